Background: an optimization exercise with open tools, aiming at small area, a short achievable clock period and few clock cycles per item. Do not read the settings as production practice.
RTL that was checked went through simulation tests only; none was proved equivalent to the original.
Order is by start time. A run may have started before the one above it ended, and the first run may already hold edits.
The series may have gaps, and a smaller design here may also do less where the tests do not look.
Only the layout flow was run in run 3; the RTL was not checked for function there.
Power is estimated from default activity; no workload was simulated.

===== design/flow/config.mk =====
export PLATFORM = sky130hd
export DESIGN_NAME = ring_buffer_deque
export DESIGN_NICKNAME = ring_buffer_deque
export VERILOG_FILES = /design/flow/design.v
export SDC_FILE = /design/flow/constraint.sdc
export NUM_CORES = 4
export LEC_CHECK = 0
export CAP_MARGIN = 20
export CORE_MARGIN = 2
export CORE_UTILIZATION = 30
export SLEW_MARGIN = 20

===== design/flow/constraint.sdc =====
create_clock -name core_clock -period 7.0 [get_ports {clk}]
set_input_delay 1.4000 -clock core_clock [delete_from_list [all_inputs] [get_ports {clk}]]
set_output_delay 1.4000 -clock core_clock [all_outputs]
set_load 0.01 [all_outputs]

===== design/flow/design.v =====
package rbd_pkg;
	localparam int DEPTH      = 64;
	localparam int DATA_WIDTH = 32;
	localparam int SLOT_W = $clog2(DEPTH);
	localparam int CNT_W  = $clog2(DEPTH + 1);
	localparam int SUM_W  = CNT_W + 1;
	localparam int CMD_W   = 3;
	localparam int FIELD_W = 32;
	localparam int RIDX_W  = 6;
	localparam int TOTAL_W = 7;
	localparam int STAT_W  = 2;
	localparam logic [CMD_W-1:0] CMD_PUSH_BACK  = 3'd0;
	localparam logic [CMD_W-1:0] CMD_PUSH_FRONT = 3'd1;
	localparam logic [CMD_W-1:0] CMD_POP_BACK   = 3'd2;
	localparam logic [CMD_W-1:0] CMD_POP_FRONT  = 3'd3;
	localparam logic [CMD_W-1:0] CMD_READ       = 3'd4;
	localparam logic [CMD_W-1:0] CMD_CLEAR      = 3'd5;
	localparam logic [STAT_W-1:0] STAT_OK        = 2'd0;
	localparam logic [STAT_W-1:0] STAT_FULL      = 2'd1;
	localparam logic [STAT_W-1:0] STAT_EMPTY     = 2'd2;
	localparam logic [STAT_W-1:0] STAT_OUT_RANGE = 2'd3;
	typedef struct packed {
		logic [CMD_W-1:0]          cmd;
		logic signed [FIELD_W-1:0] data_in;
		logic [RIDX_W-1:0]         read_index;
	} rbd_req_t;
	typedef struct packed {
		logic signed [FIELD_W-1:0] read_value;
		logic signed [FIELD_W-1:0] front_value;
		logic signed [FIELD_W-1:0] back_value;
		logic [TOTAL_W-1:0]        entry_total;
		logic                      is_empty;
		logic [STAT_W-1:0]         status;
	} rbd_rsp_t;
	typedef struct packed {
		logic                  we;
		logic [SLOT_W-1:0]     waddr;
		logic [DATA_WIDTH-1:0] wdata;
		logic                  re;
		logic [SLOT_W-1:0]     raddr;
	} rbd_mem_t;
endpackage
import rbd_pkg::*;
module ring_buffer_deque (
	input  logic         clk,
	input  logic         arst_n,
	input  logic         req_valid,
	output logic         req_stall,
	input  logic [40:0]  req,
	output logic         rsp_valid,
	input  logic         rsp_stall,
	output logic [105:0] rsp
);
	rbd_pkg::rbd_mem_t mem;
	logic [DATA_WIDTH-1:0] rd_data;
	logic                  res_valid;
	logic                  res_ready;
	rbd_pkg::rbd_rsp_t res;
	logic                  rsp_valid_q;
	rbd_pkg::rbd_rsp_t rsp_q;
	rbd_ctrl u_ctrl (
		.clk       (clk),
		.arst_n    (arst_n),
		.req_valid (req_valid),
		.req_stall (req_stall),
		.req       (req),
		.mem       (mem),
		.rd_data   (rd_data),
		.res_valid (res_valid),
		.res_ready (res_ready),
		.res       (res)
	);
	rbd_store u_store (
		.clk     (clk),
		.mem     (mem),
		.rd_data (rd_data)
	);
	assign res_ready = !rsp_valid_q || !rsp_stall;
	always_ff @(posedge clk or negedge arst_n) begin
		if (!arst_n) begin
			rsp_valid_q <= 1'b0;
		end else if (res_ready) begin
			rsp_valid_q <= res_valid;
		end
	end
	always_ff @(posedge clk) begin
		if (res_ready && res_valid) begin
			rsp_q <= res;
		end
	end
	assign rsp_valid = rsp_valid_q;
	assign rsp       = rsp_q;
endmodule
import rbd_pkg::*;
module rbd_ctrl (
	input  logic                          clk,
	input  logic                          arst_n,
	input  logic                          req_valid,
	output logic                          req_stall,
	input  rbd_pkg::rbd_req_t             req,
	output rbd_pkg::rbd_mem_t             mem,
	input  logic [rbd_pkg::DATA_WIDTH-1:0] rd_data,
	output logic                          res_valid,
	input  logic                          res_ready,
	output rbd_pkg::rbd_rsp_t             res
);
	function automatic logic [SLOT_W-1:0] slot_of(input logic [SLOT_W-1:0] head,
	                                              input logic [CNT_W-1:0] pos);
		logic [SUM_W-1:0] sum;
		sum = SUM_W'(head) + SUM_W'(pos);
		if (sum >= SUM_W'(DEPTH)) begin
			sum = sum - SUM_W'(DEPTH);
		end
		slot_of = sum[SLOT_W-1:0];
	endfunction
	localparam logic [2:0] ST_IDLE     = 3'd0;
	localparam logic [2:0] ST_RD_IDX   = 3'd1;
	localparam logic [2:0] ST_RD_FRONT = 3'd2;
	localparam logic [2:0] ST_RD_BACK  = 3'd3;
	localparam logic [2:0] ST_RESULT   = 3'd4;
	logic [2:0]         state_q;
	logic [SLOT_W-1:0]  head_q;
	logic [CNT_W-1:0]   count_q;
	logic [RIDX_W-1:0]  ridx_q;
	logic [STAT_W-1:0]  status_q;
	logic [FIELD_W-1:0] read_q;
	logic [FIELD_W-1:0] front_q;
	logic               accept;
	logic               full;
	logic               empty;
	logic               idx_ok;
	logic [SLOT_W-1:0]  head_nxt;
	logic [CNT_W-1:0]   count_nxt;
	logic [STAT_W-1:0]  status_nxt;
	logic [SLOT_W-1:0]  head_dec;
	assign req_stall = (state_q != ST_IDLE);
	assign accept    = req_valid && !req_stall;
	assign full      = (count_q == CNT_W'(DEPTH));
	assign empty     = (count_q == '0);
	assign idx_ok    = (32'(req.read_index) < 32'(count_q));
	assign head_dec  = (head_q == '0) ? SLOT_W'(DEPTH - 1) : head_q - 1'b1;
	always_comb begin
		head_nxt   = head_q;
		count_nxt  = count_q;
		status_nxt = STAT_OK;
		mem        = '0;
		mem.wdata  = DATA_WIDTH'(unsigned'(req.data_in));
		case (req.cmd)
			CMD_PUSH_BACK: begin
				if (full) begin
					status_nxt = STAT_FULL;
				end else begin
					mem.we    = accept;
					mem.waddr = slot_of(head_q, count_q);
					count_nxt = count_q + 1'b1;
				end
			end
			CMD_PUSH_FRONT: begin
				if (full) begin
					status_nxt = STAT_FULL;
				end else begin
					mem.we    = accept;
					mem.waddr = head_dec;
					head_nxt  = head_dec;
					count_nxt = count_q + 1'b1;
				end
			end
			CMD_POP_BACK: begin
				if (empty) begin
					status_nxt = STAT_EMPTY;
				end else begin
					count_nxt = count_q - 1'b1;
				end
			end
			CMD_POP_FRONT: begin
				if (empty) begin
					status_nxt = STAT_EMPTY;
				end else begin
					count_nxt = count_q - 1'b1;
					head_nxt  = (32'(head_q) + 1 >= DEPTH) ? '0 : head_q + 1'b1;
				end
			end
			CMD_READ: begin
				if (!idx_ok) begin
					status_nxt = STAT_OUT_RANGE;
				end
			end
			CMD_CLEAR: begin
				head_nxt  = '0;
				count_nxt = '0;
			end
			default: begin
			end
		endcase
		case (state_q)
			ST_RD_IDX: begin
				mem.re    = 1'b1;
				mem.raddr = slot_of(head_q, CNT_W'(ridx_q));
			end
			ST_RD_FRONT: begin
				mem.re    = 1'b1;
				mem.raddr = head_q;
			end
			ST_RD_BACK: begin
				mem.re    = 1'b1;
				mem.raddr = slot_of(head_q, count_q - 1'b1);
			end
			default: begin
			end
		endcase
	end
	always_ff @(posedge clk or negedge arst_n) begin
		if (!arst_n) begin
			state_q <= ST_IDLE;
			head_q  <= '0;
			count_q <= '0;
		end else begin
			case (state_q)
				ST_IDLE: begin
					if (accept) begin
						head_q  <= head_nxt;
						count_q <= count_nxt;
						state_q <= ST_RD_IDX;
					end
				end
				ST_RD_IDX:   state_q <= ST_RD_FRONT;
				ST_RD_FRONT: state_q <= ST_RD_BACK;
				ST_RD_BACK:  state_q <= ST_RESULT;
				ST_RESULT: begin
					if (res_ready) begin
						state_q <= ST_IDLE;
					end
				end
				default: state_q <= ST_IDLE;
			endcase
		end
	end
	always_ff @(posedge clk) begin
		if (accept) begin
			ridx_q   <= req.read_index;
			status_q <= status_nxt;
		end
		if (state_q == ST_RD_FRONT) begin
			read_q <= (32'(ridx_q) < 32'(count_q)) ? FIELD_W'(rd_data) : '0;
		end
		if (state_q == ST_RD_BACK) begin
			front_q <= empty ? '0 : FIELD_W'(rd_data);
		end
	end
	assign res_valid       = (state_q == ST_RESULT);
	assign res.read_value  = read_q;
	assign res.front_value = front_q;
	assign res.back_value  = empty ? '0 : FIELD_W'(rd_data);
	assign res.entry_total = TOTAL_W'(count_q);
	assign res.is_empty    = empty;
	assign res.status      = status_q;
endmodule
import rbd_pkg::*;
module rbd_store (
	input  logic                           clk,
	input  rbd_pkg::rbd_mem_t              mem,
	output logic [rbd_pkg::DATA_WIDTH-1:0] rd_data
);
	logic [DATA_WIDTH-1:0] ram_q [DEPTH];
	always_ff @(posedge clk) begin
		if (mem.we) begin
			ram_q[mem.waddr] <= mem.wdata;
		end
	end
	always_ff @(posedge clk) begin
		if (mem.re) begin
			rd_data <= ram_q[mem.raddr];
		end
	end
endmodule

===== design/flow/run.sh =====
#!/bin/bash
# synth_recipe.tcl (not shown) runs the flow's synth.tcl, then flattens the netlist and writes it again
# the make line also repeats each setting of config.mk as NAME=value (left out here)
make -C /OpenROAD-flow-scripts/flow DESIGN_CONFIG=/design/flow/config.mk WORK_HOME=/design/flow/orfs CLKGATE_MAP_FILE= SYNTH_SCRIPT=/design/flow/synth_recipe.tcl finish

==> results of run 1 <==
-- state kept, by name (all words and copies together), names as in the netlist --
register and flops:
u_ctrl.state_q 3, rsp_valid_q 1, u_store.ram_q 2048, u_ctrl.status_q 2, u_ctrl.head_q 6, u_store.rd_data 32
rsp_q 106, u_ctrl.front_q 32, u_ctrl.read_q 32, u_ctrl.ridx_q 6, u_ctrl.count_q 7
-- power groups by stage --
stage	Combinational, uW	Clock, uW	Sequential, uW
finish	24500	11200	16400
global route	25900	11800	16400
CTS	24100	11300	16400
detailed placement	24000	0	16700
global placement	23800	0	16600
floorplan	14600	0	16300
-- Yosys cell counts (all sizes together), types with 37 or more instances --
library cell     n  share of area (%)
nand2         1108                4.7
o22ai           67               0.47
nor2            96               0.42
a32oi           63               0.62
a31oi           41               0.29
clkbuf         126               0.53
nor2b           38               0.27
nand3           65               0.37
buf            310                1.9
mux2i          110                1.2
a22o            75               0.74
edfxtp        2258                 76
o21ai          135               0.76
and3            37               0.26
a221oi         128                1.3
nor3            45               0.27
a22oi          269                2.3
a21oi          817                4.6
-- how the worst max path moves through the flow --
stage                                       start                            end  cells past startpoint
floorplan                               rsp_stall             rsp_q[0]$_DFFE_PP_                      1
detailed placement  u_ctrl.state_q[0]$_DFFE_PN0P_  u_store.rd_data[23]$_DFFE_PN_                     16
finish              u_ctrl.state_q[0]$_DFFE_PN0P_  u_store.rd_data[23]$_DFFE_PN_                     17
CTS                 u_ctrl.state_q[0]$_DFFE_PN0P_  u_store.rd_data[23]$_DFFE_PN_                     17
global route        u_ctrl.state_q[0]$_DFFE_PN0P_  u_store.rd_data[22]$_DFFE_PN_                     15
global placement    u_ctrl.state_q[0]$_DFFE_PN0P_  u_store.rd_data[23]$_DFFE_PN_                     17
-- worst reg2reg max path: cells and delay by family (launching register included) --
| family | cells | cell delay, ps |
|---|---|---|
| simple gates | 5 | 1380 |
| compound gates | 6 | 1840 |
| fa+ha+maj | 2 | 800 |
| flops | 1 | 830 |
| buf+inv | 4 | 1540 |
-- layout make-up --
| cell class | instances | area (um^2) | share of cell area, % |
|---|---|---|---|
| clock buffers | 265 | 5589 | 5.430 |
| well taps | 3939 | 4928 | 4.788 |
| flip-flops and latches | 2275 | 68230 | 66.29 |
| multi-input cells | 3343 | 19330 | 18.78 |
| inverters | 17 | 63.81 | 0.06200 |
| clock inverters | 124 | 1050 | 1.020 |
| diodes | 4 | 10.01 | 0.009725 |
| repair buffers | 395 | 3724 | 3.618 |
-- logic make-up (layout without fill, tap and decap cells) --
| kind of cell | Yosys count | in the layout | share of synthesized area, % |
|---|---|---|---|
| AND/OR/NAND/NOR | 1461 | 1462 | 6.881 |
| other | 0 | 4 | 0 |
| flip-flops | 2275 | 2275 | 76.48 |
| AO/OA/AOI/OAI | 1730 | 1730 | 12.32 |
| multiplexers | 111 | 111 | 1.247 |
| XOR/XNOR | 12 | 12 | 0.1178 |
| adder cells (fa/ha/maj) | 28 | 28 | 0.4095 |
| buffers and inverters | 453 | 801 | 2.544 |
-- through the flow --
step | util [%] | power, uW | hold slack, ps | instances
finish | 34.74 | 52020 | 416.4 | 10360
global route | 34.74 | 54140 | 423.6 | 10360
CTS | 34.72 | 51760 | 408.8 | 10360
detailed placement | 32.48 | 40680 | 404.5 | 9967
global placement | 32.47 | 40480 | 401.9 | 9965
floorplan | - | 30890 | 400.3 | 6070
-- layer usage --
layer  track usage (%)  up-vias  routed length (um)  share of wire, %
met4             4.610        8                7085               2.6
li1                  -    23790                   -                 -
met3             3.514      387               28930                11
met2             26.25     3179              119800                45
met1             24.67    28350              112500                42
met5                 0        -                  51             0.019
-- repair_timing --
action / 4_1_cts / 5_1_grt
gates resized for setup: 0 / 1
setup endpoints to repair: 0 / 2
hold buffers: 0 / 0
hold endpoints to repair: 0 / 0
==> results.yml, run 1 <==
global_routing:
  grt_first_pass_wirelength_um: 380000
  antenna_found_initial: 34
  first_global_vias: 52360
  track_usage_pct: 17.15
  gr-total-overflow: 0
  grt_start_max_net_pins: 143
run_status:
  status: "complete, no violations"
hold_path:
  holdPathEnd: "rsp_q[67]$_DFFE_PP_"
  holdCritStartpoint: "u_ctrl.front_q[25]$_DFFE_PN_"
  holdPathStages: 0
  hold_path.class: "flip-flop to flip-flop"
final_layout:
  final_cell_mix: "edfxtp_1, nand2_1, a21oi_1, a22oi_1, clkbuf_16"
  drive_above_1_share_pct: 10.44
  final_common_cell: "edfxtp_1"
  final_area_um2: 102900
  nFillCells: 28110
  nets: 6318
  area_growth_pct: 15.37
setup_path:
  path_class: "flip-flop to flip-flop"
  cp_data_arrival_time_ps: 7210
  path_max_fanout: 64
  slowest_stage: "dfrtp_1"
  crit_top_cell: "buf_12"
  path_cells: "nand3b_4, nand2_1, o21ai_0, ha_1, fa_1, nand3b_1, buf_4, and2_4, buf_12, buf_12, buf_12, nand2_1, a22oi_1, a22oi_1, a21oi_1, a21oi_1, o21ai_1"
  r2r-start: "u_ctrl.state_q[0]$_DFFE_PN0P_"
  max_stage_delay_ps: 830
  crit_family: "compound AO/OA/AOI/OAI gates"
  worstRegToRegCells: 17
  critPathBufInv: 4
  end_kind: "flip-flop"
  critPathRequiredTime_ps: 7580
  r2r_slack_ps: 360
  r2r_end: "u_store.rd_data[23]$_DFFE_PN_"
  startpoint_type: "flip-flop"
routing:
  drtAntennaViolNets: 0
  vias_per_cell: 5.377
  drt-initial-drc-count: 8447
  wire_per_inst_um: 25.91
  drc: 0
  vias: 55720
  postRouteWirelength_um: 268400
  firstDrtPassIters: 8
floorplan:
  die_height_um: 549.3
  initial_core_util_pct: 30.11
  die_w_um: 549.3
  io-pin-count: 153
  core_um2: 296300
  dieArea_um2: 301800
  rows: 200
power_and_ir_drop:
  pwr-share-seq_pct: 31.5
  vdd_ir_drop_max_v: 0.0004784
  clkPwrFrac_pct: 21.5
  intPower_uw: 29250
  power_density_nw_per_um2: 505.4
  swShare_pct: 43.76
  switching_power_uw: 22760
  pwr-share-comb_pct: 47.0
  power_leakage_uw: 0.03398
timing:
  clock_skew_ps: 43.13
  fmax_ghz: 0.1507
  rsz0062_at_grt: "false"
  finalSetupViolCount: 0
  report.final.slew_viol_count: 0
  relSlewSlack_pct: 18.07
  period_minus_slack_ps: 6637
  worst_slew_pin_slew_ps: 1216
  finalCritPeriodShare_pct: 94.81
  fin_ws_ps: 363.1
  hold_viol: 0
  fin_tns_setup_ps: 0
synthesis:
  ys_seq_elements: 2275
  yosysSeqAreaShare_pct: 76.48
  synthArstFlopShare_pct: 0.7473
  avgSynthCellArea_um2: 14.70
  syn-num-nets: 6143
  ys_warn_count: 3
  syn_inst: 6070
  syn_area_um2: 89210
  synth-main-ff-cell: "edfxtp_1"
  synth-edff-count: 2258
  synth_cell_types: 80
clock_network:
  post-cts-setup-buffers: 0
  cts_buffers: 213
  clock-sinks: 2275
  cts_max_level: 4
  insertion_delay_ps: 840
  clk_pin_slew_ps: 70
  cts_buffer_depth: 3
  root_buffer: "clkbuf_16"
  cts_tree: "built"
run:
  cap_viol_max_count: 0
placement:
  hpwl_um: 149100
  io_buffers: 152
  place_area_um2: 96240
  place_congestion: 0.8390
  place_ws_ps: 159.6
Testbench counts, summed over its fixed seeds: cycles 60,008, items 12,000.
==> inputs of run 2 (changes only) <==
==> design/flow/design.v (replaced) <==
package rbd_pkg;
	localparam int DEPTH      = 64;
	localparam int DATA_WIDTH = 32;
	localparam int SLOT_W = $clog2(DEPTH);
	localparam int CNT_W  = $clog2(DEPTH + 1);
	localparam int SUM_W  = CNT_W + 1;
	localparam int CMD_W   = 3;
	localparam int FIELD_W = 32;
	localparam int RIDX_W  = 6;
	localparam int TOTAL_W = 7;
	localparam int STAT_W  = 2;
	localparam logic [CMD_W-1:0] CMD_PUSH_BACK  = 3'd0;
	localparam logic [CMD_W-1:0] CMD_PUSH_FRONT = 3'd1;
	localparam logic [CMD_W-1:0] CMD_POP_BACK   = 3'd2;
	localparam logic [CMD_W-1:0] CMD_POP_FRONT  = 3'd3;
	localparam logic [CMD_W-1:0] CMD_READ       = 3'd4;
	localparam logic [CMD_W-1:0] CMD_CLEAR      = 3'd5;
	localparam logic [STAT_W-1:0] STAT_OK        = 2'd0;
	localparam logic [STAT_W-1:0] STAT_FULL      = 2'd1;
	localparam logic [STAT_W-1:0] STAT_EMPTY     = 2'd2;
	localparam logic [STAT_W-1:0] STAT_OUT_RANGE = 2'd3;
	typedef struct packed {
		logic [CMD_W-1:0]          cmd;
		logic signed [FIELD_W-1:0] data_in;
		logic [RIDX_W-1:0]         read_index;
	} rbd_req_t;
	typedef struct packed {
		logic signed [FIELD_W-1:0] read_value;
		logic signed [FIELD_W-1:0] front_value;
		logic signed [FIELD_W-1:0] back_value;
		logic [TOTAL_W-1:0]        entry_total;
		logic                      is_empty;
		logic [STAT_W-1:0]         status;
	} rbd_rsp_t;
	typedef struct packed {
		logic                  we;
		logic [SLOT_W-1:0]     waddr;
		logic [DATA_WIDTH-1:0] wdata;
		logic                  re;
		logic [SLOT_W-1:0]     raddr;
	} rbd_mem_t;
endpackage
import rbd_pkg::*;
module ring_buffer_deque (
	input  logic         clk,
	input  logic         arst_n,
	input  logic         req_valid,
	output logic         req_stall,
	input  logic [40:0]  req,
	output logic         rsp_valid,
	input  logic         rsp_stall,
	output logic [105:0] rsp
);
	logic                  we;
	logic [SLOT_W-1:0]     waddr;
	logic [DATA_WIDTH-1:0] wdata;
	logic [SLOT_W-1:0]     r_slot, f_slot, b_slot;
	logic                  r_ok, fb_ok;
	logic [DATA_WIDTH-1:0] r_data, f_data, b_data;
	logic                  d0_v, drain;
	logic [TOTAL_W-1:0]    d0_cnt;
	logic [STAT_W-1:0]     d0_st;
	logic                  rsp_v;
	logic [105:0]          rsp_q;
	rbd_ctrl u_ctrl (
		.clk       (clk),
		.arst_n    (arst_n),
		.req_valid (req_valid),
		.req_stall (req_stall),
		.req       (req),
		.rsp_stall (rsp_stall),
		.we        (we),
		.waddr     (waddr),
		.wdata     (wdata),
		.r_slot    (r_slot),
		.r_ok      (r_ok),
		.f_slot    (f_slot),
		.b_slot    (b_slot),
		.fb_ok     (fb_ok),
		.d0_v      (d0_v),
		.drain     (drain),
		.d0_cnt    (d0_cnt),
		.d0_st     (d0_st),
		.rsp_v     (rsp_v)
	);
	rbd_store u_store (
		.clk    (clk),
		.we     (we),
		.waddr  (waddr),
		.wdata  (wdata),
		.r_slot (r_slot),
		.r_ok   (r_ok),
		.f_slot (f_slot),
		.b_slot (b_slot),
		.fb_ok  (fb_ok),
		.r_data (r_data),
		.f_data (f_data),
		.b_data (b_data)
	);
	always_ff @(posedge clk or negedge arst_n) begin
		if (!arst_n) begin
			rsp_v <= 1'b0;
		end else begin
			rsp_v <= drain || (rsp_v && rsp_stall);
		end
	end
	always_ff @(posedge clk) begin
		if (drain) begin
			rsp_q <= {r_data, f_data, b_data, d0_cnt, !fb_ok, d0_st};
		end
	end
	assign rsp_valid = rsp_v;
	assign rsp       = rsp_q;
endmodule
import rbd_pkg::*;
module rbd_ctrl (
	input  logic                  clk,
	input  logic                  arst_n,
	input  logic                  req_valid,
	output logic                  req_stall,
	input  logic [40:0]           req,
	input  logic                  rsp_stall,
	output logic                  we,
	output logic [SLOT_W-1:0]     waddr,
	output logic [DATA_WIDTH-1:0] wdata,
	output logic [SLOT_W-1:0]     r_slot,
	output logic                  r_ok,
	output logic [SLOT_W-1:0]     f_slot,
	output logic [SLOT_W-1:0]     b_slot,
	output logic                  fb_ok,
	output logic                  d0_v,
	output logic                  drain,
	output logic [TOTAL_W-1:0]    d0_cnt,
	output logic [STAT_W-1:0]     d0_st,
	input  logic                  rsp_v
);
	logic                  in_v;
	logic [CMD_W-1:0]      in_cmd;
	logic [DATA_WIDTH-1:0] in_data;
	logic [RIDX_W-1:0]     in_ridx;
	logic [SLOT_W-1:0]     head_q;
	logic [SLOT_W-1:0]     tail_q;
	logic [CNT_W-1:0]      cnt_q;
	logic                  t_v;
	logic [RIDX_W-1:0]     t_ridx;
	logic [STAT_W-1:0]     t_st;
	logic [SLOT_W-1:0]     d0_rs, d0_fs, d0_bs;
	logic                  d0_rok, d0_ne;
	logic                  stall_q;
	logic                  exec;
	logic                  accept;
	logic                  full, empty;
	logic [SLOT_W-1:0]     head_n, tail_n;
	logic [CNT_W-1:0]      cnt_n;
	logic [STAT_W-1:0]     st_n;
	assign full  = cnt_q[CNT_W-1];
	assign empty = (cnt_q == '0);
	always_comb begin
		head_n = head_q;
		tail_n = tail_q;
		cnt_n  = cnt_q;
		st_n   = STAT_OK;
		we     = 1'b0;
		waddr  = tail_q;
		case (in_cmd)
			CMD_PUSH_BACK: begin
				if (full) st_n = STAT_FULL;
				else begin
					we     = exec;
					waddr  = tail_q;
					tail_n = tail_q + 1'b1;
					cnt_n  = cnt_q + 1'b1;
				end
			end
			CMD_PUSH_FRONT: begin
				if (full) st_n = STAT_FULL;
				else begin
					we     = exec;
					waddr  = head_q - 1'b1;
					head_n = head_q - 1'b1;
					cnt_n  = cnt_q + 1'b1;
				end
			end
			CMD_POP_BACK: begin
				if (empty) st_n = STAT_EMPTY;
				else begin
					tail_n = tail_q - 1'b1;
					cnt_n  = cnt_q - 1'b1;
				end
			end
			CMD_POP_FRONT: begin
				if (empty) st_n = STAT_EMPTY;
				else begin
					head_n = head_q + 1'b1;
					cnt_n  = cnt_q - 1'b1;
				end
			end
			CMD_READ: begin
				if (!(CNT_W'(in_ridx) < cnt_q)) st_n = STAT_OUT_RANGE;
			end
			CMD_CLEAR: begin
				head_n = '0;
				tail_n = '0;
				cnt_n  = '0;
			end
			default: begin
			end
		endcase
	end
	assign wdata     = in_data;
	assign exec      = in_v && !t_v;
	assign req_stall = stall_q;
	assign accept    = req_valid && !stall_q;
	assign drain     = d0_v && (!rsp_v || !rsp_stall);
	logic d0_new, d0_top;
	assign d0_new = exec && (!d0_v || drain);
	assign d0_top = !exec && drain && t_v;
	logic in_v_n, t_v_n;
	always_comb begin
		in_v_n = in_v;
		if (!in_v || exec) in_v_n = accept;
		t_v_n = t_v;
		if (exec && d0_v && !drain) t_v_n = 1'b1;
		if (d0_top) t_v_n = 1'b0;
	end
	always_ff @(posedge clk or negedge arst_n) begin
		if (!arst_n) begin
			in_v    <= 1'b0;
			head_q  <= '0;
			tail_q  <= '0;
			cnt_q   <= '0;
			t_v     <= 1'b0;
			d0_v    <= 1'b0;
			stall_q <= 1'b0;
		end else begin
			in_v    <= in_v_n;
			t_v     <= t_v_n;
			stall_q <= in_v_n && t_v_n;
			if (exec) begin
				head_q <= head_n;
				tail_q <= tail_n;
				cnt_q  <= cnt_n;
			end
			if (d0_new || d0_top) d0_v <= 1'b1;
			else if (drain) d0_v <= 1'b0;
		end
	end
	always_ff @(posedge clk) begin
		if (!stall_q) begin
			in_cmd  <= req[40:38];
			in_data <= req[37:6];
			in_ridx <= req[5:0];
		end
		if (exec && d0_v && !drain) begin
			t_ridx <= in_ridx;
			t_st   <= st_n;
		end
		if (d0_new) begin
			d0_rs  <= head_n + in_ridx;
			d0_fs  <= head_n;
			d0_bs  <= tail_n - 1'b1;
			d0_rok <= CNT_W'(in_ridx) < cnt_n;
			d0_ne  <= cnt_n != '0;
			d0_cnt <= cnt_n;
			d0_st  <= st_n;
		end else if (d0_top) begin
			d0_rs  <= head_q + t_ridx;
			d0_fs  <= head_q;
			d0_bs  <= tail_q - 1'b1;
			d0_rok <= CNT_W'(t_ridx) < cnt_q;
			d0_ne  <= cnt_q != '0;
			d0_cnt <= cnt_q;
			d0_st  <= t_st;
		end
	end
	assign r_slot = d0_rs;
	assign r_ok   = d0_rok;
	assign f_slot = d0_fs;
	assign b_slot = d0_bs;
	assign fb_ok  = d0_ne;
endmodule
import rbd_pkg::*;
module rbd_store (
	input  logic                  clk,
	input  logic                  we,
	input  logic [SLOT_W-1:0]     waddr,
	input  logic [DATA_WIDTH-1:0] wdata,
	input  logic [SLOT_W-1:0]     r_slot,
	input  logic                  r_ok,
	input  logic [SLOT_W-1:0]     f_slot,
	input  logic [SLOT_W-1:0]     b_slot,
	input  logic                  fb_ok,
	output logic [DATA_WIDTH-1:0] r_data,
	output logic [DATA_WIDTH-1:0] f_data,
	output logic [DATA_WIDTH-1:0] b_data
);
	logic [DATA_WIDTH-1:0] ram_q [DEPTH];
	always_ff @(posedge clk) begin
		if (we) begin
			ram_q[waddr] <= wdata;
		end
	end
	assign r_data = r_ok  ? ram_q[r_slot] : '0;
	assign f_data = fb_ok ? ram_q[f_slot] : '0;
	assign b_data = fb_ok ? ram_q[b_slot] : '0;
endmodule
==> results.yml, run 2 <==
routing:
  firstDrtPassIters: 6
  drt-initial-drc-count: 11580
  vias: 71160
  wire_per_inst_um: 38.05
  vias_per_cell: 6.257
  drtAntennaViolNets: 0
  drc: 0
  postRouteWirelength_um: 432700
synthesis:
  syn-num-nets: 5877
  syn_area_um2: 119500
  synth_top_area_share_pct: 56.11
  yosysSeqAreaShare_pct: 56.61
  synth-compound-area-share_pct: 2.735
  yosys.area_share.simple_pct: 1.502
  syn_inst: 5796
  synthArstFlopShare_pct: 1.064
  synthMuxAreaShare_pct: 36.34
  synth_comb_area_leader: "multiplexers"
  post-synth-top-count-cell: "edfxtp_1"
  synth_xor_area_share_pct: 0.1760
  yosys.area.top_type: "edfxtp_1"
  synth-edff-count: 2232
  avgSynthCellArea_um2: 20.61
  ys_top_cells_by_count: "edfxtp_1, mux4_2, mux2i_1, buf_2, clkbuf_1"
  synth_adder_area_share_pct: 0.3896
  ys_top_cells_by_area: "edfxtp_1, mux4_2, mux2i_1, a211oi_1, buf_2"
  ys_seq_elements: 2256
  synth-main-ff-cell: "edfxtp_1"
  ys_warn_count: 3
  synth_cell_types: 72
setup_path:
  path_max_fanout: 29
  path_class: "flip-flop to flip-flop"
  startpoint_type: "flip-flop"
  cp_data_arrival_time_ps: 5710
  end_kind: "flip-flop"
  critPathRequiredTime_ps: 7600
floorplan:
  rows: 231
  dieArea_um2: 403300
  die_height_um: 635.0
  die_w_um: 635.0
  io-pin-count: 153
  initial_core_util_pct: 30.15
  core_um2: 396300
power_and_ir_drop:
  switching_power_uw: 24270
  power_leakage_uw: 0.04145
  swShare_pct: 39.28
  intPower_uw: 37520
  pwr-share-seq_pct: 27.7
  clkPwrFrac_pct: 22.3
  power_density_nw_per_um2: 452.0
  pwr-share-comb_pct: 50.1
  vdd_ir_drop_max_v: 0.0005994
clock_network:
  cts-hold-fix-buffers: 0
  root_buffer: "clkbuf_16"
  clock-sinks: 2256
  cts-resized-gates: 0
  insertion_delay_ps: 990
  clk_pin_slew_ps: 60
  cts_tree: "built"
  cts_max_level: 4
  post-cts-setup-buffers: 0
  cts_buffers: 244
  cts_buffer_depth: 4
final_layout:
  drive_above_1_share_pct: 41.59
  final_common_cell: "edfxtp_1"
  largestRegisters: "u_store.ram_q (2048), rsp_q (106), u_ctrl.in_data (32)"
  largest_reg_flops: 2048
  final_area_um2: 136700
  nets: 5976
  final_cell_mix: "edfxtp_1, mux4_2, clkbuf_16, mux2i_1, buf_4"
  top_register: "u_store.ram_q"
  area_growth_pct: 14.44
  fin_util_pct: 34.50
run_status:
  status: "complete, no violations"
global_routing:
  track_usage_pct: 20.90
  grt.met3_usage_pct: 5.387
  grt_first_pass_wirelength_um: 593700
  first_global_vias: 70310
  use_met2_pct: 32.74
  busiest_layer: "met2"
  antenna_found_initial: 28
  gr-total-overflow: 0
  grt_start_max_net_pins: 111
  gr-usage-met1_pct: 27.81
timing:
  period_minus_slack_ps: 5101
  finalSetupViolCount: 0
  fin_tns_setup_ps: 0
  fin_ws_ps: 1899
  relSlewSlack_pct: 15.44
  report.final.slew_viol_count: 0
  clock_skew_ps: 103.5
  finalCritPeriodShare_pct: 72.87
  fmax_ghz: 0.1961
  worst_slew_pin_slew_ps: 1268
  hold_viol: 0
  rsz0062_at_grt: "false"
hold_path:
  hold_path.class: "flip-flop to flip-flop"
placement:
  place_congestion: 0.8664
  io_buffers: 152
  hpwl_um: 266100
  place_ws_ps: 2012
  place_area_um2: 128100
run:
  cap_viol_max_count: 0
## run 2: final timing paths
path	start	to	depth (start not counted)	slack, ps
max in group asynchronous	arst_n	u_ctrl.head_q[2]$_DFFE_PN0P_	2	5810
worst min-delay path	u_ctrl.d0_cnt[1]$_DFFE_PP_	rsp_q[4]$_DFFE_PP_	0	430
worst max-delay path	u_ctrl.in_cmd[1]$_DFFE_PN_	u_store.ram_q[5][19]$_DFFE_PP_	6	1900
min in group asynchronous	arst_n	u_ctrl.cnt_q[5]$_DFFE_PN0P_	2	900
worst max register to register	u_ctrl.in_cmd[1]$_DFFE_PN_	u_store.ram_q[5][19]$_DFFE_PP_	6	1900
worst min register to register	u_ctrl.d0_cnt[1]$_DFFE_PP_	rsp_q[4]$_DFFE_PP_	0	430
## run 2: worst max-delay path: stages, from the launching register on
cell	delay (ps)
edfxtp_1	740
nor3_2	480
nand2_1	260
a21oi_1	790
nand3b_1	840
nor2_4	1160
buf_4	500
## run 2: through the flow
stage	cells	total power [uW]	hold WS (ps)
floorplan	5796	36720	400.3
global placement	10880	48070	413.4
detailed placement	10890	48200	411.1
CTS	11340	61910	427.9
global route	11360	63610	440.4
finish	11370	61790	425.4
## run 2: cells by family after synthesis
kind of cell | Yosys count
xor gates and xnor gates | 24
DFF | 2256
muxes | 2059
buffers and inverters | 563
and+or+nand+nor | 350
adders and majority gates | 36
AOI/OAI and AO/OA | 508
## run 2: power groups by stage
| stage | registers (uW) | logic [uW] | clock network (uW) |
|---|---|---|---|
| CTS | 17100 | 30900 | 13900 |
| floorplan | 17300 | 19400 | 0 |
| global route | 17200 | 32000 | 14400 |
| finish | 17100 | 30900 | 13800 |
| global placement | 17400 | 30600 | 0 |
| detailed placement | 17400 | 30800 | 0 |
## run 2: final cells by class
cell class / instances / area, um^2
diodes: 33 / 82.58
clock buffers: 266 / 6231
clock inverters: 183 / 2178
fillers: 36380 / 259500
inverters: 23 / 96.34
multi-input cells: 2977 / 49690
flip-flops and latches: 2256 / 67620
well taps: 5242 / 6559
repair buffers: 393 / 4250
## run 2: routing by layer
layer / wire length [um] / share of wire, % / vias up
met5: 32 / 0.0074 / -
met4: 19460 / 4.5 / 4
met3: 49690 / 11 / 740
met2: 201700 / 47 / 5259
met1: 161800 / 37 / 38850
li1: - / - / 26310
Testbench counts for the RTL of run 2, summed over its fixed seeds: cycles 12,024, items 12,000.
==> inputs of run 3 (changes only) <==
--- a/design/flow/design.v
+++ b/design/flow/design.v
@@ -301,6 +301,21 @@
 		end
 	end
-	assign r_data = r_ok  ? ram_q[r_slot] : '0;
-	assign f_data = fb_ok ? ram_q[f_slot] : '0;
-	assign b_data = fb_ok ? ram_q[b_slot] : '0;
+	logic [DEPTH-1:0] r_sel, f_sel, b_sel;
+	always_comb begin
+		for (int i = 0; i < DEPTH; i++) begin
+			r_sel[i] = r_ok  && (r_slot == SLOT_W'(i));
+			f_sel[i] = fb_ok && (f_slot == SLOT_W'(i));
+			b_sel[i] = fb_ok && (b_slot == SLOT_W'(i));
+		end
+	end
+	always_comb begin
+		r_data = '0;
+		f_data = '0;
+		b_data = '0;
+		for (int i = 0; i < DEPTH; i++) begin
+			r_data = r_data | ({DATA_WIDTH{r_sel[i]}} & ram_q[i]);
+			f_data = f_data | ({DATA_WIDTH{f_sel[i]}} & ram_q[i]);
+			b_data = b_data | ({DATA_WIDTH{b_sel[i]}} & ram_q[i]);
+		end
+	end
 endmodule
--- a/design/flow/config.mk
+++ b/design/flow/config.mk
@@ -8,4 +8,5 @@
 export CAP_MARGIN = 20
 export CORE_MARGIN = 2
-export CORE_UTILIZATION = 30
+export CORE_UTILIZATION = 50
+export SETUP_SLACK_MARGIN = 4.0
 export SLEW_MARGIN = 20
==> results.yml, run 3 <==
synthesis:
  ys_top_cells_by_count: "a22oi_1, edfxtp_1, nand2_1, nor2_1, clkbuf_1"
  syn_inst: 8405
  syn-num-nets: 8484
  synth-main-ff-cell: "edfxtp_1"
  ys_warn_count: 3
  synth_top_area_share_pct: 62.31
  syn_area_um2: 107600
  avgSynthCellArea_um2: 12.80
  synth_cell_types: 89
  synthArstFlopShare_pct: 1.064
  ys_top_cells_by_area: "edfxtp_1, a22oi_1, a222oi_1, nand2_1, a22o_1"
  yosys.area.top_type: "edfxtp_1"
  synth-edff-count: 2232
  post-synth-top-count-cell: "a22oi_1"
  yosysSeqAreaShare_pct: 62.86
  ys_seq_elements: 2256
floorplan:
  io-pin-count: 153
  rows: 170
  die_w_um: 467.8
  die_height_um: 467.8
  initial_core_util_pct: 50.22
placement:
  io_buffers: 152
  hpwl_um: 604400
  place_congestion: 1.308
  dp_cells: 11310
clock_network:
  cts_max_level: 4
  cts_buffers: 236
  root_buffer: "clkbuf_16"
  clock-sinks: 2256
  cts_buffer_depth: 3
global_routing:
  gr-total-overflow: 8922
  grt_first_pass_wirelength_um: 1480000
  grt_start_max_net_pins: 65
  first_global_vias: 137300
  track_usage_pct: 100.5
run_status:
  stop_error: "[ERROR GRT-0116] Global routing finished with congestion. Check the congestion regions in the DRC Viewer."
  failed_stage: "global routing (5_1_grt)"
  status: "aborted with a tool error"
## run 3: stage by stage
step | total power [uW] | setup slack, ps | area [um^2] | util, %
2_1_floorplan | 25080 | 3185 | 107800 | -
4_1_cts | 53570 | 3469 | 138600 | 64.69
3_5_place_dp | 36550 | 2005 | 117700 | 54.96
3_3_place_gp | 36470 | 1538 | 117200 | 54.73
## run 3: how the worst max path moves through the flow
stage                           startpoint                         endpoint  cells past startpoint
2_1_floorplan                    rsp_stall        u_ctrl.d0_bs[0]$_DFFE_PP_                      5
3_3_place_gp    u_ctrl.in_cmd[1]$_DFFE_PN_  u_store.ram_q[32][17]$_DFFE_PP_                      6
3_5_place_dp    u_ctrl.in_cmd[1]$_DFFE_PN_  u_store.ram_q[62][15]$_DFFE_PP_                      6
4_1_cts        u_ctrl.cnt_q[0]$_DFFE_PN0P_        u_ctrl.d0_rs[5]$_DFFE_PP_                     15
## run 3: timing repair
action / 4_1_cts
gates cloned: 52
endpoints found under the setup margin: 2377
hold buffers: 0
pin swaps: 350
setup buffers: 757
gates resized for setup: 1242
## run 3: kinds of logic after synthesis
group / count (synthesis) / share of synthesized area [%]
AO/OA/AOI/OAI: 3540 / 24.91
buffers and inverters: 747 / 3.063
AND/OR/NAND/NOR: 1787 / 8.384
multiplexers: 18 / 0.1803
adder cells (fa/ha/maj): 34 / 0.4094
XOR/XNOR: 23 / 0.1873
flip-flops: 2256 / 62.86
## run 3: power by group through the flow
stage | Clock, uW | Sequential (uW) | Combinational [uW]
4_1_cts | 13400 | 17100 | 23100
3_3_place_gp | 0 | 17400 | 19000
3_5_place_dp | 0 | 17500 | 19100
2_1_floorplan | 0 | 17600 | 7520
## run 3: per-layer routing
layer | GRT usage (%) | GRT overflow
met5 | 90.47 | 221
met3 | 97.15 | 1364
met2 | 105.7 | 3764
met4 | 101.2 | 2046
met1 | 98.70 | 1527
==> inputs of run 4 (changes only) <==
==> design/flow/design.v (replaced) <==
package rbd_pkg;
	localparam int DEPTH      = 64;
	localparam int DATA_WIDTH = 32;
	localparam int SLOT_W = $clog2(DEPTH);
	localparam int CNT_W  = $clog2(DEPTH + 1);
	localparam int SUM_W  = CNT_W + 1;
	localparam int CMD_W   = 3;
	localparam int FIELD_W = 32;
	localparam int RIDX_W  = 6;
	localparam int TOTAL_W = 7;
	localparam int STAT_W  = 2;
	localparam logic [CMD_W-1:0] CMD_PUSH_BACK  = 3'd0;
	localparam logic [CMD_W-1:0] CMD_PUSH_FRONT = 3'd1;
	localparam logic [CMD_W-1:0] CMD_POP_BACK   = 3'd2;
	localparam logic [CMD_W-1:0] CMD_POP_FRONT  = 3'd3;
	localparam logic [CMD_W-1:0] CMD_READ       = 3'd4;
	localparam logic [CMD_W-1:0] CMD_CLEAR      = 3'd5;
	localparam logic [STAT_W-1:0] STAT_OK        = 2'd0;
	localparam logic [STAT_W-1:0] STAT_FULL      = 2'd1;
	localparam logic [STAT_W-1:0] STAT_EMPTY     = 2'd2;
	localparam logic [STAT_W-1:0] STAT_OUT_RANGE = 2'd3;
	typedef struct packed {
		logic [CMD_W-1:0]          cmd;
		logic signed [FIELD_W-1:0] data_in;
		logic [RIDX_W-1:0]         read_index;
	} rbd_req_t;
	typedef struct packed {
		logic signed [FIELD_W-1:0] read_value;
		logic signed [FIELD_W-1:0] front_value;
		logic signed [FIELD_W-1:0] back_value;
		logic [TOTAL_W-1:0]        entry_total;
		logic                      is_empty;
		logic [STAT_W-1:0]         status;
	} rbd_rsp_t;
	typedef struct packed {
		logic                  we;
		logic [SLOT_W-1:0]     waddr;
		logic [DATA_WIDTH-1:0] wdata;
		logic                  re;
		logic [SLOT_W-1:0]     raddr;
	} rbd_mem_t;
endpackage
import rbd_pkg::*;
module ring_buffer_deque (
	input  logic         clk,
	input  logic         arst_n,
	input  logic         req_valid,
	output logic         req_stall,
	input  logic [40:0]  req,
	output logic         rsp_valid,
	input  logic         rsp_stall,
	output logic [105:0] rsp
);
	logic                  we_b, we_f;
	logic [SLOT_W-1:0]     tail, head;
	logic [DATA_WIDTH-1:0] wdata;
	logic [SLOT_W-1:0]     r_slot, x_slot;
	logic                  r_ok, x_ok;
	logic [DATA_WIDTH-1:0] r_data, x_data, f_data, b_data;
	logic                  d0_ne, d0_fm, d0_bm;
	logic                  d0_v, drain;
	logic [TOTAL_W-1:0]    d0_cnt;
	logic [STAT_W-1:0]     d0_st;
	logic                  rsp_v;
	logic [105:0]          rsp_q;
	rbd_ctrl u_ctrl (
		.clk       (clk),
		.arst_n    (arst_n),
		.req_valid (req_valid),
		.req_stall (req_stall),
		.req       (req),
		.rsp_stall (rsp_stall),
		.we_b      (we_b),
		.we_f      (we_f),
		.tail      (tail),
		.head      (head),
		.wdata     (wdata),
		.r_slot    (r_slot),
		.r_ok      (r_ok),
		.x_slot    (x_slot),
		.x_ok      (x_ok),
		.d0_ne     (d0_ne),
		.d0_fm     (d0_fm),
		.d0_bm     (d0_bm),
		.d0_v      (d0_v),
		.drain     (drain),
		.d0_cnt    (d0_cnt),
		.d0_st     (d0_st),
		.rsp_v     (rsp_v)
	);
	rbd_store u_store (
		.clk    (clk),
		.we_b   (we_b),
		.we_f   (we_f),
		.tail   (tail),
		.head   (head),
		.wdata  (wdata),
		.r_slot (r_slot),
		.r_ok   (r_ok),
		.x_slot (x_slot),
		.x_ok   (x_ok),
		.r_data (r_data),
		.x_data (x_data)
	);
	assign f_data = !d0_ne ? '0 : d0_fm ? x_data : rsp_q[73:42];
	assign b_data = !d0_ne ? '0 : d0_bm ? x_data : rsp_q[41:10];
	always_ff @(posedge clk or negedge arst_n) begin
		if (!arst_n) begin
			rsp_v <= 1'b0;
		end else begin
			rsp_v <= drain || (rsp_v && rsp_stall);
		end
	end
	always_ff @(posedge clk) begin
		if (drain) begin
			rsp_q <= {r_data, f_data, b_data, d0_cnt, !d0_ne, d0_st};
		end
	end
	assign rsp_valid = rsp_v;
	assign rsp       = rsp_q;
endmodule
import rbd_pkg::*;
module rbd_ctrl (
	input  logic                  clk,
	input  logic                  arst_n,
	input  logic                  req_valid,
	output logic                  req_stall,
	input  logic [40:0]           req,
	input  logic                  rsp_stall,
	output logic                  we_b,
	output logic                  we_f,
	output logic [SLOT_W-1:0]     tail,
	output logic [SLOT_W-1:0]     head,
	output logic [DATA_WIDTH-1:0] wdata,
	output logic [SLOT_W-1:0]     r_slot,
	output logic                  r_ok,
	output logic [SLOT_W-1:0]     x_slot,
	output logic                  x_ok,
	output logic                  d0_ne,
	output logic                  d0_fm,
	output logic                  d0_bm,
	output logic                  d0_v,
	output logic                  drain,
	output logic [TOTAL_W-1:0]    d0_cnt,
	output logic [STAT_W-1:0]     d0_st,
	input  logic                  rsp_v
);
	logic [CMD_W-1:0]      cmd;
	logic [RIDX_W-1:0]     ridx;
	logic [SLOT_W-1:0]     head_q;
	logic [SLOT_W-1:0]     tail_q;
	logic [CNT_W-1:0]      cnt_q;
	logic                  empty_q, full_q;
	logic                  t_v;
	logic [SLOT_W-1:0]     t_rs, t_xs;
	logic                  t_rok, t_fm, t_bm;
	logic [STAT_W-1:0]     t_st;
	logic [SLOT_W-1:0]     d0_rs, d0_xs;
	logic                  d0_rok;
	assign cmd   = req[40:38];
	assign ridx  = req[5:0];
	assign wdata = req[37:6];
	logic accept;
	assign req_stall = t_v;
	assign accept    = req_valid && !t_v;
	assign drain     = d0_v && (!rsp_v || !rsp_stall);
	logic c_pb, c_pf, c_popb, c_popf, c_rd, c_clr;
	assign c_pb   = (cmd == CMD_PUSH_BACK);
	assign c_pf   = (cmd == CMD_PUSH_FRONT);
	assign c_popb = (cmd == CMD_POP_BACK);
	assign c_popf = (cmd == CMD_POP_FRONT);
	assign c_rd   = (cmd == CMD_READ);
	assign c_clr  = (cmd == CMD_CLEAR);
	logic pb_ok, pf_ok, popb_ok, popf_ok, inc, dec;
	assign pb_ok   = c_pb && !full_q;
	assign pf_ok   = c_pf && !full_q;
	assign popb_ok = c_popb && !empty_q;
	assign popf_ok = c_popf && !empty_q;
	assign inc     = pb_ok || pf_ok;
	assign dec     = popb_ok || popf_ok;
	logic [SLOT_W-1:0] head_m1, head_p1, tail_m1, tail_p1, tail_m2;
	logic [CNT_W-1:0]  cnt_m1, cnt_p1;
	logic              cnt_is1, cnt_is63;
	assign head_m1  = head_q - 1'b1;
	assign head_p1  = head_q + 1'b1;
	assign tail_m1  = tail_q - 1'b1;
	assign tail_p1  = tail_q + 1'b1;
	assign tail_m2  = tail_q - 2'd2;
	assign cnt_m1   = cnt_q - 1'b1;
	assign cnt_p1   = cnt_q + 1'b1;
	assign cnt_is1  = (cnt_q == CNT_W'(1));
	assign cnt_is63 = (cnt_q == CNT_W'(DEPTH - 1));
	logic [SLOT_W-1:0] rs_0, rs_m, rs_p;
	logic              lt_0, lt_p, lt_m;
	assign rs_0 = head_q + ridx;
	assign rs_m = head_m1 + ridx;
	assign rs_p = head_p1 + ridx;
	assign lt_0 = (CNT_W'(ridx) < cnt_q);
	assign lt_p = (CNT_W'(ridx) <= cnt_q);
	assign lt_m = (CNT_W'(ridx) + 1'b1 < cnt_q);
	logic s_pf, s_popf, s_clr, s_hd;
	assign s_pf   = pf_ok;
	assign s_popf = popf_ok;
	assign s_clr  = c_clr;
	assign s_hd   = !(pf_ok || popf_ok || c_clr);
	logic s_pb, s_popb, s_tl;
	assign s_pb   = pb_ok;
	assign s_popb = popb_ok;
	assign s_tl   = !(pb_ok || popb_ok || c_clr);
	logic s_inc, s_dec, s_same;
	assign s_inc  = inc;
	assign s_dec  = dec;
	assign s_same = !(inc || dec || c_clr);
	logic [SLOT_W-1:0] head_n, tail_n, rs_n, bs_n;
	logic [CNT_W-1:0]  cnt_n;
	logic              empty_n, full_n, rok_n;
	logic [STAT_W-1:0] st_n;
	assign head_n = ({SLOT_W{s_hd}}   & head_q)
	              | ({SLOT_W{s_pf}}   & head_m1)
	              | ({SLOT_W{s_popf}} & head_p1);
	assign rs_n   = ({SLOT_W{s_hd}}   & rs_0)
	              | ({SLOT_W{s_pf}}   & rs_m)
	              | ({SLOT_W{s_popf}} & rs_p)
	              | ({SLOT_W{s_clr}}  & ridx);
	assign tail_n = ({SLOT_W{s_tl}}   & tail_q)
	              | ({SLOT_W{s_pb}}   & tail_p1)
	              | ({SLOT_W{s_popb}} & tail_m1);
	assign bs_n   = ({SLOT_W{s_tl}}   & tail_m1)
	              | ({SLOT_W{s_pb}}   & tail_q)
	              | ({SLOT_W{s_popb}} & tail_m2)
	              | ({SLOT_W{s_clr}}  & SLOT_W'(DEPTH - 1));
	assign cnt_n  = ({CNT_W{s_same}}  & cnt_q)
	              | ({CNT_W{s_inc}}   & cnt_p1)
	              | ({CNT_W{s_dec}}   & cnt_m1);
	assign empty_n = (s_same && empty_q) || (s_dec && cnt_is1) || s_clr;
	assign full_n  = (s_same && full_q) || (s_inc && cnt_is63);
	assign rok_n   = (s_same && lt_0) || (s_inc && lt_p) || (s_dec && lt_m);
	logic fm_n, bm_n;
	logic [SLOT_W-1:0] xs_n;
	assign fm_n = pf_ok || popf_ok || (pb_ok && empty_q);
	assign bm_n = pb_ok || popb_ok || (pf_ok && empty_q);
	assign xs_n = (c_pf || c_popf) ? head_n : bs_n;
	always_comb begin
		st_n = STAT_OK;
		if ((c_pb || c_pf) && full_q) st_n = STAT_FULL;
		if ((c_popb || c_popf) && empty_q) st_n = STAT_EMPTY;
		if (c_rd && !lt_0) st_n = STAT_OUT_RANGE;
	end
	assign we_b = accept && pb_ok;
	assign we_f = accept && pf_ok;
	assign tail = tail_q;
	assign head = head_q;
	logic d0_new, d0_top, t_set;
	assign d0_new = accept && (!d0_v || drain);
	assign d0_top = !accept && drain && t_v;
	assign t_set  = accept && d0_v && !drain;
	always_ff @(posedge clk or negedge arst_n) begin
		if (!arst_n) begin
			head_q  <= '0;
			tail_q  <= '0;
			cnt_q   <= '0;
			empty_q <= 1'b1;
			full_q  <= 1'b0;
			t_v     <= 1'b0;
			d0_v    <= 1'b0;
		end else begin
			if (accept) begin
				head_q  <= head_n;
				tail_q  <= tail_n;
				cnt_q   <= cnt_n;
				empty_q <= empty_n;
				full_q  <= full_n;
			end
			if (t_set) t_v <= 1'b1;
			else if (d0_top) t_v <= 1'b0;
			if (d0_new || d0_top) d0_v <= 1'b1;
			else if (drain) d0_v <= 1'b0;
		end
	end
	always_ff @(posedge clk) begin
		if (accept) begin
			t_rs  <= rs_n;
			t_rok <= rok_n;
			t_st  <= st_n;
			t_xs  <= xs_n;
			t_fm  <= fm_n;
			t_bm  <= bm_n;
		end
		if (d0_new) begin
			d0_rs  <= rs_n;
			d0_xs  <= xs_n;
			d0_fm  <= fm_n;
			d0_bm  <= bm_n;
			d0_rok <= rok_n;
			d0_ne  <= !empty_n;
			d0_cnt <= cnt_n;
			d0_st  <= st_n;
		end else if (d0_top) begin
			d0_rs  <= t_rs;
			d0_xs  <= t_xs;
			d0_fm  <= t_fm;
			d0_bm  <= t_bm;
			d0_rok <= t_rok;
			d0_ne  <= !empty_q;
			d0_cnt <= cnt_q;
			d0_st  <= t_st;
		end
	end
	assign r_slot = d0_rs;
	assign r_ok   = d0_rok;
	assign x_slot = d0_xs;
	assign x_ok   = d0_ne && (d0_fm || d0_bm);
endmodule
import rbd_pkg::*;
module rbd_store (
	input  logic                  clk,
	input  logic                  we_b,
	input  logic                  we_f,
	input  logic [SLOT_W-1:0]     tail,
	input  logic [SLOT_W-1:0]     head,
	input  logic [DATA_WIDTH-1:0] wdata,
	input  logic [SLOT_W-1:0]     r_slot,
	input  logic                  r_ok,
	input  logic [SLOT_W-1:0]     x_slot,
	input  logic                  x_ok,
	output logic [DATA_WIDTH-1:0] r_data,
	output logic [DATA_WIDTH-1:0] x_data
);
	logic [DATA_WIDTH-1:0] ram_q [DEPTH];
	logic [7:0] t_hi, t_lo, h_hi, h_lo;
	logic [DEPTH-1:0] wsel;
	always_comb begin
		for (int j = 0; j < 8; j++) begin
			t_hi[j] = (tail[5:3] == 3'(j));
			t_lo[j] = (tail[2:0] == 3'(j));
			h_hi[j] = (head[5:3] == 3'(j));
			h_lo[j] = (head[2:0] == 3'(j));
		end
		for (int i = 0; i < DEPTH; i++) begin
			wsel[i] = (we_b && t_hi[i / 8] && t_lo[i % 8]) ||
			          (we_f && h_hi[((i + 1) % DEPTH) / 8] && h_lo[(i + 1) % 8]);
		end
	end
	always_ff @(posedge clk) begin
		for (int i = 0; i < DEPTH; i++) begin
			if (wsel[i]) begin
				ram_q[i] <= wdata;
			end
		end
	end
	logic [DATA_WIDTH-1:0] r_m [2 * DEPTH - 1];
	logic [DATA_WIDTH-1:0] x_m [2 * DEPTH - 1];
	always_comb begin
		for (int i = 0; i < DEPTH; i++) begin
			r_m[i] = ram_q[i];
			x_m[i] = ram_q[i];
		end
		for (int l = 0; l < SLOT_W; l++) begin
			for (int i = 0; i < (DEPTH >> (l + 1)); i++) begin
				r_m[2 * DEPTH - (DEPTH >> l) + i] =
					r_slot[l] ? r_m[2 * DEPTH - 2 * (DEPTH >> l) + 2 * i + 1]
					          : r_m[2 * DEPTH - 2 * (DEPTH >> l) + 2 * i];
				x_m[2 * DEPTH - (DEPTH >> l) + i] =
					x_slot[l] ? x_m[2 * DEPTH - 2 * (DEPTH >> l) + 2 * i + 1]
					          : x_m[2 * DEPTH - 2 * (DEPTH >> l) + 2 * i];
			end
		end
	end
	assign r_data = r_ok ? r_m[2 * DEPTH - 2] : '0;
	assign x_data = x_ok ? x_m[2 * DEPTH - 2] : '0;
endmodule
==> design/flow/flow/run.sh (new file) <==
#!/bin/bash
# Standard ORFS layout, with timing repair aimed below the clock period only
# after placement (clock tree and global route stages). Each step's full
# output goes to a log file of its own in the work folder.
set -euo pipefail
MARGIN=$(cat flow/margin.txt)
bash standard.sh synth > log_synth.txt 2>&1
bash standard.sh floorplan > log_floorplan.txt 2>&1
bash standard.sh place > log_place.txt 2>&1
SETUP_SLACK_MARGIN=$MARGIN bash standard.sh cts > log_cts.txt 2>&1
SETUP_SLACK_MARGIN=$MARGIN bash standard.sh route > log_route.txt 2>&1
bash standard.sh finish > log_finish.txt 2>&1
==> design/flow/flow/margin.txt (new file) <==
3.7
==> design/flow/standard.sh (new file) <==
#!/bin/bash
# synth_recipe.tcl (not shown) runs the flow's synth.tcl, then flattens the netlist and writes it again
# the make line also repeats each setting of config.mk as NAME=value (left out here)
make -C /OpenROAD-flow-scripts/flow DESIGN_CONFIG=/design/flow/config.mk WORK_HOME=/design/flow/orfs CLKGATE_MAP_FILE= SYNTH_SCRIPT=/design/flow/synth_recipe.tcl "${@:-finish}"
--- a/design/flow/config.mk
+++ b/design/flow/config.mk
@@ -8,5 +8,4 @@
 export CAP_MARGIN = 20
 export CORE_MARGIN = 2
-export CORE_UTILIZATION = 50
-export SETUP_SLACK_MARGIN = 4.0
+export CORE_UTILIZATION = 30
 export SLEW_MARGIN = 20
removed: design/flow/run.sh
==> results.yml, run 4 <==
synthesis:
  synth-edff-count: 2196
  synthArstFlopShare_pct: 1.081
  ys_top_cells_by_count: "edfxtp_1, mux4_2, mux2i_1, nand2_1, buf_2"
  yosysSeqAreaShare_pct: 64.47
  synth_cell_types: 73
  avgSynthCellArea_um2: 20.23
  syn_inst: 5103
  synth_top_area_share_pct: 63.89
  ys_seq_elements: 2220
  post-synth-top-count-cell: "edfxtp_1"
  yosys.area.top_type: "edfxtp_1"
  ys_top_cells_by_area: "edfxtp_1, mux4_2, mux2i_1, buf_2, a21oi_1"
  syn-num-nets: 5198
  syn_area_um2: 103200
  ys_warn_count: 6
  synth-main-ff-cell: "edfxtp_1"
power_and_ir_drop:
  switching_power_uw: 19180
  pwr-share-comb_pct: 43.2
  vdd_ir_drop_max_v: 0.0003408
  swShare_pct: 37.41
  intPower_uw: 32090
  clkPwrFrac_pct: 25.8
  power_density_nw_per_um2: 415.3
  power_leakage_uw: 0.03860
  pwr-share-seq_pct: 30.9
global_routing:
  grt_first_pass_wirelength_um: 498700
  first_global_vias: 60220
  gr-total-overflow: 0
  antenna_found_initial: 39
  grt_start_max_net_pins: 107
  track_usage_pct: 20.40
clock_network:
  cts_buffer_depth: 4
  cts_buffers: 240
  cts-hold-fix-buffers: 0
  clock-sinks: 2220
  clk_pin_slew_ps: 60
  insertion_delay_ps: 940
  cts_max_level: 4
  cts_tree: "built"
  root_buffer: "clkbuf_16"
routing:
  wire_per_inst_um: 35.73
  drt-initial-drc-count: 10050
  met2WireLength_um: 164300
  route.layer.met1.wl_um: 140800
  drtAntennaViolNets: 0
  highest_layer: "met5"
  firstDrtPassIters: 6
  vias: 61060
  vias_per_cell: 5.939
  dr_wl_met3_um: 50460
  postRouteWirelength_um: 367400
  drc: 0
final_layout:
  final_cell_mix: "edfxtp_1, mux4_2, clkbuf_16, buf_4, mux2i_1"
  top_register: "u_store.ram_q"
  final_common_cell: "edfxtp_1"
  area_growth_pct: 19.62
  final_area_um2: 123500
  largest_reg_flops: 2048
  fin_util_pct: 36.02
  drive_above_1_share_pct: 38.22
  largestRegisters: "u_store.ram_q (2048), rsp_q (106)"
  nets: 5603
placement:
  place_congestion: 0.9111
  hpwl_um: 224100
  place_area_um2: 111900
  io_buffers: 152
setup_path:
  cp_data_arrival_time_ps: 4060
  end_kind: "flip-flop"
  startpoint_type: "flip-flop"
  path_class: "flip-flop to flip-flop"
  path_max_fanout: 62
  critPathRequiredTime_ps: 7590
timing:
  finalCritPeriodShare_pct: 49.57
  rsz0062_at_grt: "true"
  hold_viol: 0
  clock_skew_ps: 72.81
  period_minus_slack_ps: 3470
  finalSetupViolCount: 0
  relSlewSlack_pct: 16.57
  worst_slew_pin_slew_ps: 1238
  fin_tns_setup_ps: 0
  fmax_ghz: 0.2882
  report.final.slew_viol_count: 0
floorplan:
  rows: 215
  initial_core_util_pct: 30.12
  io-pin-count: 153
  core_um2: 342700
  die_height_um: 590.6
  die_w_um: 590.6
  dieArea_um2: 348700
run:
  cap_viol_max_count: 0
hold_path:
  hold_path.class: "flip-flop to flip-flop"
run_status:
  status: "complete, no violations"
run 4: cell count changes after synthesis, sizes merged, moves of 119 or more:
cell    before   now
mux2i        7   217
clkbuf     336   107
a22oi     2363    48
nor3       140    19
nand4      248     8
mux4         0  1116
nand2      555   158
buf        382   262
a221oi     133    14
a22o       209     5
a222oi     235     2
nor2       381    81
run 4: worst paths after layout:
kind,to,cells past startpoint,start,slack [ps]
setup / recovery,rsp_q[98]$_SDFFCE_PN0P_,8,u_ctrl.d0_rs[2]$_DFFE_PP_,3530
hold / removal,rsp_q[6]$_DFFE_PP_,0,u_ctrl.d0_cnt[3]$_DFFE_PP_,420
setup reg to reg,rsp_q[98]$_SDFFCE_PN0P_,8,u_ctrl.d0_rs[2]$_DFFE_PP_,3530
hold reg to reg,rsp_q[6]$_DFFE_PP_,0,u_ctrl.d0_cnt[3]$_DFFE_PP_,420
max in group asynchronous,u_ctrl.empty_q$_DFFE_PN1P_,2,arst_n,5810
min in group asynchronous,u_ctrl.head_q[1]$_DFFE_PN0P_,2,arst_n,880
run 4: what timing repair did:
item / CTS / global route
cloned: 24 / 12
endpoints found under the setup margin: 2175 / 1730
setup buffers: 73 / 20
resized for setup: 253 / 118
endpoints found under the hold margin: 0 / 0
pin swaps: 39 / 20
run 4: routing by layer:
| metal | GRT usage, % | up-vias |
|---|---|---|
| li1 | - | 23110 |
| met4 | 5.912 | 10 |
| met5 | 0 | - |
| met3 | 7.439 | 620 |
| met2 | 30.61 | 4329 |
| met1 | 27.70 | 32990 |
run 4: logic make-up after synthesis:
logic type | synth area share (%)
buffers and inverters | 1.977
AND/OR/NAND/NOR | 1.972
XOR/XNOR | 0.2376
multiplexers | 27.07
AO/OA/AOI/OAI | 3.644
adder cells (fa/ha/maj) | 0.6279
flip-flops | 64.47
run 4: area by class of cell:
class	instances	area, um^2
inverter	39	162.7
tap	4557	5702
fill	31410	219300
multi-input combinational	2476	36320
clock inverter	163	1964
timing repair buffer	531	6525
sequential	2220	66550
antenna	15	37.54
clock buffer	280	6197
run 4: stage by stage:
| stage | setup slack (ps) | hold WS [ps] | std cells | power [uW] |
|---|---|---|---|---|
| final | 3530 | 424.8 | 10280 | 51270 |
| after global routing | 3625 | 440.1 | 10270 | 52680 |
| after CTS | 3514 | 432.1 | 10230 | 50650 |
| after detailed placement | 1179 | 406.8 | 9693 | 36210 |
| after global placement | 1424 | 412.5 | 9690 | 36150 |
| after floorplan | 1499 | 400.3 | 5103 | 27920 |
run 4: power by group through the flow:
stage                     Clock [uW]  Combinational (uW)  Sequential [uW]
after floorplan                    0               11800            16100
after global placement             0               19900            16200
after detailed placement           0               20000            16200
after CTS                      13400               21400            15900
after global routing           13900               22900            15900
final                          13200               22200            15900
run 4: critical path, stage by stage (launching register included):
cell and delay [ps]:
edfxtp_1 380, buf_12 150, buf_12 370, mux4_2 390
nor2b_1 140, a211oi_1 800, a21oi_1 110, o22ai_1 460
nor2_2 200
Testbench counts for the RTL of run 4, summed over its fixed seeds: cycles 12,016, items 12,000.
==> inputs of run 5 (changes only) <==
==> design/flow/flow/margin.txt (replaced) <==
3.9
==> results.yml, run 5 <==
clock_network:
  cts_buffer_depth: 4
  clock-sinks: 2220
  root_buffer: "clkbuf_16"
  cts_tree: "built"
  cts_buffers: 240
  insertion_delay_ps: 950
  cts_max_level: 4
  clk_pin_slew_ps: 60
routing:
  drt-initial-drc-count: 11080
  firstDrtPassIters: 9
  drc: 0
  postRouteWirelength_um: 380100
  wire_per_inst_um: 36.57
  vias_per_cell: 6.018
  vias: 62560
  drtAntennaViolNets: 0
synthesis:
  synthArstFlopShare_pct: 1.081
  synth-compound-area-share_pct: 3.644
  yosysSeqAreaShare_pct: 64.47
  synth_adder_area_share_pct: 0.6279
  ys_top_cells_by_count: "edfxtp_1, mux4_2, mux2i_1, nand2_1, buf_2"
  synthMuxAreaShare_pct: 27.07
  synth-edff-count: 2196
  yosys.area.top_type: "edfxtp_1"
  synth-main-ff-cell: "edfxtp_1"
  syn_area_um2: 103200
  ys_seq_elements: 2220
  synth_xor_area_share_pct: 0.2376
  yosys.area_share.simple_pct: 1.972
  synth_cell_types: 73
  ys_warn_count: 6
  post-synth-top-count-cell: "edfxtp_1"
  synth_comb_area_leader: "multiplexers"
  synth_top_area_share_pct: 63.89
  ys_top_cells_by_area: "edfxtp_1, mux4_2, mux2i_1, buf_2, a21oi_1"
  syn_inst: 5103
  syn-num-nets: 5198
  avgSynthCellArea_um2: 20.23
floorplan:
  initial_core_util_pct: 30.12
  dieArea_um2: 348700
  io-pin-count: 153
  die_w_um: 590.6
  rows: 215
  core_um2: 342700
  die_height_um: 590.6
placement:
  place_ws_ps: 1179
  place_congestion: 0.9111
  hpwl_um: 224100
  io_buffers: 152
timing:
  fin_ws_ps: 3775
  period_minus_slack_ps: 3225
  hold_viol: 0
  finalSetupViolCount: 0
  relSlewSlack_pct: 16.98
  fin_tns_setup_ps: 0
  report.final.slew_viol_count: 0
  finalCritPeriodShare_pct: 46.08
  rsz0062_at_grt: "true"
  worst_slew_pin_slew_ps: 1242
  fmax_ghz: 0.3101
  clock_skew_ps: 63.50
power_and_ir_drop:
  vdd_ir_drop_max_v: 0.0003056
  power_leakage_uw: 0.03977
  power_density_nw_per_um2: 419.4
final_layout:
  area_growth_pct: 21.93
  largestRegisters: "u_store.ram_q (2048), rsp_q (106)"
  final_common_cell: "edfxtp_1"
  top_register: "u_store.ram_q"
  nFillCells: 31180
  largest_reg_flops: 2048
  final_cell_mix: "edfxtp_1, mux4_2, clkbuf_16, buf_4, mux2i_1"
  nets: 5723
  multi_input_area_um2: 36840
  drive_above_1_share_pct: 40.59
  fin_util_pct: 36.72
  seq_area_um2: 66550
setup_path:
  path_class: "flip-flop to flip-flop"
  cp_data_arrival_time_ps: 3850
  slowest_stage: "a22oi_2"
  r2r_slack_ps: 3770
  r2r-start: "u_ctrl.d0_xs[0]$_DFFE_PP_"
  critPathRequiredTime_ps: 7620
  startpoint_type: "flip-flop"
  path_cells: "buf_12, buf_16, buf_12, buf_16, mux4_2, nor2b_1, a211oi_2, a21oi_1, a22oi_2, nand2_2"
  end_kind: "flip-flop"
  max_stage_delay_ps: 550
  path_max_fanout: 9
  worstRegToRegCells: 10
  r2r_end: "rsp_q[16]$_SDFFCE_PN0P_"
hold_path:
  hold_path.class: "flip-flop to flip-flop"
  holdPathEnd: "rsp_q[6]$_DFFE_PP_"
  holdPathStages: 0
  holdCritStartpoint: "u_ctrl.d0_cnt[3]$_DFFE_PP_"
global_routing:
  antenna_found_initial: 39
  gr-total-overflow: 0
  track_usage_pct: 20.94
  grt_start_max_net_pins: 107
  first_global_vias: 60950
  grt_first_pass_wirelength_um: 509300
run_status:
  status: "complete, no violations"
run:
  cap_viol_max_count: 0
==> run 5: cell counts after synthesis <==
No cell type changed its count.
==> run 5: critical path, delay by kind of cell (launching register included) <==
family	cells	cell delay, ps
AND/OR/NAND/NOR	2	370
AO/OA/AOI/OAI	3	940
buffers and inverters	4	640
multiplexers	1	510
flip-flops	1	420
==> run 5: worst max path at each step <==
stage,start,endpoint,slack (ps),depth (start not counted)
final,u_ctrl.d0_xs[0]$_DFFE_PP_,rsp_q[16]$_SDFFCE_PN0P_,3770,10
after global routing,u_ctrl.d0_xs[0]$_DFFE_PP_,rsp_q[47]$_SDFFCE_PN0P_,3750,8
after CTS,u_ctrl.d0_xs[1]$_DFFE_PP_,rsp_q[60]$_SDFFCE_PN0P_,3730,8
after detailed placement,req[40],u_store.ram_q[22][12]$_DFFE_PP_,1180,7
after global placement,req[39],u_store.ram_q[62][0]$_DFFE_PP_,1420,9
after floorplan,req[39],u_store.ram_q[58][0]$_DFFE_PP_,1500,6
==> run 5: kinds of logic (layout without fill, tap and decap cells) <==
family / after synthesis / after routing
xor gates and xnor gates: 28 / 28
AOI/OAI and AO/OA: 583 / 584
and+or+nand+nor: 425 / 425
muxes: 1389 / 1389
DFF: 2220 / 2220
other: 0 / 8
buffers and inverters: 408 / 1133
adders and majority gates: 50 / 50
==> run 5: per-layer routing <==
layer,vias to the layer above,GRT usage (%),share of wire (%)
met5,-,0,0.029
met4,18,6.347,3.7
met3,686,7.657,15
met2,4780,31.36,44
met1,33700,28.34,37
li1,23370,-,-
==> run 5: timing repair <==
action                                   CTS  global route
hold buffers                               0             0
endpoints found under the setup margin  2284          1224
cloned                                    46            19
setup buffers                            119            65
pin swaps                                 56            35
gates resized for setup                  531           148
==> run 5: area by class of cell <==
| cell class | count | area share, % |
|---|---|---|
| Clock inverter | 163 | 1.561 |
| Timing Repair Buffer | 651 | 6.679 |
| Inverter | 39 | 0.1342 |
| Tap cell | 4557 | 4.531 |
| Multi-Input combinational cell | 2476 | 29.27 |
| Sequential cell | 2220 | 52.88 |
| Antenna cell | 8 | 0.01591 |
| Clock buffer | 280 | 4.924 |
==> run 5: report_power, final <==
group	switching, uW	internal, uW
clock	5620	7630
sequential	393	15500
combinational	13900	9760
total	19900	32800
==> run 5: per-stage QoR <==
step	total power [uW]	hold slack (ps)	instances	cell area, um^2
global placement	36150	412.5	9690	111800
CTS	51420	432.1	10300	124200
detailed placement	36210	406.8	9693	111900
finish	52780	425.2	10390	125900
floorplan	27920	400.3	5103	103200
global route	54100	440.1	10390	125800
==> inputs of run 6 (changes only) <==
--- a/design/flow/design.v
+++ b/design/flow/design.v
@@ -103,6 +103,6 @@
 		.x_data (x_data)
 	);
-	assign f_data = !d0_ne ? '0 : d0_fm ? x_data : rsp_q[73:42];
-	assign b_data = !d0_ne ? '0 : d0_bm ? x_data : rsp_q[41:10];
+	assign f_data = d0_fm ? x_data : rsp_q[73:42];
+	assign b_data = d0_bm ? x_data : rsp_q[41:10];
 	always_ff @(posedge clk or negedge arst_n) begin
 		if (!arst_n) begin
@@ -238,6 +238,6 @@
 	logic fm_n, bm_n;
 	logic [SLOT_W-1:0] xs_n;
-	assign fm_n = pf_ok || popf_ok || (pb_ok && empty_q);
-	assign bm_n = pb_ok || popb_ok || (pf_ok && empty_q);
+	assign fm_n = pf_ok || popf_ok || (pb_ok && empty_q) || empty_n;
+	assign bm_n = pb_ok || popb_ok || (pf_ok && empty_q) || empty_n;
 	assign xs_n = (c_pf || c_popf) ? head_n : bs_n;
 	always_comb begin
@@ -310,5 +310,5 @@
 	assign r_ok   = d0_rok;
 	assign x_slot = d0_xs;
-	assign x_ok   = d0_ne && (d0_fm || d0_bm);
+	assign x_ok   = d0_ne;
 endmodule
 import rbd_pkg::*;
--- a/design/flow/config.mk
+++ b/design/flow/config.mk
@@ -9,3 +9,5 @@
 export CORE_MARGIN = 2
 export CORE_UTILIZATION = 30
+export CTS_CLUSTER_DIAMETER = 80
+export CTS_CLUSTER_SIZE = 24
 export SLEW_MARGIN = 20
==> results.yml, run 6 <==
timing:
  fmax_ghz: 0.3009
  report.final.slew_viol_count: 0
  hold_viol: 0
  relSlewSlack_pct: 19.02
  fin_tns_setup_ps: 0
  period_minus_slack_ps: 3323
  clock_skew_ps: 87.40
  worst_slew_pin_slew_ps: 1212
  finalCritPeriodShare_pct: 47.47
  rsz0062_at_grt: "true"
  finalSetupViolCount: 0
final_layout:
  final_common_cell: "edfxtp_1"
  area_growth_pct: 20.98
  final_cell_mix: "edfxtp_1, mux4_2, buf_4, mux2i_1, clkbuf_16"
  layout.cells.non_filler: 10380
  nFillCells: 31270
  nets: 5811
  top_register: "u_store.ram_q"
  largestRegisters: "u_store.ram_q (2048), rsp_q (106)"
  largest_reg_flops: 2048
  drive_above_1_share_pct: 41.72
floorplan:
  core_um2: 343300
  dieArea_um2: 349900
  die_w_um: 591.6
  die_height_um: 591.6
  initial_core_util_pct: 30.17
  rows: 215
  io-pin-count: 153
clock_network:
  clock-sinks: 2220
  cts_buffers: 141
  insertion_delay_ps: 920
  root_buffer: "clkbuf_16"
  cts_tree: "built"
  clk_pin_slew_ps: 100
  cts_max_level: 4
  cts_buffer_depth: 4
hold_path:
  hold_path.class: "flip-flop to flip-flop"
synthesis:
  ys_seq_elements: 2220
  synth-main-ff-cell: "edfxtp_1"
  synthArstFlopShare_pct: 1.081
  syn-num-nets: 5260
  synth_cell_types: 74
  avgSynthCellArea_um2: 20.05
  synth-edff-count: 2196
  post-synth-top-count-cell: "edfxtp_1"
  ys_top_cells_by_count: "edfxtp_1, mux4_2, mux2i_1, nand2_1, buf_2"
  ys_top_cells_by_area: "edfxtp_1, mux4_2, mux2i_1, o22ai_1, buf_2"
  yosysSeqAreaShare_pct: 64.25
  syn_inst: 5165
  syn_area_um2: 103600
  ys_warn_count: 6
  synth_top_area_share_pct: 63.67
  yosys.area.top_type: "edfxtp_1"
power_and_ir_drop:
  total_power_uw: 51400
  clkPwrFrac_pct: 18.1
  power_leakage_uw: 0.03935
  power_density_nw_per_um2: 410.2
  pwr-share-seq_pct: 30.7
  pwr-share-comb_pct: 51.2
  vdd_ir_drop_max_v: 0.0002517
  swShare_pct: 40.84
  switching_power_uw: 20990
  intPower_uw: 30410
global_routing:
  antenna_found_initial: 39
  track_usage_pct: 21.81
  grt_start_max_net_pins: 72
  grt_first_pass_wirelength_um: 525000
  gr-total-overflow: 0
  first_global_vias: 60540
routing:
  drtAntennaViolNets: 0
  vias: 63160
  postRouteWirelength_um: 394100
  firstDrtPassIters: 8
  drc: 0
  drt-initial-drc-count: 11060
  vias_per_cell: 6.087
  wire_per_inst_um: 37.99
setup_path:
  critPathRequiredTime_ps: 7600
  end_kind: "flip-flop"
  startpoint_type: "flip-flop"
  path_max_fanout: 23
  path_class: "flip-flop to flip-flop"
  cp_data_arrival_time_ps: 3920
placement:
  dp_cells: 9762
  io_buffers: 152
  place_congestion: 0.9452
  hpwl_um: 238700
run_status:
  status: "complete, no violations"
run:
  cap_viol_max_count: 0
[run 6: changes by cell type after synthesis, moves of 20 or more]
cell / before / now
mux2i_1: 217 / 271
mux4_2: 1116 / 1088
o22ai_1: 82 / 108
buf_1: 51 / 26
nand3_1: 29 / 54
o21ai_0: 101 / 76
nor2b_1: 61 / 81
[run 6: area by class of cell]
cell class                      instances  area, um^2  share of cell area [%]
Clock inverter                         80        1082                  0.8638
Multi-Input combinational cell       2535       37820                   30.19
Clock buffer                          153        3637                   2.903
Timing Repair Buffer                  784       10330                   8.244
Inverter                               34       141.4                  0.1128
Sequential cell                      2220       66550                   53.11
Tap cell                             4557        5702                   4.551
Antenna cell                           12       30.03                 0.02397
[run 6: power groups by stage]
stage / sequential (uW) / combinational, uW / clock (uW)
after CTS: 15800 / 24500 / 9410
after floorplan: 16000 / 12000 / 0
after detailed placement: 16200 / 20800 / 0
final: 15800 / 26300 / 9310
after global placement: 16200 / 20700 / 0
after global routing: 15800 / 26800 / 9830
[run 6: path summary, 6_finish.rpt]
kind                                             from                           end  slack [ps]  cells past startpoint
max                         u_ctrl.d0_xs[1]$_DFFE_PP_           rsp_q[31]$_DFFE_PP_        3680                     10
min                        u_ctrl.d0_cnt[0]$_DFFE_PP_            rsp_q[3]$_DFFE_PP_         430                      0
max reg2reg                 u_ctrl.d0_xs[1]$_DFFE_PP_           rsp_q[31]$_DFFE_PP_        3680                     10
min reg2reg                u_ctrl.d0_cnt[0]$_DFFE_PP_            rsp_q[3]$_DFFE_PP_         430                      0
max in group asynchronous                      arst_n    u_ctrl.empty_q$_DFFE_PN1P_        5740                      2
min in group asynchronous                      arst_n  u_ctrl.head_q[1]$_DFFE_PN0P_         920                      2
[run 6: kinds of logic after synthesis]
kind of cell / after synthesis / synth area share, %
compound gates: 599 / 3.822
xor+xnor: 26 / 0.2199
fa+ha+maj: 50 / 0.6258
buf+inv: 415 / 2.154
flops: 2220 / 64.25
mux: 1405 / 26.78
simple gates: 450 / 2.149
[run 6: metal layers]
metal | vias to the layer above | track usage, % | part of all wire, %
met1 | 33920 | 28.96 | 36
met3 | 751 | 8.061 | 15
li1 | 23560 | - | -
met4 | 26 | 8.013 | 4.4
met2 | 4902 | 32.64 | 44
met5 | - | 0 | 0.064
[run 6: worst max-delay path, stage by stage (launching register included)]
cell	delay, ps
edfxtp_1	350
buf_4	230
buf_8	250
buf_8	250
buf_12	230
mux4_2	370
mux2i_4	280
a21oi_2	120
o211ai_1	600
a221oi_2	80
buf_4	230
[run 6: repair_timing]
item | CTS | global route
setup endpoints to repair | 2289 | 634
pin swaps | 76 | 50
hold buffers | 0 | 0
gates resized for setup | 707 | 174
setup buffers | 181 | 102
cloned | 71 | 12
[run 6: per-stage QoR]
step	instance area, um^2	hold slack (ps)	utilization, %	worst slack [ps]
floorplan	103600	400.3	-	2229
global route	125300	436.9	36.50	3721
detailed placement	112100	406.1	32.65	1047
finish	125300	426.2	36.50	3677
global placement	112000	411.0	32.63	931.4
CTS	123200	427.8	35.90	3689
Testbench counts for the RTL of run 6, summed over its fixed seeds: cycles 12,016, items 12,000.
==> inputs of run 7 (changes only) <==
--- a/design/flow/config.mk
+++ b/design/flow/config.mk
@@ -9,5 +9,4 @@
 export CORE_MARGIN = 2
 export CORE_UTILIZATION = 30
-export CTS_CLUSTER_DIAMETER = 80
-export CTS_CLUSTER_SIZE = 24
+export CTS_BUF_LIST = sky130_fd_sc_hd__clkbuf_8
 export SLEW_MARGIN = 20
==> results.yml, run 7 <==
power_and_ir_drop:
  pwr-share-seq_pct: 29.4
  swShare_pct: 40.31
  pwr-share-comb_pct: 49.2
  power_density_nw_per_um2: 420.9
  power_leakage_uw: 0.04109
  clkPwrFrac_pct: 21.4
  intPower_uw: 32070
  switching_power_uw: 21660
  vdd_ir_drop_max_v: 0.0003578
floorplan:
  core_um2: 343300
  io-pin-count: 153
  initial_core_util_pct: 30.17
  die_height_um: 591.6
  dieArea_um2: 349900
  rows: 215
  die_w_um: 591.6
synthesis:
  yosys.area.top_type: "edfxtp_1"
  syn_inst: 5165
  synth_top_area_share_pct: 63.67
  synthArstFlopShare_pct: 1.081
  synth-edff-count: 2196
  ys_warn_count: 6
  ys_seq_elements: 2220
  post-synth-top-count-cell: "edfxtp_1"
  ys_top_cells_by_count: "edfxtp_1, mux4_2, mux2i_1, nand2_1, buf_2"
  avgSynthCellArea_um2: 20.05
  synth-main-ff-cell: "edfxtp_1"
  ys_top_cells_by_area: "edfxtp_1, mux4_2, mux2i_1, o22ai_1, buf_2"
  syn_area_um2: 103600
  yosysSeqAreaShare_pct: 64.25
  synth_cell_types: 74
  syn-num-nets: 5260
clock_network:
  clock-sinks: 2220
  cts_buffers: 378
  clk_pin_slew_ps: 60
  root_buffer: "clkbuf_8"
  cts-hold-fix-buffers: 0
  insertion_delay_ps: 1100
  cts_tree: "built"
  cts_max_level: 5
  cts_buffer_depth: 4
global_routing:
  first_global_vias: 62520
  gr-total-overflow: 0
  track_usage_pct: 21.96
  antenna_found_initial: 48
  grt_first_pass_wirelength_um: 530700
  grt_start_max_net_pins: 88
routing:
  met2WireLength_um: 177200
  route.layer.met1.wl_um: 141600
  wire_per_inst_um: 37.05
  postRouteWirelength_um: 400800
  vias: 65110
  drtAntennaViolNets: 0
  drt-initial-drc-count: 11740
  highest_layer: "met5"
  dr_wl_met3_um: 63910
  drc: 0
  firstDrtPassIters: 6
  vias_per_cell: 6.018
final_layout:
  nets: 6057
  top_register: "u_store.ram_q"
  drive_above_1_share_pct: 44.53
  multi_input_area_um2: 37950
  final_common_cell: "edfxtp_1"
  nFillCells: 31230
  final_area_um2: 127700
  largest_reg_flops: 2048
  final_cell_mix: "edfxtp_1, mux4_2, clkbuf_8, buf_4, mux2i_1"
  largestRegisters: "u_store.ram_q (2048), rsp_q (106)"
  seq_area_um2: 66550
  area_growth_pct: 23.26
timing:
  worst_slew_pin_slew_ps: 1197
  fin_tns_setup_ps: 0
  finalCritPeriodShare_pct: 47.43
  fmax_ghz: 0.3012
  rsz0062_at_grt: "true"
  period_minus_slack_ps: 3320
  finalSetupViolCount: 0
  clock_skew_ps: 83.97
  relSlewSlack_pct: 19.92
  hold_viol: 0
  report.final.slew_viol_count: 0
placement:
  place_congestion: 0.9452
  hpwl_um: 238700
  io_buffers: 152
  place_area_um2: 112100
setup_path:
  critPathRequiredTime_ps: 7730
  startpoint_type: "flip-flop"
  cp_data_arrival_time_ps: 4050
  path_class: "flip-flop to flip-flop"
  end_kind: "flip-flop"
  r2r_slack_ps: 3680
  path_max_fanout: 41
run:
  cap_viol_max_count: 0
hold_path:
  hold_path.class: "flip-flop to flip-flop"
run_status:
  status: "complete, no violations"
[run 7: path summary, 6_finish.rpt]
kind,cells past startpoint,endpoint,startpoint
max,9,rsp_q[12]$_DFFE_PP_,u_ctrl.d0_xs[1]$_DFFE_PP_
min,0,rsp_q[3]$_DFFE_PP_,u_ctrl.d0_cnt[0]$_DFFE_PP_
max reg2reg,9,rsp_q[12]$_DFFE_PP_,u_ctrl.d0_xs[1]$_DFFE_PP_
min reg2reg,0,rsp_q[3]$_DFFE_PP_,u_ctrl.d0_cnt[0]$_DFFE_PP_
max in group asynchronous,2,u_ctrl.empty_q$_DFFE_PN1P_,arst_n
min in group asynchronous,2,u_ctrl.head_q[4]$_DFFE_PN0P_,arst_n
[run 7: final cells by class]
class | count | area share, %
Antenna cell | 12 | 0.02352
Sequential cell | 2220 | 52.13
Clock buffer | 384 | 4.140
Inverter | 34 | 0.1166
Tap cell | 4557 | 4.466
Multi-Input combinational cell | 2536 | 29.73
Timing Repair Buffer | 792 | 7.967
Clock inverter | 284 | 1.430
[run 7: repair_timing]
item                       4_1_cts  5_1_grt
resized for setup             1024      199
pin swaps                       78       67
setup buffers                  152      132
setup endpoints to repair     2278     1639
gates cloned                    66       27
[run 7: cell families (layout without fill, tap and decap cells)]
family          Yosys count  after routing  share of synthesized area (%)
compound gates          599            604                          3.822
xor+xnor                 26             26                         0.2199
fa+ha+maj                50             50                         0.6258
buf+inv                 415           1494                          2.154
flops                  2220           2220                          64.25
mux                    1405           1405                          26.78
other cells               0             12                              0
simple gates            450            451                          2.149
[run 7: metrics by stage]
| stage | std cells | hold WS [ps] | util, % | power, uW | setup slack (ps) |
|---|---|---|---|---|---|
| 2_1_floorplan | 5165 | 400.3 | - | 28000 | 2229 |
| 3_3_place_gp | 9758 | 411.0 | 32.63 | 36890 | 931.4 |
| 3_5_place_dp | 9762 | 406.1 | 32.65 | 37000 | 1047 |
| 4_1_cts | 10650 | 419.0 | 36.37 | 51790 | 3746 |
| 5_1_grt | 10810 | 428.9 | 37.18 | 54910 | 3717 |
| 6_report | 10820 | 420.4 | 37.19 | 53730 | 3680 |
[run 7: metal layers]
metal | vias up | GRT usage, %
met3 | 890 | 9.194
li1 | 24250 | -
met5 | - | 0
met4 | 20 | 8.657
met1 | 34310 | 28.53
met2 | 5647 | 32.50
[run 7: critical path, stage by stage (launching register included)]
cell      delay (ps)
edfxtp_1         350
buf_4            130
buf_4            130
buf_16           250
buf_4            370
mux4_2           400
mux2i_2          370
a22oi_1          230
nand3_1          410
o21ai_2          200
[run 7: power groups by stage]
| stage | Combinational, uW | Clock (uW) | Sequential (uW) |
|---|---|---|---|
| 3_3_place_gp | 20700 | 0 | 16200 |
| 6_report | 26400 | 11500 | 15800 |
| 3_5_place_dp | 20800 | 0 | 16200 |
| 4_1_cts | 24400 | 11600 | 15800 |
| 2_1_floorplan | 12000 | 0 | 16000 |
| 5_1_grt | 26900 | 12200 | 15800 |
==> inputs of run 8 (changes only) <==
--- a/design/flow/config.mk
+++ b/design/flow/config.mk
@@ -8,5 +8,4 @@
 export CAP_MARGIN = 20
 export CORE_MARGIN = 2
-export CORE_UTILIZATION = 30
-export CTS_BUF_LIST = sky130_fd_sc_hd__clkbuf_8
+export CORE_UTILIZATION = 40
 export SLEW_MARGIN = 20
==> results.yml, run 8 <==
synthesis:
  synth-edff-count: 2196
  synth_top_area_share_pct: 63.67
  post-synth-top-count-cell: "edfxtp_1"
  ys_top_cells_by_area: "edfxtp_1, mux4_2, mux2i_1, o22ai_1, buf_2"
  syn_area_um2: 103600
  synthArstFlopShare_pct: 1.081
  avgSynthCellArea_um2: 20.05
  syn-num-nets: 5260
  yosys.area.top_type: "edfxtp_1"
  synth_cell_types: 74
  yosysSeqAreaShare_pct: 64.25
  ys_warn_count: 6
  ys_top_cells_by_count: "edfxtp_1, mux4_2, mux2i_1, nand2_1, buf_2"
  synth-main-ff-cell: "edfxtp_1"
  syn_inst: 5165
  ys_seq_elements: 2220
setup_path:
  path_class: "flip-flop to flip-flop"
  crit_start: "u_ctrl.d0_rs[0]$_DFFE_PP_"
  setup.worst_path.end: "rsp_q[89]$_SDFFCE_PN0P_"
  path_max_fanout: 9
  r2r-start: "u_ctrl.d0_rs[0]$_DFFE_PP_"
  critPathRequiredTime_ps: 7570
  r2r_slack_ps: 3770
  startpoint_type: "flip-flop"
  worstRegToRegCells: 9
  end_kind: "flip-flop"
  cp_data_arrival_time_ps: 3800
  r2r_end: "rsp_q[89]$_SDFFCE_PN0P_"
placement:
  place_area_um2: 110600
  hpwl_um: 230600
  place_ws_ps: 1343
  io_buffers: 152
  place_congestion: 0.8897
final_layout:
  drive_above_1_share_pct: 39.62
  top_register: "u_store.ram_q"
  final_common_cell: "edfxtp_1"
  largest_reg_flops: 2048
  nets: 5790
  seq_area_um2: 66550
  nFillCells: 20540
  area_growth_pct: 20.24
  largestRegisters: "u_store.ram_q (2048), rsp_q (106)"
  final_area_um2: 124500
  multi_input_area_um2: 36880
  final_cell_mix: "edfxtp_1, mux4_2, buf_4, clkbuf_16, mux2i_1"
routing:
  drc: 0
  firstDrtPassIters: 5
  wire_per_inst_um: 41.56
  vias: 62990
  drt-initial-drc-count: 10300
  drtAntennaViolNets: 0
  vias_per_cell: 6.780
  postRouteWirelength_um: 386100
timing:
  fmax_ghz: 0.3096
  report.final.slew_viol_count: 0
  rsz0062_at_grt: "true"
  worst_slew_pin_slew_ps: 1191
  fin_tns_setup_ps: 0
  hold_ws_ps: 424.8
  finalCritPeriodShare_pct: 46.15
  hold_viol: 0
  clock_skew_ps: 81.65
  period_minus_slack_ps: 3231
  relSlewSlack_pct: 20.44
  finalSetupViolCount: 0
  fin_ws_ps: 3770
clock_network:
  cts-hold-fix-buffers: 0
  clock-sinks: 2220
  clk_pin_slew_ps: 60
  root_buffer: "clkbuf_16"
  cts_buffers: 233
  cts_max_level: 4
  insertion_delay_ps: 930
  cts_tree: "built"
  cts_buffer_depth: 3
global_routing:
  first_global_vias: 60850
  gr-total-overflow: 0
  grt_first_pass_wirelength_um: 521900
  track_usage_pct: 28.83
  antenna_found_initial: 22
  grt_start_max_net_pins: 68
floorplan:
  dieArea_um2: 263000
  rows: 186
  core_um2: 257200
  initial_core_util_pct: 40.27
  die_height_um: 512.9
  io-pin-count: 153
  die_w_um: 512.9
run_status:
  status: "complete, no violations"
power_and_ir_drop:
  power_density_nw_per_um2: 422.8
  vdd_ir_drop_max_v: 0.0003112
  power_leakage_uw: 0.03999
hold_path:
  hold_path.class: "flip-flop to flip-flop"
run:
  cap_viol_max_count: 0
==> run 8: stage by stage <==
step                      util, %  total power [uW]  instances
final                       48.43             52660       9290
after global routing        48.42             53730       9285
after CTS                   47.97             51740       9224
after detailed placement    43.02             36700       8594
after global placement      43.00             36640       8592
after floorplan                 -             28000       5165
==> run 8: logic make-up (layout without fill, tap and decap cells) <==
| group | count (synthesis) | in the layout | synth area share [%] |
|---|---|---|---|
| compound gates | 599 | 599 | 3.822 |
| mux | 1405 | 1405 | 26.78 |
| xor+xnor | 26 | 26 | 0.2199 |
| fa+ha+maj | 50 | 50 | 0.6258 |
| buf+inv | 415 | 1149 | 2.154 |
| other cells | 0 | 7 | 0 |
| simple gates | 450 | 450 | 2.149 |
| flops | 2220 | 2220 | 64.25 |
==> run 8: cell type report <==
| class | count | area share (%) |
|---|---|---|
| well taps | 3384 | 3.400 |
| diodes | 7 | 0.01407 |
| flip-flops and latches | 2220 | 53.44 |
| clock buffers | 280 | 4.849 |
| clock inverters | 159 | 1.447 |
| multi-input cells | 2530 | 29.62 |
| inverters | 34 | 0.1045 |
| repair buffers | 676 | 7.130 |
==> run 8: critical path: stages, from the launching register on <==
cell and delay (ps):
edfxtp_1 380, buf_12 180, buf_12 160, bufbuf_16 290, buf_4 110, mux4_2 480
mux2i_1 170, a21oi_2 90, o211ai_1 800, nand2_2 220
==> run 8: layer usage <==
layer	vias up	global-route usage [%]	routed length, um
met3	885	7.100	48190
li1	23580	-	-
met5	-	0	78
met1	33740	39.31	141000
met4	12	14.23	23020
met2	4777	43.34	173800
==> run 8: worst min path at each step <==
stage / start / end / slack [ps] / cells after the start
detailed placement: u_ctrl.d0_cnt[5]$_DFFE_PP_ / rsp_q[8]$_DFFE_PP_ / 410 / 0
floorplan: u_ctrl.d0_st[0]$_DFFE_PP_ / rsp_q[0]$_DFFE_PP_ / 400 / 0
global placement: u_ctrl.d0_cnt[5]$_DFFE_PP_ / rsp_q[8]$_DFFE_PP_ / 410 / 0
global route: u_ctrl.d0_cnt[5]$_DFFE_PP_ / rsp_q[8]$_DFFE_PP_ / 440 / 0
finish: u_ctrl.d0_cnt[5]$_DFFE_PP_ / rsp_q[8]$_DFFE_PP_ / 420 / 0
CTS: u_ctrl.d0_cnt[5]$_DFFE_PP_ / rsp_q[8]$_DFFE_PP_ / 430 / 0
==> run 8: power breakdown <==
group | internal, uW | switching [uW]
combinational | 9720 | 14400
clock | 7250 | 5530
sequential | 15400 | 362
total | 32400 | 20300
==> run 8: timing repair <==
item	in CTS	in global routing
resized for setup	589	117
endpoints found under the setup margin	2291	935
cloned	56	8
setup buffers	135	51
pin swaps	50	23
==> inputs of run 9 (changes only) <==
--- a/design/flow/design.v
+++ b/design/flow/design.v
@@ -57,5 +57,5 @@
 	logic [SLOT_W-1:0]     r_slot, x_slot;
 	logic                  r_ok, x_ok;
-	logic [DATA_WIDTH-1:0] r_data, x_data, f_data, b_data;
+	logic [DATA_WIDTH-1:0] r_data, x_data;
 	logic                  d0_ne, d0_fm, d0_bm;
 	logic                  d0_v, drain;
@@ -103,6 +103,4 @@
 		.x_data (x_data)
 	);
-	assign f_data = d0_fm ? x_data : rsp_q[73:42];
-	assign b_data = d0_bm ? x_data : rsp_q[41:10];
 	always_ff @(posedge clk or negedge arst_n) begin
 		if (!arst_n) begin
@@ -114,5 +112,12 @@
 	always_ff @(posedge clk) begin
 		if (drain) begin
-			rsp_q <= {r_data, f_data, b_data, d0_cnt, !d0_ne, d0_st};
+			rsp_q[105:74] <= r_data;
+			rsp_q[9:0]    <= {d0_cnt, !d0_ne, d0_st};
+		end
+		if (drain && d0_fm) begin
+			rsp_q[73:42] <= x_data;
+		end
+		if (drain && d0_bm) begin
+			rsp_q[41:10] <= x_data;
 		end
 	end
==> results.yml, run 9 <==
hold_path:
  hold_path.class: "flip-flop to flip-flop"
  holdPathEnd: "rsp_q[1]$_DFFE_PP_"
  holdPathStages: 0
  holdCritStartpoint: "u_ctrl.d0_st[1]$_DFFE_PP_"
global_routing:
  grt_start_max_net_pins: 85
  grt_first_pass_wirelength_um: 504100
  track_usage_pct: 27.72
  gr-total-overflow: 0
  first_global_vias: 60380
  antenna_found_initial: 14
timing:
  clock_skew_ps: 60.59
  finalCritPeriodShare_pct: 47.04
  relSlewSlack_pct: 20.22
  worst_slew_pin_slew_ps: 1194
  hold_viol: 0
  fmax_ghz: 0.3037
  rsz0062_at_grt: "true"
  report.final.slew_viol_count: 0
  finalSetupViolCount: 0
  period_minus_slack_ps: 3293
  fin_tns_setup_ps: 0
placement:
  place_area_um2: 110300
  hpwl_um: 217600
  io_buffers: 152
  place_congestion: 0.8778
final_layout:
  drive_above_1_share_pct: 40.80
  largest_reg_flops: 2048
  largestRegisters: "u_store.ram_q (2048), rsp_q (106)"
  area_growth_pct: 20.91
  fin_util_pct: 48.73
  nFillCells: 20640
  seq_area_um2: 66550
  final_area_um2: 125300
  multi_input_area_um2: 37830
  final_common_cell: "edfxtp_1"
  final_cell_mix: "edfxtp_1, mux4_2, buf_4, clkbuf_16, mux2i_1"
  top_register: "u_store.ram_q"
  nets: 5790
routing:
  drc: 0
  postRouteWirelength_um: 371700
  drtAntennaViolNets: 0
  vias_per_cell: 6.684
  drt-initial-drc-count: 9817
  wire_per_inst_um: 40.04
  firstDrtPassIters: 6
  vias: 62050
power_and_ir_drop:
  power_density_nw_per_um2: 424.4
  pwr-share-comb_pct: 46.5
  vdd_ir_drop_max_v: 0.0003428
  power_leakage_uw: 0.03996
  total_power_uw: 53180
  switching_power_uw: 20230
  intPower_uw: 32950
  clkPwrFrac_pct: 23.7
  swShare_pct: 38.04
  pwr-share-seq_pct: 29.8
floorplan:
  dieArea_um2: 263200
  core_um2: 257200
  initial_core_util_pct: 40.30
  die_height_um: 513.0
  die_w_um: 513.0
  io-pin-count: 153
  rows: 186
setup_path:
  path_class: "flip-flop to flip-flop"
  path_max_fanout: 7
  max_stage_delay_ps: 640
  slowest_stage: "mux4_2"
  critPathBufInv: 4
  cp_data_arrival_time_ps: 3900
  path_cells: "buf_6, buf_16, buf_12, buf_16, mux4_2, mux4_2, o211ai_1, nor2_4"
  crit_family: "multiplexers"
  startpoint_type: "flip-flop"
  critPathRequiredTime_ps: 7610
  worstRegToRegCells: 8
  r2r_slack_ps: 3710
  end_kind: "flip-flop"
  r2r-start: "u_ctrl.d0_xs[0]$_DFFE_PP_"
  r2r_end: "rsp_q[38]$_DFFE_PP_"
synthesis:
  syn_area_um2: 103600
  ys_top_cells_by_count: "edfxtp_1, mux4_2, mux2i_1, nand2_1, a21oi_1"
  syn-num-nets: 5266
  synth-main-ff-cell: "edfxtp_1"
  yosys.area.top_type: "edfxtp_1"
  synth-edff-count: 2196
  ys_warn_count: 6
  ys_seq_elements: 2220
  synthArstFlopShare_pct: 1.081
  avgSynthCellArea_um2: 20.04
  syn_inst: 5171
  synth_cell_types: 79
  post-synth-top-count-cell: "edfxtp_1"
  synth_top_area_share_pct: 63.63
  ys_top_cells_by_area: "edfxtp_1, mux4_2, mux2i_1, o22ai_1, a21oi_1"
  yosysSeqAreaShare_pct: 64.21
clock_network:
  cts_max_level: 4
  cts_tree: "built"
  insertion_delay_ps: 920
  cts_buffer_depth: 3
  clock-sinks: 2220
  root_buffer: "clkbuf_16"
  cts_buffers: 233
  cts-hold-fix-buffers: 0
  clk_pin_slew_ps: 60
run_status:
  status: "complete, no violations"
run:
  cap_viol_max_count: 0
run 9: stage by stage:
stage               setup slack (ps)  std cells  hold WS, ps
floorplan                       2223       5171        400.3
finish                          3707       9283        419.7
global placement                1268       8566        405.0
CTS                             3720       9200        422.2
global route                    3733       9279        434.1
detailed placement              1149       8568        406.3
run 9: cell families after synthesis:
logic type	after synthesis	share of synthesized area (%)
adders and majority gates	50	0.6253
and+or+nand+nor	452	2.155
muxes	1400	26.69
DFF	2220	64.21
xor gates and xnor gates	27	0.2282
AOI/OAI and AO/OA	610	3.907
buffers and inverters	412	2.192
run 9: what timing repair did:
| item | 4_1_cts | 5_1_grt |
|---|---|---|
| gates cloned | 55 | 12 |
| endpoints found under the setup margin | 2307 | 1814 |
| pin swaps | 85 | 60 |
| setup buffers | 143 | 66 |
| gates resized for setup | 735 | 160 |
run 9: worst max-delay path by stage:
stage,cells past startpoint,startpoint,to,slack [ps]
after CTS,1,rsp_q[94]$_SDFFCE_PN0P_,rsp[94],3720
after detailed placement,7,req[40],u_store.ram_q[62][9]$_DFFE_PP_,1150
after global placement,7,req[40],u_store.ram_q[62][24]$_DFFE_PP_,1270
after global routing,1,rsp_q[94]$_SDFFCE_PN0P_,rsp[94],3730
after floorplan,8,req[39],u_store.ram_q[23][0]$_DFFE_PP_,2220
final,8,u_ctrl.d0_xs[0]$_DFFE_PP_,rsp_q[38]$_DFFE_PP_,3710
run 9: cell type report:
cell class                      count  share of cell area (%)
Timing Repair Buffer              667                   7.065
Tap cell                         3384                   3.379
Antenna cell                        5                0.009984
Clock inverter                    144                   1.232
Inverter                           33                  0.1098
Multi-Input combinational cell   2540                   30.18
Clock buffer                      290                   4.915
Sequential cell                  2220                   53.11
run 9: power by group through the flow:
stage,clock network [uW],logic [uW],registers (uW)
detailed placement,0,20300,16200
CTS,12700,23600,15800
floorplan,0,12100,16000
finish,12600,24800,15800
global placement,0,20200,16200
global route,13200,25200,15900
run 9: metal layers:
metal	wire length, um	global-route usage (%)	share of wire [%]	vias to the layer above
li1	-	-	-	23600
met1	135800	36.78	37	33190
met2	170200	42.42	46	4485
met4	24680	15.60	6.6	10
met3	41030	6.161	11	754
met5	61	0	0.016	-
Testbench counts for the RTL of run 9, summed over its fixed seeds: cycles 12,016, items 12,000.
==> inputs of run 10 (changes only) <==
--- a/design/flow/config.mk
+++ b/design/flow/config.mk
@@ -8,4 +8,4 @@
 export CAP_MARGIN = 20
 export CORE_MARGIN = 2
-export CORE_UTILIZATION = 40
+export CORE_UTILIZATION = 50
 export SLEW_MARGIN = 20
==> results.yml, run 10 <==
synthesis:
  yosys.area.top_type: "edfxtp_1"
  synth_cell_types: 79
  syn_inst: 5171
  syn_area_um2: 103600
  synth-edff-count: 2196
  synthArstFlopShare_pct: 1.081
  synth-main-ff-cell: "edfxtp_1"
  syn-num-nets: 5266
  ys_top_cells_by_count: "edfxtp_1, mux4_2, mux2i_1, nand2_1, a21oi_1"
  post-synth-top-count-cell: "edfxtp_1"
  avgSynthCellArea_um2: 20.04
  ys_seq_elements: 2220
  ys_top_cells_by_area: "edfxtp_1, mux4_2, mux2i_1, o22ai_1, a21oi_1"
  synth_top_area_share_pct: 63.63
  yosysSeqAreaShare_pct: 64.21
  ys_warn_count: 6
clock_network:
  insertion_delay_ps: 900
  cts_tree: "built"
  cts_buffer_depth: 3
  cts_buffers: 229
  clock-sinks: 2220
  root_buffer: "clkbuf_16"
  cts-hold-fix-buffers: 0
  clk_pin_slew_ps: 60
  cts_max_level: 4
timing:
  fin_tns_setup_ps: 0
  period_minus_slack_ps: 3257
  rsz0062_at_grt: "true"
  relSlewSlack_pct: 19.78
  fmax_ghz: 0.3071
  finalCritPeriodShare_pct: 46.53
  worst_slew_pin_slew_ps: 1199
  finalSetupViolCount: 0
  hold_viol: 0
  clock_skew_ps: 23.89
  fin_ws_ps: 3743
  report.final.slew_viol_count: 0
run:
  cap_viol_max_count: 0
run_status:
  status: "complete, no violations"
final_layout:
  layout.cells.non_filler: 8514
  nFillCells: 14920
  largest_reg_flops: 2048
  seq_area_um2: 66550
  nets: 5698
  multi_input_area_um2: 36880
  drive_above_1_share_pct: 37.61
  final_area_um2: 122000
  final_common_cell: "edfxtp_1"
  final_cell_mix: "edfxtp_1, mux4_2, clkbuf_16, mux2i_1, buf_4"
  area_growth_pct: 17.72
  top_register: "u_store.ram_q"
  largestRegisters: "u_store.ram_q (2048), rsp_q (106)"
placement:
  hpwl_um: 214700
  place_area_um2: 109300
  place_congestion: 0.9167
  dp_cells: 7876
  place_ws_ps: 1149
  io_buffers: 152
power_and_ir_drop:
  pwr-share-comb_pct: 45.5
  intPower_uw: 31910
  clkPwrFrac_pct: 23.9
  pwr-share-seq_pct: 30.6
  power_leakage_uw: 0.03914
  power_density_nw_per_um2: 422.9
  switching_power_uw: 19690
  swShare_pct: 38.15
  vdd_ir_drop_max_v: 0.0005476
setup_path:
  slowest_stage: "edfxtp_1"
  end_kind: "flip-flop"
  cp_data_arrival_time_ps: 3900
  critPathRequiredTime_ps: 7640
  max_stage_delay_ps: 550
  path_max_fanout: 36
  path_cells: "buf_6, nand2_2, nor2_2, a22oi_1, o211ai_1, a221oi_2, buf_4"
  startpoint_type: "flip-flop"
  path_class: "flip-flop to flip-flop"
routing:
  vias_per_cell: 7.268
  postRouteWirelength_um: 366900
  drt-initial-drc-count: 10330
  firstDrtPassIters: 6
  wire_per_inst_um: 43.09
  vias: 61880
  drtAntennaViolNets: 0
  drc: 0
global_routing:
  grt_start_max_net_pins: 90
  antenna_found_initial: 13
  grt_first_pass_wirelength_um: 493700
  first_global_vias: 59740
  track_usage_pct: 34.21
  gr-total-overflow: 0
hold_path:
  hold_path.class: "flip-flop to flip-flop"
floorplan:
  rows: 167
  die_height_um: 459.3
  initial_core_util_pct: 50.15
  die_w_um: 459.3
  dieArea_um2: 210900
  io-pin-count: 153
  core_um2: 206700
==> run 10: cell counts after synthesis <==
No cell type changed its count.
==> run 10: layer usage <==
layer	wire length, um	up-vias	track usage [%]
met2	170000	4412	52.54
met5	36	-	0
li1	-	23470	-
met4	19200	6	15.56
met1	136000	33270	47.47
met3	41700	716	7.292
==> run 10: what timing repair did <==
action	CTS	global route
pin swaps	49	29
cloned	38	25
resized for setup	515	115
setup buffers	85	51
setup endpoints to repair	2305	1951
==> run 10: worst paths after layout <==
| kind | endpoint | cells after the start | slack, ps | start |
|---|---|---|---|---|
| hold / removal | rsp_q[7]$_DFFE_PP_ | 0 | 430 | u_ctrl.d0_cnt[4]$_DFFE_PP_ |
| hold reg to reg | rsp_q[7]$_DFFE_PP_ | 0 | 430 | u_ctrl.d0_cnt[4]$_DFFE_PP_ |
| max in group asynchronous | u_ctrl.empty_q$_DFFE_PN1P_ | 2 | 5780 | arst_n |
| setup / recovery | rsp_q[31]$_DFFE_PP_ | 7 | 3740 | u_ctrl.d0_xs[3]$_DFFE_PP_ |
| setup reg to reg | rsp_q[31]$_DFFE_PP_ | 7 | 3740 | u_ctrl.d0_xs[3]$_DFFE_PP_ |
| min in group asynchronous | u_ctrl.head_q[0]$_DFFE_PN0P_ | 2 | 900 | arst_n |
==> run 10: cell type report <==
| type | instances | share of cell area (%) |
|---|---|---|
| tap | 2704 | 2.773 |
| antenna | 8 | 0.01641 |
| multi-input combinational | 2542 | 30.23 |
| inverter | 33 | 0.1097 |
| sequential | 2220 | 54.54 |
| clock buffer | 280 | 4.912 |
| timing repair buffer | 577 | 6.197 |
| clock inverter | 150 | 1.217 |
==> run 10: cell families after synthesis <==
kind of cell	count (synthesis)	synth area share, %
simple gates	452	2.155
mux	1400	26.69
compound gates	610	3.907
fa+ha+maj	50	0.6253
xor+xnor	27	0.2282
flops	2220	64.21
buf+inv	412	2.192
==> run 10: worst max-delay path: cells and delay by family, from the launching register on <==
family                 cells  cell delay [ps]
DFF                        1              550
and+or+nand+nor            2              930
buffers and inverters      2              700
AOI/OAI and AO/OA          3              780
==> run 10: power groups by stage <==
stage	clock [uW]	combinational [uW]	sequential (uW)
2_1_floorplan	0	12100	16000
3_3_place_gp	0	20200	16100
3_5_place_dp	0	20200	16100
4_1_cts	12400	22300	15800
5_1_grt	12900	23900	15800
6_report	12300	23500	15800
==> run 10: metrics by stage <==
stage | util (%) | power [uW] | hold WS (ps)
global route | 59.03 | 52690 | 437.6
floorplan | - | 28130 | 400.3
CTS | 58.28 | 50530 | 426.5
global placement | 52.88 | 36310 | 411.0
detailed placement | 52.90 | 36350 | 406.3
finish | 59.04 | 51600 | 427.0
==> inputs of run 11 (changes only) <==
--- a/design/flow/config.mk
+++ b/design/flow/config.mk
@@ -8,4 +8,4 @@
 export CAP_MARGIN = 20
 export CORE_MARGIN = 2
-export CORE_UTILIZATION = 50
+export CORE_UTILIZATION = 60
 export SLEW_MARGIN = 20
==> results.yml, run 11 <==
timing:
  worst_slew_pin_slew_ps: 1153
  hold_viol: 0
  clock_skew_ps: 46.36
  rsz0062_at_grt: "true"
  fmax_ghz: 0.3021
  period_minus_slack_ps: 3310
  report.final.slew_viol_count: 0
  relSlewSlack_pct: 22.94
  finalCritPeriodShare_pct: 47.29
  finalSetupViolCount: 0
  fin_ws_ps: 3690
  fin_tns_setup_ps: 0
clock_network:
  clk_pin_slew_ps: 60
  cts_tree: "built"
  cts_buffers: 225
  cts_buffer_depth: 3
  cts-hold-fix-buffers: 0
  cts_max_level: 4
  root_buffer: "clkbuf_16"
  insertion_delay_ps: 890
  clock-sinks: 2220
synthesis:
  synthArstFlopShare_pct: 1.081
  post-synth-top-count-cell: "edfxtp_1"
  ys_top_cells_by_count: "edfxtp_1, mux4_2, mux2i_1, nand2_1, a21oi_1"
  ys_warn_count: 6
  syn-num-nets: 5266
  synth_top_area_share_pct: 63.63
  ys_seq_elements: 2220
  yosys.area.top_type: "edfxtp_1"
  avgSynthCellArea_um2: 20.04
  yosysSeqAreaShare_pct: 64.21
  synth-edff-count: 2196
  synth_cell_types: 79
  syn_area_um2: 103600
  syn_inst: 5171
  synth-main-ff-cell: "edfxtp_1"
  ys_top_cells_by_area: "edfxtp_1, mux4_2, mux2i_1, o22ai_1, a21oi_1"
final_layout:
  largestRegisters: "u_store.ram_q (2048), rsp_q (106)"
  multi_input_area_um2: 37150
  final_common_cell: "edfxtp_1"
  drive_above_1_share_pct: 39.30
  area_growth_pct: 18.99
  largest_reg_flops: 2048
  nFillCells: 10310
  nets: 5800
  final_cell_mix: "edfxtp_1, mux4_2, buf_4, clkbuf_16, mux2i_1"
  seq_area_um2: 66550
  top_register: "u_store.ram_q"
setup_path:
  r2r-start: "u_ctrl.d0_rs[2]$_DFFE_PP_"
  path_max_fanout: 32
  r2r_slack_ps: 3690
  critPathRequiredTime_ps: 7560
  crit_start: "u_ctrl.d0_rs[2]$_DFFE_PP_"
  cp_data_arrival_time_ps: 3880
  startpoint_type: "flip-flop"
  end_kind: "flip-flop"
  path_class: "flip-flop to flip-flop"
run:
  cap_viol_max_count: 0
power_and_ir_drop:
  power_leakage_uw: 0.04002
  clkPwrFrac_pct: 24.6
  switching_power_uw: 18930
  vdd_ir_drop_max_v: 0.0003625
  intPower_uw: 32570
  pwr-share-comb_pct: 44.7
  power_density_nw_per_um2: 417.6
  pwr-share-seq_pct: 30.7
  swShare_pct: 36.76
global_routing:
  antenna_found_initial: 22
  first_global_vias: 60470
  track_usage_pct: 40.50
  gr-total-overflow: 0
  grt_start_max_net_pins: 98
  grt_first_pass_wirelength_um: 484800
run_status:
  status: "complete, no violations"
placement:
  io_buffers: 152
  place_congestion: 0.9194
  hpwl_um: 202500
  place_ws_ps: 1301
routing:
  postRouteWirelength_um: 357100
  wire_per_inst_um: 43.45
  vias: 63370
  firstDrtPassIters: 7
  drt-initial-drc-count: 10690
  drtAntennaViolNets: 0
  drc: 0
  vias_per_cell: 7.710
floorplan:
  initial_core_util_pct: 60.42
  die_w_um: 419.6
  rows: 152
  dieArea_um2: 176100
  die_height_um: 419.6
  io-pin-count: 153
  core_um2: 171500
hold_path:
  holdCritStartpoint: "u_ctrl.d0_cnt[3]$_DFFE_PP_"
  hold_path.class: "flip-flop to flip-flop"
run 11: per-layer routing:
| layer | GRT usage [%] | share of wire, % | vias up |
|---|---|---|---|
| met5 | 0 | 0.034 | - |
| met1 | 55.84 | 35 | 33470 |
| li1 | - | - | 23680 |
| met3 | 10.66 | 14 | 896 |
| met4 | 20.05 | 6.1 | 18 |
| met2 | 60.79 | 46 | 5298 |
run 11: cell families after synthesis:
family,after synthesis,share of synthesized area [%]
AO/OA/AOI/OAI,610,3.907
multiplexers,1400,26.69
buffers and inverters,412,2.192
XOR/XNOR,27,0.2282
adder cells (fa/ha/maj),50,0.6253
AND/OR/NAND/NOR,452,2.155
flip-flops,2220,64.21
run 11: path summary, 6_finish.rpt:
check,end,depth (start not counted)
min in group asynchronous,u_ctrl.head_q[3]$_DFFE_PN0P_,2
max,rsp_q[89]$_SDFFCE_PN0P_,9
max in group asynchronous,u_ctrl.empty_q$_DFFE_PN1P_,2
max reg2reg,rsp_q[89]$_SDFFCE_PN0P_,9
min reg2reg,rsp_q[6]$_DFFE_PP_,0
min,rsp_q[6]$_DFFE_PP_,0
run 11: cell type report:
cell class,instances,area share [%]
flip-flops and latches,2220,53.96
multi-input cells,2539,30.12
repair buffers,686,7.185
clock buffers,263,4.733
well taps,2310,2.344
clock inverters,160,1.520
inverters,33,0.1146
diodes,8,0.01623
run 11: critical path: stages, from the launching register on:
cell	delay (ps)
edfxtp_1	330
buf_4	150
buf_12	140
buf_4	180
buf_6	400
mux4_2	390
mux2i_1	150
a21oi_1	120
o211ai_1	930
nand2_1	200
run 11: power by group through the flow:
stage | Combinational [uW] | Sequential, uW | Clock (uW)
after global routing | 23400 | 15800 | 13200
after floorplan | 12100 | 16000 | 0
final | 23000 | 15800 | 12700
after CTS | 21500 | 15800 | 12700
after global placement | 19300 | 16100 | 0
after detailed placement | 19400 | 16100 | 0
run 11: timing repair:
action | 4_1_cts | 5_1_grt
gates cloned | 43 | 19
gates resized for setup | 596 | 140
pin swaps | 62 | 48
setup buffers | 156 | 77
endpoints found under the setup margin | 2284 | 1248
run 11: stage by stage:
stage / power (uW) / area (um^2) / util, % / instances / hold WS, ps
after CTS: 49990 / 121500 / 70.82 / 8115 / 419.1
after global placement: 35450 / 108900 / 63.47 / 7492 / 405.3
after floorplan: 28130 / 103600 / - / 5171 / 400.3
after global routing: 52510 / 123300 / 71.88 / 8213 / 432.0
final: 51500 / 123300 / 71.89 / 8219 / 419.1
after detailed placement: 35510 / 108900 / 63.47 / 7493 / 405.4
==> inputs of run 12 (changes only) <==
--- a/design/flow/design.v
+++ b/design/flow/design.v
@@ -57,5 +57,5 @@
 	logic [SLOT_W-1:0]     r_slot, x_slot;
 	logic                  r_ok, x_ok;
-	logic [DATA_WIDTH-1:0] r_data, x_data;
+	logic [DATA_WIDTH-1:0] r_data, x_data, f_data, b_data;
 	logic                  d0_ne, d0_fm, d0_bm;
 	logic                  d0_v, drain;
@@ -103,4 +103,6 @@
 		.x_data (x_data)
 	);
+	assign f_data = d0_fm ? x_data : rsp_q[73:42];
+	assign b_data = d0_bm ? x_data : rsp_q[41:10];
 	always_ff @(posedge clk or negedge arst_n) begin
 		if (!arst_n) begin
@@ -112,12 +114,5 @@
 	always_ff @(posedge clk) begin
 		if (drain) begin
-			rsp_q[105:74] <= r_data;
-			rsp_q[9:0]    <= {d0_cnt, !d0_ne, d0_st};
-		end
-		if (drain && d0_fm) begin
-			rsp_q[73:42] <= x_data;
-		end
-		if (drain && d0_bm) begin
-			rsp_q[41:10] <= x_data;
+			rsp_q <= {r_data, f_data, b_data, d0_cnt, !d0_ne, d0_st};
 		end
 	end
--- a/design/flow/config.mk
+++ b/design/flow/config.mk
@@ -8,4 +8,4 @@
 export CAP_MARGIN = 20
 export CORE_MARGIN = 2
-export CORE_UTILIZATION = 60
+export CORE_UTILIZATION = 50
 export SLEW_MARGIN = 20
==> results.yml, run 12 <==
synthesis:
  synth_top_area_share_pct: 63.67
  synth_xor_area_share_pct: 0.2199
  ys_seq_elements: 2220
  synth_adder_area_share_pct: 0.6258
  synth-compound-area-share_pct: 3.822
  synth-main-ff-cell: "edfxtp_1"
  ys_top_cells_by_area: "edfxtp_1, mux4_2, mux2i_1, o22ai_1, buf_2"
  yosysSeqAreaShare_pct: 64.25
  yosys.area.top_type: "edfxtp_1"
  synthArstFlopShare_pct: 1.081
  ys_top_cells_by_count: "edfxtp_1, mux4_2, mux2i_1, nand2_1, buf_2"
  syn_inst: 5165
  yosys.area_share.simple_pct: 2.149
  ys_warn_count: 6
  syn_area_um2: 103600
  synth_comb_area_leader: "multiplexers"
  synth-edff-count: 2196
  avgSynthCellArea_um2: 20.05
  synth_cell_types: 74
  post-synth-top-count-cell: "edfxtp_1"
  syn-num-nets: 5260
  synthMuxAreaShare_pct: 26.78
final_layout:
  top_register: "u_store.ram_q"
  largest_reg_flops: 2048
  final_cell_mix: "edfxtp_1, mux4_2, buf_4, mux2i_1, clkbuf_16"
  fin_util_pct: 59.50
  area_growth_pct: 18.60
  multi_input_area_um2: 36770
  nets: 5764
  seq_area_um2: 66550
  final_common_cell: "edfxtp_1"
  nFillCells: 14880
  largestRegisters: "u_store.ram_q (2048), rsp_q (106)"
  drive_above_1_share_pct: 38.76
placement:
  io_buffers: 152
  hpwl_um: 223800
  place_ws_ps: 1331
  place_congestion: 0.9218
routing:
  drc: 0
  vias_per_cell: 7.320
  vias: 62830
  wire_per_inst_um: 43.33
  drtAntennaViolNets: 0
  firstDrtPassIters: 6
  postRouteWirelength_um: 371900
  drt-initial-drc-count: 10620
setup_path:
  r2r-start: "u_ctrl.d0_xs[5]$_DFFE_PP_"
  critPathRequiredTime_ps: 7670
  r2r_end: "rsp_q[34]$_DFFE_PP_"
  path_max_fanout: 9
  cp_data_arrival_time_ps: 3870
  r2r_slack_ps: 3800
  path_class: "flip-flop to flip-flop"
  end_kind: "flip-flop"
  startpoint_type: "flip-flop"
  worstRegToRegCells: 7
clock_network:
  insertion_delay_ps: 900
  cts_buffer_depth: 3
  cts_buffers: 230
  clock-sinks: 2220
  cts_max_level: 4
  root_buffer: "clkbuf_16"
  clk_pin_slew_ps: 60
  cts_tree: "built"
global_routing:
  antenna_found_initial: 32
  grt_first_pass_wirelength_um: 505000
  track_usage_pct: 35.20
  first_global_vias: 59910
  grt_start_max_net_pins: 78
  gr-total-overflow: 0
hold_path:
  hold_path.class: "flip-flop to flip-flop"
  holdPathEnd: "rsp_q[3]$_DFFE_PP_"
  holdPathStages: 0
  holdCritStartpoint: "u_ctrl.d0_cnt[0]$_DFFE_PP_"
timing:
  rsz0062_at_grt: "true"
  report.final.slew_viol_count: 0
  fmax_ghz: 0.3120
  fin_tns_setup_ps: 0
  period_minus_slack_ps: 3205
  relSlewSlack_pct: 19.09
  finalSetupViolCount: 0
  hold_ws_ps: 419.9
  worst_slew_pin_slew_ps: 1204
  clock_skew_ps: 36.49
  fin_ws_ps: 3795
  hold_viol: 0
  finalCritPeriodShare_pct: 45.78
floorplan:
  io-pin-count: 153
  die_height_um: 459.1
  initial_core_util_pct: 50.17
  die_w_um: 459.1
  rows: 167
  core_um2: 206400
  dieArea_um2: 210800
power_and_ir_drop:
  vdd_ir_drop_max_v: 0.0003429
  power_leakage_uw: 0.03972
  power_density_nw_per_um2: 421.8
run:
  cap_viol_max_count: 0
run_status:
  status: "complete, no violations"
==> run 12: worst max-delay path by stage <==
stage	end	start
2_1_floorplan	u_store.ram_q[23][0]$_DFFE_PP_	req[39]
3_3_place_gp	u_store.ram_q[45][2]$_DFFE_PP_	req[39]
3_5_place_dp	u_store.ram_q[45][19]$_DFFE_PP_	req[39]
4_1_cts	u_store.ram_q[47][11]$_DFFE_PP_	req_valid
5_1_grt	rsp_q[42]$_DFFE_PP_	u_ctrl.d0_xs[2]$_DFFE_PP_
6_report	rsp_q[34]$_DFFE_PP_	u_ctrl.d0_xs[5]$_DFFE_PP_
==> run 12: worst max-delay path, stage by stage (launching register included) <==
cell and delay, ps:
edfxtp_1 550, clkinvlp_4 370, buf_4 320, nor2_4 570
buf_4 460, nor4_2 90, buf_4 210, nor2_1 360
==> run 12: per-stage QoR <==
stage / power [uW] / instance area [um^2] / instances
floorplan: 28000 / 103600 / 5165
global placement: 36190 / 109800 / 7919
detailed placement: 36220 / 109800 / 7920
CTS: 51010 / 121700 / 8504
global route: 52930 / 122800 / 8573
finish: 51810 / 122800 / 8583
==> run 12: where the power goes <==
part | total, uW | switching [uW] | internal (uW)
Clock | 12700 | 5370 | 7300
Combinational | 23400 | 13700 | 9660
Sequential | 15800 | 341 | 15400
Total | 51800 | 19400 | 32400
==> run 12: layer usage <==
| metal | vias up | wire length, um | GRT usage [%] |
|---|---|---|---|
| li1 | 23560 | - | - |
| met1 | 33640 | 139300 | 50.11 |
| met2 | 4763 | 164900 | 51.09 |
| met3 | 849 | 45460 | 8.607 |
| met4 | 20 | 22130 | 17.68 |
| met5 | - | 141 | 0 |
==> run 12: kinds of logic after synthesis <==
kind of cell | Yosys count
flip-flops | 2220
adder cells (fa/ha/maj) | 50
AO/OA/AOI/OAI | 599
XOR/XNOR | 26
AND/OR/NAND/NOR | 450
multiplexers | 1405
buffers and inverters | 415
==> run 12: cell type report <==
| type | count | area share [%] |
|---|---|---|
| sequential | 2220 | 54.18 |
| multi-input combinational | 2530 | 29.93 |
| timing repair buffer | 653 | 6.712 |
| clock buffer | 266 | 4.848 |
| tap | 2704 | 2.754 |
| clock inverter | 164 | 1.442 |
| inverter | 34 | 0.1090 |
| antenna | 12 | 0.02445 |
==> run 12: what timing repair did <==
| action | in CTS | in global routing |
|---|---|---|
| resized for setup | 540 | 91 |
| setup buffers | 114 | 58 |
| hold buffers | 0 | 0 |
| pin swaps | 51 | 29 |
| setup endpoints to repair | 2298 | 1731 |
| gates cloned | 40 | 8 |
Testbench counts for the RTL of run 12, summed over its fixed seeds: cycles 12,016, items 12,000.

[separate check: timing with driven ports]
The results above use ideal ports. As a check the final layouts listed here were re-extracted and re-timed, cells and wires unchanged.
Step 1 (the two cells are an assumption about what drives the block):
set clk [get_ports {clk}]
set_driving_cell -lib_cell sky130_fd_sc_hd__clkbuf_16 $clk
set_driving_cell -lib_cell sky130_fd_sc_hd__buf_2 [delete_from_list [all_inputs] $clk]
Step 2 times the ports against the registers' clock, not the clock port: input delays grow and output delays shrink by t, the midpoint of the rising clock arrivals with the driver on.
a / b / c = ideal / step 1 / step 2; a / b = the first two.
run | shift t [ns] | setup slack, ns | slew at the worst register clock pin (ns)
run 1 | 0.924 | 0.363 / 0.363 / 0.363 | 0.07 / 0.07
run 2 | 1.052 | 1.899 / 1.899 / 1.899 | 0.07 / 0.07
run 4 | 1.008 | 3.530 / 3.530 / 2.793 | 0.07 / 0.07
run 5 | 1.012 | 3.775 / 3.775 / 2.953 | 0.07 / 0.07
run 6 | 0.985 | 3.677 / 3.677 / 2.978 | 0.11 / 0.11
run 7 | 1.159 | 3.680 / 3.680 / 2.766 | 0.08 / 0.08
run 8 | 0.998 | 3.770 / 3.770 / 2.937 | 0.07 / 0.07
run 9 | 0.993 | 3.707 / 3.707 / 2.970 | 0.07 / 0.07
run 10 | 0.978 | 3.743 / 3.743 / 2.951 | 0.07 / 0.07
run 11 | 0.965 | 3.690 / 3.690 / 3.031 | 0.07 / 0.07
run 12 | 0.978 | 3.795 / 3.795 / 2.970 | 0.07 / 0.07
After both steps setup and hold are still met in every run listed. For run 7, which loses most, drivers alone change the setup slack by 0.000 ns; drivers and shift together by -0.914 ns.
